Source: an optimization exercise on an open RTL-to-GDS flow (aim: small area, a short achievable clock period and few clock cycles per item). Production flows keep margins and buffers that such runs may drop.
Where RTL was checked, it was by simulation tests only, not by an equivalence proof against the original.
The runs stand in the order in which they began. Some may have run side by side, so a run need not build on the results above it, and the first need not be the original design.
Not every run is shown, and edits may drop behaviour that the tests do not exercise.
Function not checked in run 2: the RTL went through the layout flow alone.
Power and IR drop assume default switching activity.

### flow/config.mk
export PLATFORM = sky130hd
export DESIGN_NAME = rsa_wrapper
export DESIGN_NICKNAME = rsa_wrapper
export VERILOG_FILES = /design/flow/design.v
export SDC_FILE = /design/flow/constraint.sdc
export NUM_CORES = 4
export LEC_CHECK = 0
export CAP_MARGIN = 20
export CORE_MARGIN = 2
export CORE_UTILIZATION = 40
export SETUP_SLACK_MARGIN = 0.5
export SLEW_MARGIN = 20
### flow/constraint.sdc
create_clock -name core_clock -period 16.0 [get_ports {avm_clk}]
set_input_delay 3.2000 -clock core_clock [delete_from_list [all_inputs] [get_ports {avm_clk}]]
set_output_delay 3.2000 -clock core_clock [all_outputs]
set_load 0.01 [all_outputs]
### flow/design.v
package rsa_pkg;
    localparam int default_key_bits = 256;
    typedef enum logic [2:0] {
        core_idle,
        core_prep,
        core_square,
        core_multiply,
        core_done
    } core_state_e;
    typedef enum logic [1:0] {
        mont_idle,
        mont_run,
        mont_done
    } mont_state_e;
endpackage
package avm_pkg;
    localparam int addr_bits = 5;
    localparam logic [addr_bits-1:0] rx_base     = 5'd0;
    localparam logic [addr_bits-1:0] tx_base     = 5'd4;
    localparam logic [addr_bits-1:0] status_base = 5'd8;
    localparam int tx_ok_bit = 6;
    localparam int rx_ok_bit = 7;
    typedef enum logic [2:0] {
        poll_rx,
        read_n,
        read_d,
        read_c,
        compute,
        poll_tx,
        send
    } bus_state_e;
    typedef enum logic [1:0] {
        field_n,
        field_d,
        field_c
    } field_e;
endpackage
module rsa_modprod #(
    parameter int key_bits = rsa_pkg::default_key_bits
) (
    input  logic                avm_clk,
    input  logic                avm_rst,
    input  logic                start,
    input  logic [key_bits-1:0] a,
    input  logic [key_bits-1:0] n,
    output logic [key_bits-1:0] result,
    output logic                finished
);
    localparam int cnt_bits = $clog2(key_bits);
    rsa_pkg::mont_state_e         state;
    logic [cnt_bits-1:0] cnt;
    logic [key_bits-1:0] r;
    logic [key_bits:0]   r_dbl;
    logic [key_bits:0]   r_red;
    assign r_dbl = {r, 1'b0};
    assign r_red = (r_dbl >= {1'b0, n}) ? r_dbl - {1'b0, n} : r_dbl;
    assign result   = r;
    assign finished = (state == rsa_pkg::mont_done);
    always_ff @(posedge avm_clk or posedge avm_rst) begin
        if (avm_rst) begin
            state <= rsa_pkg::mont_idle;
            cnt   <= '0;
        end else begin
            case (state)
                rsa_pkg::mont_idle: begin
                    if (start) begin
                        state <= rsa_pkg::mont_run;
                        cnt   <= '0;
                    end
                end
                rsa_pkg::mont_run: begin
                    cnt <= cnt + 1'b1;
                    if (cnt == cnt_bits'(key_bits - 1)) begin
                        state <= rsa_pkg::mont_done;
                    end
                end
                default: state <= rsa_pkg::mont_idle;
            endcase
        end
    end
    always_ff @(posedge avm_clk) begin
        if (state == rsa_pkg::mont_idle && start) begin
            r <= (a >= n) ? a - n : a;
        end else if (state == rsa_pkg::mont_run) begin
            r <= r_red[key_bits-1:0];
        end
    end
endmodule
module rsa_mont #(
    parameter int key_bits = rsa_pkg::default_key_bits
) (
    input  logic                avm_clk,
    input  logic                avm_rst,
    input  logic                start,
    input  logic [key_bits-1:0] a,
    input  logic [key_bits-1:0] b,
    input  logic [key_bits-1:0] n,
    output logic [key_bits-1:0] result,
    output logic                finished
);
    localparam int cnt_bits = $clog2(key_bits);
    rsa_pkg::mont_state_e         state;
    logic [cnt_bits-1:0] cnt;
    logic [key_bits-1:0] a_sh;
    logic [key_bits:0]   s;
    logic [key_bits+1:0] s_add;
    logic [key_bits+1:0] s_odd;
    logic [key_bits:0]   s_half;
    logic                last;
    assign s_add  = {1'b0, s} + (a_sh[0] ? {2'b00, b} : '0);
    assign s_odd  = s_add[0] ? s_add + {2'b00, n} : s_add;
    assign s_half = s_odd[key_bits+1:1];
    assign last   = (cnt == cnt_bits'(key_bits - 1));
    assign result   = s[key_bits-1:0];
    assign finished = (state == rsa_pkg::mont_done);
    always_ff @(posedge avm_clk or posedge avm_rst) begin
        if (avm_rst) begin
            state <= rsa_pkg::mont_idle;
            cnt   <= '0;
        end else begin
            case (state)
                rsa_pkg::mont_idle: begin
                    if (start) begin
                        state <= rsa_pkg::mont_run;
                        cnt   <= '0;
                    end
                end
                rsa_pkg::mont_run: begin
                    cnt <= cnt + 1'b1;
                    if (last) begin
                        state <= rsa_pkg::mont_done;
                    end
                end
                default: state <= rsa_pkg::mont_idle;
            endcase
        end
    end
    always_ff @(posedge avm_clk) begin
        if (state == rsa_pkg::mont_idle && start) begin
            s    <= '0;
            a_sh <= a;
        end else if (state == rsa_pkg::mont_run) begin
            a_sh <= a_sh >> 1;
            if (last && s_half >= {1'b0, n}) begin
                s <= s_half - {1'b0, n};
            end else begin
                s <= s_half;
            end
        end
    end
endmodule
module rsa_core #(
    parameter int key_bits = rsa_pkg::default_key_bits
) (
    input  logic                avm_clk,
    input  logic                avm_rst,
    input  logic                start,
    input  logic [key_bits-1:0] a,
    input  logic [key_bits-1:0] d,
    input  logic [key_bits-1:0] n,
    output logic [key_bits-1:0] result,
    output logic                finished
);
    localparam int bit_cnt_bits = $clog2(key_bits);
    rsa_pkg::core_state_e             state;
    logic [bit_cnt_bits-1:0] bit_cnt;
    logic [key_bits-1:0]     acc;
    logic [key_bits-1:0]     pw;
    logic [key_bits-1:0]     d_sh;
    logic [key_bits-1:0]     mp_result;
    logic [key_bits-1:0]     mm_result;
    logic [key_bits-1:0]     mm_a;
    logic                    mp_start;
    logic                    mp_finished;
    logic                    mm_start;
    logic                    mm_finished;
    logic                    last_bit;
    rsa_modprod #(
        .key_bits (key_bits)
    ) u_modprod (
        .avm_clk  (avm_clk),
        .avm_rst  (avm_rst),
        .start    (mp_start),
        .a        (a),
        .n        (n),
        .result   (mp_result),
        .finished (mp_finished)
    );
    assign mm_a = (state == rsa_pkg::core_multiply) ? acc : pw;
    rsa_mont #(
        .key_bits (key_bits)
    ) u_mont (
        .avm_clk  (avm_clk),
        .avm_rst  (avm_rst),
        .start    (mm_start),
        .a        (mm_a),
        .b        (pw),
        .n        (n),
        .result   (mm_result),
        .finished (mm_finished)
    );
    assign last_bit = (bit_cnt == bit_cnt_bits'(key_bits - 1));
    assign result   = acc;
    assign finished = (state == rsa_pkg::core_done);
    always_ff @(posedge avm_clk or posedge avm_rst) begin
        if (avm_rst) begin
            state    <= rsa_pkg::core_idle;
            bit_cnt  <= '0;
            mp_start <= 1'b0;
            mm_start <= 1'b0;
        end else begin
            mp_start <= 1'b0;
            mm_start <= 1'b0;
            case (state)
                rsa_pkg::core_idle: begin
                    if (start) begin
                        state    <= rsa_pkg::core_prep;
                        bit_cnt  <= '0;
                        mp_start <= 1'b1;
                    end
                end
                rsa_pkg::core_prep: begin
                    if (mp_finished) begin
                        mm_start <= 1'b1;
                        state    <= d_sh[0] ? rsa_pkg::core_multiply : rsa_pkg::core_square;
                    end
                end
                rsa_pkg::core_multiply: begin
                    if (mm_finished) begin
                        mm_start <= 1'b1;
                        state    <= rsa_pkg::core_square;
                    end
                end
                rsa_pkg::core_square: begin
                    if (mm_finished) begin
                        if (last_bit) begin
                            state <= rsa_pkg::core_done;
                        end else begin
                            mm_start <= 1'b1;
                            bit_cnt  <= bit_cnt + 1'b1;
                            state    <= d_sh[1] ? rsa_pkg::core_multiply : rsa_pkg::core_square;
                        end
                    end
                end
                default: state <= rsa_pkg::core_idle;
            endcase
        end
    end
    always_ff @(posedge avm_clk) begin
        if (state == rsa_pkg::core_idle && start) begin
            acc  <= key_bits'(1);
            d_sh <= d;
        end
        if (state == rsa_pkg::core_prep && mp_finished) begin
            pw <= mp_result;
        end
        if (state == rsa_pkg::core_multiply && mm_finished) begin
            acc <= mm_result;
        end
        if (state == rsa_pkg::core_square && mm_finished) begin
            pw   <= mm_result;
            d_sh <= d_sh >> 1;
        end
    end
endmodule
module rsa_wrapper #(
    parameter int key_bits = rsa_pkg::default_key_bits
) (
    input  logic                          avm_clk,
    input  logic                          avm_rst,
    output logic [avm_pkg::addr_bits-1:0] avm_address,
    output logic                          avm_read,
    input  logic [31:0]                   avm_readdata,
    output logic                          avm_write,
    output logic [31:0]                   avm_writedata,
    input  logic                          avm_waitrequest
);
    localparam int n_bytes  = key_bits / 8;
    localparam int cnt_bits = $clog2(n_bytes + 1);
    avm_pkg::bus_state_e          state;
    avm_pkg::field_e              field;
    logic [cnt_bits-1:0] byte_cnt;
    logic [key_bits-1:0] n_r;
    logic [key_bits-1:0] d_r;
    logic [key_bits-1:0] c_r;
    logic [key_bits-1:0] tx_sh;
    logic [key_bits-1:0] core_result;
    logic                core_start;
    logic                core_finished;
    logic                last_rx;
    logic                last_tx;
    assign last_rx = (byte_cnt == cnt_bits'(n_bytes - 1));
    assign last_tx = (byte_cnt == cnt_bits'(n_bytes - 2));
    assign avm_writedata = {24'd0, tx_sh[key_bits-1 -: 8]};
    rsa_core #(
        .key_bits (key_bits)
    ) u_core (
        .avm_clk  (avm_clk),
        .avm_rst  (avm_rst),
        .start    (core_start),
        .a        (c_r),
        .d        (d_r),
        .n        (n_r),
        .result   (core_result),
        .finished (core_finished)
    );
    always_ff @(posedge avm_clk or posedge avm_rst) begin
        if (avm_rst) begin
            state       <= avm_pkg::poll_rx;
            field       <= avm_pkg::field_n;
            byte_cnt    <= '0;
            avm_address <= avm_pkg::status_base;
            avm_read    <= 1'b1;
            avm_write   <= 1'b0;
            core_start  <= 1'b0;
        end else begin
            core_start <= 1'b0;
            case (state)
                avm_pkg::poll_rx: begin
                    if (!avm_waitrequest && avm_readdata[avm_pkg::rx_ok_bit]) begin
                        avm_address <= avm_pkg::rx_base;
                        case (field)
                            avm_pkg::field_n: state <= avm_pkg::read_n;
                            avm_pkg::field_d: state <= avm_pkg::read_d;
                            default: state <= avm_pkg::read_c;
                        endcase
                    end
                end
                avm_pkg::read_n, avm_pkg::read_d, avm_pkg::read_c: begin
                    if (!avm_waitrequest) begin
                        if (last_rx) begin
                            byte_cnt <= '0;
                            case (field)
                                avm_pkg::field_n: field <= avm_pkg::field_d;
                                avm_pkg::field_d: field <= avm_pkg::field_c;
                                default: field <= avm_pkg::field_n;
                            endcase
                        end else begin
                            byte_cnt <= byte_cnt + 1'b1;
                        end
                        if (last_rx && field == avm_pkg::field_c) begin
                            avm_read   <= 1'b0;
                            core_start <= 1'b1;
                            state      <= avm_pkg::compute;
                        end else begin
                            avm_address <= avm_pkg::status_base;
                            state       <= avm_pkg::poll_rx;
                        end
                    end
                end
                avm_pkg::compute: begin
                    if (core_finished) begin
                        avm_read    <= 1'b1;
                        avm_address <= avm_pkg::status_base;
                        state       <= avm_pkg::poll_tx;
                    end
                end
                avm_pkg::poll_tx: begin
                    if (!avm_waitrequest && avm_readdata[avm_pkg::tx_ok_bit]) begin
                        avm_read    <= 1'b0;
                        avm_write   <= 1'b1;
                        avm_address <= avm_pkg::tx_base;
                        state       <= avm_pkg::send;
                    end
                end
                avm_pkg::send: begin
                    if (!avm_waitrequest) begin
                        avm_write   <= 1'b0;
                        avm_read    <= 1'b1;
                        avm_address <= avm_pkg::status_base;
                        if (last_tx) begin
                            byte_cnt <= '0;
                            state    <= avm_pkg::poll_rx;
                        end else begin
                            byte_cnt <= byte_cnt + 1'b1;
                            state    <= avm_pkg::poll_tx;
                        end
                    end
                end
                default: state <= avm_pkg::poll_rx;
            endcase
        end
    end
    always_ff @(posedge avm_clk) begin
        if (!avm_waitrequest) begin
            case (state)
                avm_pkg::read_n: n_r <= {n_r[key_bits-9:0], avm_readdata[7:0]};
                avm_pkg::read_d: d_r <= {d_r[key_bits-9:0], avm_readdata[7:0]};
                avm_pkg::read_c: c_r <= {c_r[key_bits-9:0], avm_readdata[7:0]};
                avm_pkg::send: tx_sh <= tx_sh << 8;
                default: begin
                end
            endcase
        end
        if (state == avm_pkg::compute && core_finished) begin
            tx_sh <= {core_result[key_bits-9:0], 8'h00};
        end
    end
endmodule
### flow/run.sh
#!/bin/bash
# synth_recipe.tcl (not shown) runs the flow's synth.tcl, then flattens the netlist and writes it again
# the make line also repeats each setting of config.mk as NAME=value (left out here)
make -C /OpenROAD-flow-scripts/flow DESIGN_CONFIG=/design/flow/config.mk WORK_HOME=/design/flow/orfs CLKGATE_MAP_FILE= SYNTH_SCRIPT=/design/flow/synth_recipe.tcl finish
==> qor.yml, run 1 <==
status: "finished clean"
drt-initial-drc-count: 20300
fmax_mhz: 66.6
crit_path_end_kind: "flop"
critPathKind: "flop to flop"
coreArea_um2: 489000
synth_top_area_share_pct: 35.1
synth_flop_cell: "edfxtp_1"
synth_warnings: 4
worst_ep_required_time_ns: 16.85
avgSynthCellArea_um2: 8.24
layoutNonFillerInstCount: 31000
cpPeakStageDelay_ns: 0.61
fin_crit_sh_pct: 93.8
antenna_found_initial: 56
grt_max_degree: 199
cp_max_fo: 55
cts_tree: "done"
ys_types: 116
synth.top_cells.by_area: "edfxtp_1, nand2_1, ha_1"
routed-via-count: 186000
p_leak_nw: 88.4
netlist_instances: 23800
hold_class: "flop to flop"
nNetsFinal: 25600
tightestPinTransition_ns: 1.28
yosys.area.top_type: "edfxtp_1"
cts_buffer_depth: 4
dieArea_um2: 496000
fin_crit_ns: 15.01
clk_pin_slew_ns: 0.06
grt_pass1_vias: 174000
fp.dieH_um: 704
grt-ovfl-total: 0
ys_seq_elements: 2602
skew_ns: 0.138
port_buffers: 22
initial_core_util_pct: 40.1
io_pins: 74
firstDrtPassIters: 8
post_drt_wl_per_cell_um: 28.6
drv_slew: 0
ir_drop_mv: 0.111
postRouteWirelength_um: 886000
synth_edf_count: 2295
seq_area_frac_synth_pct: 38.4
drive_gt1_share_pct: 9.86
cts.sinks: 2602
vias_per_cell: 5.99
max-cap-violations: 0
cts_made_buffers: 319
slew_headroom_pct: 13.5
crit_top_cell: "buf_4"
dp_cells: 30400
final_core_util_pct: 45.5
rsz0062_at_grt: "false"
worst_setup_path_start_kind: "flop"
clock_latency_ns: 1.07
hpwlAfterDp_um: 720000
grtUsageTotal_pct: 34.0
rows: 257
cp.arrival_ns: 15.86
synthToLayoutAreaGrowth_pct: 13.4
ant_nets: 0
drc: 0
regArea_um2: 75300
multi_input_area_um2: 113000
hold_viol_final: 0
cp_slowest_cell: "or4_1"
nFillCells: 48700
p_per_area_nw_per_um2: 145
gp_congestion: 1.02
finalSetupViolations: 0
htreeDepth: 5
grt_pass1_wl_um: 1250000
synthArstFlopShare_pct: 1.88
die_x_um: 704
syn_area_um2: 196000
cts_root_buf: "clkbuf_16"
[Yosys cell counts, types with 33 or more instances]
library cell / count
nand2_1: 5065
a21oi_1: 2675
edfxtp_1: 2295
nor2_1: 1735
o21ai_0: 1653
ha_1: 1284
clkbuf_1: 1245
xnor2_1: 781
inv_1: 725
a21o_1: 667
nand4_1: 653
xor2_1: 467
o21bai_1: 420
a31oi_1: 388
and2_1: 387
nor3_1: 300
a211oi_1: 296
and3_1: 289
dfxtp_1: 258
o21a_1: 178
mux2_2: 167
nand3_1: 165
nand2b_1: 137
nor2b_1: 114
nor4_1: 106
o31ai_1: 98
or3_1: 97
a21boi_0: 93
o211ai_1: 86
mux2i_1: 78
buf_2: 73
o21ai_1: 64
a221oi_1: 57
or2_2: 50
dfrtp_1: 47
buf_4: 40
o31a_1: 35
and4_1: 33
[kinds of logic after synthesis]
family / Yosys count / synth area share (%)
AOI/OAI and AO/OA: 7036 / 21.4
xor gates and xnor gates: 1248 / 5.57
adders and majority gates: 1289 / 8.24
buffers and inverters: 2126 / 4.25
DFF: 2602 / 38.4
muxes: 270 / 1.50
other: 1 / 0.00191
and+or+nand+nor: 9231 / 20.6
[sequential cells by signal (all words and copies together) (netlist names), 2 cells and up]
signal and cells:
byte_cnt 6, u_core.bit_cnt 8, state 3, field 2, u_core.u_mont.a_sh 256, u_core.d_sh 256, d_r 256, u_core.pw 256
u_core.u_modprod.cnt 8, u_core.u_mont.cnt 8, u_core.u_modprod.r 256, tx_sh 248, u_core.state 3, n_r 256, avm_address 2, u_core.acc 256
u_core.u_mont.state 2, u_core.u_modprod.state 2, c_r 256, u_core.u_mont.s 257
[area by class of cell]
| type | count | area share [%] |
|---|---|---|
| Clock buffer | 383 | 3.75 |
| Timing Repair Buffer | 1506 | 5.37 |
| Sequential cell | 2602 | 33.8 |
| Multi-Input combinational cell | 19100 | 51.0 |
| Tap cell | 6475 | 3.64 |
| Antenna cell | 24 | 0.0270 |
| Inverter | 725 | 1.23 |
| Clock inverter | 204 | 1.14 |
[stage by stage]
stage	cell area (um^2)	hold WS (ns)	power (mW)	TNS (ns)	setup WS [ns]
finish	223000	0.410	32.4	0	0.990
global route	222000	0.422	33.9	0	0.431
detailed placement	211000	0.431	24.3	0	0.0776
floorplan	196000	0.426	18.5	-1593.94	-2.08
CTS	222000	0.410	32.0	0	0.506
global placement	211000	0.428	24.3	0	0.283
[critical path: cells and delay by family, from the launching register on]
kind | cells | cell delay [ns]
compound gates | 26 | 4.99
flops | 1 | 0.45
buf+inv | 13 | 2.31
simple gates | 20 | 5.20
mux | 2 | 0.45
fa+ha+maj | 3 | 0.98
xor+xnor | 3 | 0.38
[metal layers]
| layer | track usage, % | routed length [um] | up-vias | part of all wire, % |
|---|---|---|---|---|
| li1 | - | - | 86500 | - |
| met1 | 49.8 | 405000 | 90800 | 46 |
| met2 | 51.0 | 376000 | 7321 | 42 |
| met3 | 6.00 | 73800 | 1094 | 8.3 |
| met4 | 10.1 | 31300 | 14 | 3.5 |
| met5 | 0 | 96 | - | 0.011 |
[where the power goes]
part / switching (mW) / internal, mW / total (mW)
combinational: 10.1 / 5.48 / 15.6
sequential: 0.720 / 8.38 / 9.10
clock: 3.31 / 4.34 / 7.65
total: 14.2 / 18.2 / 32.4
[layout by cell type (no fill, tap or decap), types with 77 or more instances in the layout]
master and n:
nand2_1 5060, a21oi_1 2652, edfxtp_1 2295, nor2_1 1727, o21ai_0 1620, buf_4 1438
ha_1 1277, xnor2_1 779, inv_1 721, a21o_1 665, nand4_1 653, xor2_1 467
o21bai_1 419, and2_1 384, a31oi_1 382, clkbuf_16 323, a211oi_1 294, and3_1 288
nor3_1 288, dfxtp_1 258, o21a_1 177, mux2_2 167, nand3_1 163, nand2b_1 136
nor2b_1 112, or3_1 95, o31ai_1 92, nor4_1 91, o21ai_1 89, a21boi_0 88
o211ai_1 86, mux2i_1 77
[path summary, 6_finish.rpt]
kind	from	to	slack, ns	cells after the start
setup / recovery	u_core.u_mont.a_sh[0]	u_core.u_mont.s[251]	0.99	67
hold / removal	d_r[108]	d_r[116]	0.41	0
setup reg to reg	u_core.u_mont.a_sh[0]	u_core.u_mont.s[251]	0.99	67
hold reg to reg	d_r[108]	d_r[116]	0.41	0
max in group asynchronous	avm_rst	u_core.u_mont.cnt[5]	12.79	2
min in group asynchronous	avm_rst	avm_write	2.67	2
[what timing repair did]
action | CTS | global route
endpoints found under the setup margin | 250 | 257
setup buffers | 2 | 14
resized for setup | 14 | 124
hold buffers | 0 | 0
gates cloned | 0 | 3
pin swaps | 2 | 16
Testbench counts, summed over its fixed seeds: cycles 1,208,960, items 12.
==> run 2: changes to the inputs <==
==> flow/design.v (replaced) <==
package rsa_pkg;
    localparam int default_key_bits = 256;
    localparam int default_steps = 2;
    typedef enum logic [2:0] {
        core_load,
        core_prep,
        core_first,
        core_mul,
        core_conv,
        core_reduce,
        core_done
    } core_state_e;
    typedef enum logic [1:0] {
        op_square,
        op_multiply,
        op_exit
    } mont_op_e;
endpackage
package avm_pkg;
    localparam int addr_bits = 5;
    localparam logic [addr_bits-1:0] rx_base     = 5'd0;
    localparam logic [addr_bits-1:0] tx_base     = 5'd4;
    localparam logic [addr_bits-1:0] status_base = 5'd8;
    localparam int tx_ok_bit = 6;
    localparam int rx_ok_bit = 7;
    typedef enum logic [2:0] {
        poll_rx,
        read_rx,
        compute,
        poll_tx,
        send
    } bus_state_e;
endpackage
module rsa_modprod #(
    parameter int key_bits = rsa_pkg::default_key_bits,
    parameter int sw       = key_bits + 2
) (
    input  logic                conv,
    input  logic [sw-1:0]       ss,
    input  logic [sw-1:0]       sc,
    input  logic [key_bits:0]   x,
    input  logic [key_bits-1:0] n,
    output logic [key_bits:0]   sum,
    output logic                ge
);
    logic [key_bits+1:0] op_a;
    logic [key_bits+1:0] op_b;
    logic [key_bits+1:0] res;
    assign op_a = conv ? ss[key_bits+1:0] : {1'b0, x};
    assign op_b = conv ? sc[key_bits+1:0] : ~{2'b00, n};
    assign res  = op_a + op_b + {{(key_bits+1){1'b0}}, ~conv};
    assign sum  = res[key_bits:0];
    assign ge   = ~res[key_bits+1];
endmodule
module rsa_mont #(
    parameter int key_bits = rsa_pkg::default_key_bits,
    parameter int steps    = rsa_pkg::default_steps,
    parameter int sw       = key_bits + 2
) (
    input  logic [steps-1:0]    a_bits,
    input  logic [key_bits:0]   b,
    input  logic [key_bits-1:0] n,
    input  logic [sw-1:0]       ss_in,
    input  logic [sw-1:0]       sc_in,
    output logic [sw-1:0]       ss_out,
    output logic [sw-1:0]       sc_out
);
    localparam int tw = sw + 2;
    logic [tw-1:0] ss [0:steps];
    logic [tw-1:0] sc [0:steps];
    assign ss[0] = tw'(ss_in);
    assign sc[0] = tw'(sc_in);
    for (genvar j = 0; j < steps; j++) begin : g_step
        logic [tw-1:0] pp;
        logic [tw-1:0] qn;
        logic [tw-1:0] x;
        logic [tw-1:0] y;
        logic [tw-1:0] u;
        logic [tw-1:0] v;
        logic          q;
        assign pp = a_bits[j] ? tw'(b) : '0;
        assign q  = ss[j][0] ^ sc[j][0] ^ pp[0];
        assign qn = q ? tw'(n) : '0;
        assign x  = ss[j] ^ sc[j] ^ pp;
        assign y  = ((ss[j] & sc[j]) | (ss[j] & pp) | (sc[j] & pp)) << 1;
        assign u  = x ^ y ^ qn;
        assign v  = (x & y) | (x & qn) | (y & qn);
        assign ss[j+1] = u >> 1;
        assign sc[j+1] = v;
    end
    assign ss_out = ss[steps][sw-1:0];
    assign sc_out = sc[steps][sw-1:0];
endmodule
module rsa_core #(
    parameter int key_bits = rsa_pkg::default_key_bits,
    parameter int steps    = rsa_pkg::default_steps
) (
    input  logic                avm_clk,
    input  logic                avm_rst,
    input  logic                rx_valid,
    input  logic [7:0]          rx_byte,
    input  logic                tx_shift,
    input  logic                tx_done,
    output logic [7:0]          tx_first,
    output logic [7:0]          tx_next,
    output logic                finished
);
    localparam int sw       = key_bits + 2;
    localparam int iters    = (key_bits + 2 + steps - 1) / steps;
    localparam int rbits    = iters * steps;
    localparam int it_bits  = $clog2(iters + 1);
    localparam int pr_bits  = $clog2(rbits + 1);
    localparam int bp_bits  = $clog2(key_bits);
    localparam int n_bytes  = key_bits / 8;
    localparam int ld_bits  = $clog2(3 * n_bytes);
    localparam int ext_bits = (iters + 1) * steps;
    rsa_pkg::core_state_e state;
    rsa_pkg::mont_op_e    op;
    logic [key_bits-1:0] n_r;
    logic [key_bits-1:0] d_r;
    logic [key_bits:0]   acc;
    logic [key_bits:0]   base;
    logic [sw-1:0]       ss;
    logic [sw-1:0]       sc;
    logic [steps-1:0]    a_bits;
    logic [ld_bits-1:0]  ld_cnt;
    logic [pr_bits-1:0]  pr_cnt;
    logic [it_bits-1:0]  it_cnt;
    logic [bp_bits-1:0]  bp;
    logic [sw-1:0]       ss_nx;
    logic [sw-1:0]       sc_nx;
    logic [key_bits:0]   add_sum;
    logic                add_ge;
    logic                conv;
    logic                d_bit;
    logic [key_bits:0]   red;
    logic [ext_bits-1:0] acc_ext;
    logic [ext_bits-1:0] base_ext;
    logic [ext_bits-1:0] sum_ext;
    logic [steps-1:0]    acc_chunk;
    logic [steps-1:0]    base_chunk;
    assign acc_ext    = ext_bits'(acc);
    assign base_ext   = ext_bits'(base);
    assign sum_ext    = ext_bits'(add_sum);
    assign acc_chunk  = acc_ext[it_cnt*steps +: steps];
    assign base_chunk = base_ext[it_cnt*steps +: steps];
    assign d_bit      = d_r[bp];
    rsa_mont #(
        .key_bits (key_bits),
        .steps    (steps),
        .sw       (sw)
    ) u_mont (
        .a_bits (a_bits),
        .b      (acc),
        .n      (n_r),
        .ss_in  (ss),
        .sc_in  (sc),
        .ss_out (ss_nx),
        .sc_out (sc_nx)
    );
    assign conv = (state == rsa_pkg::core_conv);
    rsa_modprod #(
        .key_bits (key_bits),
        .sw       (sw)
    ) u_add (
        .conv (conv),
        .ss   (ss),
        .sc   (sc),
        .x    (acc),
        .n    (n_r),
        .sum  (add_sum),
        .ge   (add_ge)
    );
    assign red = add_ge ? add_sum : acc;
    assign tx_first = acc[key_bits-9 -: 8];
    assign tx_next  = acc[key_bits-17 -: 8];
    assign finished = (state == rsa_pkg::core_done);
    always_ff @(posedge avm_clk or posedge avm_rst) begin
        if (avm_rst) begin
            state  <= rsa_pkg::core_load;
            op     <= rsa_pkg::op_square;
            ld_cnt <= '0;
            pr_cnt <= '0;
            it_cnt <= '0;
            bp     <= '0;
        end else begin
            case (state)
                rsa_pkg::core_load: begin
                    if (rx_valid) begin
                        if (ld_cnt == ld_bits'(3 * n_bytes - 1)) begin
                            ld_cnt <= '0;
                            pr_cnt <= '0;
                            bp     <= bp_bits'(key_bits - 1);
                            state  <= rsa_pkg::core_prep;
                        end else begin
                            ld_cnt <= ld_cnt + 1'b1;
                        end
                    end
                end
                rsa_pkg::core_prep: begin
                    if (!d_bit && bp != '0) bp <= bp - 1'b1;
                    pr_cnt <= pr_cnt + 1'b1;
                    if (pr_cnt == pr_bits'(rbits - 1)) begin
                        state <= rsa_pkg::core_first;
                    end
                end
                rsa_pkg::core_first: begin
                    it_cnt <= it_bits'(1);
                    if (!d_bit) begin
                        state <= rsa_pkg::core_done;
                    end else if (bp == '0) begin
                        op    <= rsa_pkg::op_exit;
                        state <= rsa_pkg::core_mul;
                    end else begin
                        op    <= rsa_pkg::op_square;
                        bp    <= bp - 1'b1;
                        state <= rsa_pkg::core_mul;
                    end
                end
                rsa_pkg::core_mul: begin
                    it_cnt <= it_cnt + 1'b1;
                    if (it_cnt == it_bits'(iters)) begin
                        state <= rsa_pkg::core_conv;
                    end
                end
                rsa_pkg::core_conv: begin
                    it_cnt <= it_bits'(1);
                    state  <= rsa_pkg::core_mul;
                    case (op)
                        rsa_pkg::op_square: begin
                            if (d_bit) begin
                                op <= rsa_pkg::op_multiply;
                            end else if (bp == '0) begin
                                op <= rsa_pkg::op_exit;
                            end else begin
                                bp <= bp - 1'b1;
                            end
                        end
                        rsa_pkg::op_multiply: begin
                            if (bp == '0) begin
                                op <= rsa_pkg::op_exit;
                            end else begin
                                op <= rsa_pkg::op_square;
                                bp <= bp - 1'b1;
                            end
                        end
                        default: begin
                            state <= rsa_pkg::core_reduce;
                        end
                    endcase
                end
                rsa_pkg::core_reduce: begin
                    state <= rsa_pkg::core_done;
                end
                rsa_pkg::core_done: begin
                    if (tx_done) state <= rsa_pkg::core_load;
                end
                default: state <= rsa_pkg::core_load;
            endcase
        end
    end
    always_ff @(posedge avm_clk) begin
        case (state)
            rsa_pkg::core_load: begin
                if (rx_valid) begin
                    n_r <= {n_r[key_bits-9:0], d_r[key_bits-1 -: 8]};
                    d_r <= {d_r[key_bits-9:0], acc[key_bits-1 -: 8]};
                    acc <= {1'b0, acc[key_bits-9:0], rx_byte};
                end
            end
            rsa_pkg::core_prep: begin
                acc <= {red[key_bits-1:0], 1'b0};
            end
            rsa_pkg::core_first: begin
                base <= acc;
                ss   <= '0;
                sc   <= '0;
                if (!d_bit) begin
                    acc <= (key_bits + 1)'(1);
                end
                if (d_bit && bp == '0) begin
                    a_bits <= steps'(1);
                end else begin
                    a_bits <= acc[steps-1:0];
                end
            end
            rsa_pkg::core_mul: begin
                ss <= ss_nx;
                sc <= sc_nx;
                case (op)
                    rsa_pkg::op_square:   a_bits <= acc_chunk;
                    rsa_pkg::op_multiply: a_bits <= base_chunk;
                    default:              a_bits <= '0;
                endcase
            end
            rsa_pkg::core_conv: begin
                acc <= add_sum;
                ss  <= '0;
                sc  <= '0;
                if (op == rsa_pkg::op_square && d_bit) begin
                    a_bits <= base[steps-1:0];
                end else if (bp != '0) begin
                    a_bits <= add_sum[steps-1:0];
                end else begin
                    a_bits <= steps'(1);
                end
            end
            rsa_pkg::core_reduce: begin
                acc <= red;
            end
            rsa_pkg::core_done: begin
                if (tx_shift) acc <= {acc[key_bits-8:0], 8'h00};
            end
            default: begin
            end
        endcase
    end
endmodule
module rsa_wrapper #(
    parameter int key_bits = rsa_pkg::default_key_bits
) (
    input  logic                          avm_clk,
    input  logic                          avm_rst,
    output logic [avm_pkg::addr_bits-1:0] avm_address,
    output logic                          avm_read,
    input  logic [31:0]                   avm_readdata,
    output logic                          avm_write,
    output logic [31:0]                   avm_writedata,
    input  logic                          avm_waitrequest
);
    localparam int n_bytes = key_bits / 8;
    localparam int rx_bits = $clog2(3 * n_bytes);
    avm_pkg::bus_state_e state;
    logic [rx_bits-1:0]  byte_cnt;
    logic [7:0]          rx_byte;
    logic                rx_valid;
    logic [7:0]          tx_byte;
    logic                tx_shift;
    logic                tx_done;
    logic [7:0]          tx_first;
    logic [7:0]          tx_next;
    logic                core_finished;
    assign avm_writedata = {24'd0, tx_byte};
    rsa_core #(
        .key_bits (key_bits)
    ) u_core (
        .avm_clk  (avm_clk),
        .avm_rst  (avm_rst),
        .rx_valid (rx_valid),
        .rx_byte  (rx_byte),
        .tx_shift (tx_shift),
        .tx_done  (tx_done),
        .tx_first (tx_first),
        .tx_next  (tx_next),
        .finished (core_finished)
    );
    always_ff @(posedge avm_clk or posedge avm_rst) begin
        if (avm_rst) begin
            state       <= avm_pkg::poll_rx;
            byte_cnt    <= '0;
            avm_address <= avm_pkg::status_base;
            avm_read    <= 1'b1;
            avm_write   <= 1'b0;
            rx_valid    <= 1'b0;
            tx_shift    <= 1'b0;
            tx_done     <= 1'b0;
        end else begin
            rx_valid <= 1'b0;
            tx_shift <= 1'b0;
            tx_done  <= 1'b0;
            case (state)
                avm_pkg::poll_rx: begin
                    if (!avm_waitrequest && avm_readdata[avm_pkg::rx_ok_bit]) begin
                        avm_address <= avm_pkg::rx_base;
                        state       <= avm_pkg::read_rx;
                    end
                end
                avm_pkg::read_rx: begin
                    if (!avm_waitrequest) begin
                        rx_valid <= 1'b1;
                        if (byte_cnt == rx_bits'(3 * n_bytes - 1)) begin
                            byte_cnt <= '0;
                            avm_read <= 1'b0;
                            state    <= avm_pkg::compute;
                        end else begin
                            byte_cnt    <= byte_cnt + 1'b1;
                            avm_address <= avm_pkg::status_base;
                            state       <= avm_pkg::poll_rx;
                        end
                    end
                end
                avm_pkg::compute: begin
                    if (core_finished) begin
                        avm_read    <= 1'b1;
                        avm_address <= avm_pkg::status_base;
                        state       <= avm_pkg::poll_tx;
                    end
                end
                avm_pkg::poll_tx: begin
                    if (!avm_waitrequest && avm_readdata[avm_pkg::tx_ok_bit]) begin
                        avm_read    <= 1'b0;
                        avm_write   <= 1'b1;
                        avm_address <= avm_pkg::tx_base;
                        state       <= avm_pkg::send;
                    end
                end
                avm_pkg::send: begin
                    if (!avm_waitrequest) begin
                        avm_write   <= 1'b0;
                        avm_read    <= 1'b1;
                        avm_address <= avm_pkg::status_base;
                        tx_shift    <= 1'b1;
                        if (byte_cnt == rx_bits'(n_bytes - 2)) begin
                            byte_cnt <= '0;
                            tx_done  <= 1'b1;
                            state    <= avm_pkg::poll_rx;
                        end else begin
                            byte_cnt <= byte_cnt + 1'b1;
                            state    <= avm_pkg::poll_tx;
                        end
                    end
                end
                default: state <= avm_pkg::poll_rx;
            endcase
        end
    end
    always_ff @(posedge avm_clk) begin
        if (state == avm_pkg::read_rx && !avm_waitrequest) begin
            rx_byte <= avm_readdata[7:0];
        end
        if (state == avm_pkg::compute && core_finished) begin
            tx_byte <= tx_first;
        end
        if (state == avm_pkg::send && !avm_waitrequest) begin
            tx_byte <= tx_next;
        end
    end
endmodule
==> run 2 against run 1 <==
Power fell by 42%. Routed wire length fell by 45%. Clock-buffer cell count fell by 153. Sequential cell count fell by 988. Area after synthesis fell by 34%. Register-to-register slack improved by 3.5 ns. Final cell count fell by 43%. Die area fell by 34%. Non-clock buffer count fell by 1234. Largest power group unchanged.
==> qor.yml, run 2 <==
synth_xor_area_share_pct: 1.78
critPathKind: "flop to flop"
synth_simple_gate_area_share_pct: 17.9
yosys.area.top_type: "edfxtp_1"
io_pins: 74
fin_crit_ns: 11.47
cp_max_fo: 80
vias_per_cell: 6.06
ir_drop_mv: 0.105
met2_length_um: 209000
cts_made_buffers: 199
seq_area_frac_synth_pct: 37.1
synth.top_cells.by_area: "edfxtp_1, fa_1, nand2_1"
tightestPinTransition_ns: 1.33
cts-hold-fix-buffers: 0
final_core_util_pct: 43.6
fp.dieH_um: 574
synth_top_area_share_pct: 36.0
nFillCells: 31300
synthArstFlopShare_pct: 3.35
finalSetupViolations: 0
min_from: "u_core.d_r[33]"
status: "finished clean"
max-cap-violations: 0
cts_buffer_depth: 4
r2r_cells: 21
grt_pass1_vias: 103000
post_drt_wl_per_cell_um: 27.7
ant_nets: 0
routed-via-count: 106000
power_frac_clock_pct: 25.7
post-place-ws_ns: 5.10
synth_warnings: 5
skew_ns: 0.165
coreArea_um2: 324000
wl_met3_um: 51100
internal-power_mw: 11.1
synth_comb_area_leader: "adder cells"
htreeDepth: 4
seq_power_share_pct: 32.3
cts.sinks: 1614
hold_viol_final: 0
layout_common_cells: "nand2_1, edfxtp_1, a21oi_1, inv_1, and2_1"
place_area_um2: 135000
drv_slew: 0
port_buffers: 22
synth_compound_area_share_pct: 13.9
die_x_um: 574
drive_gt1_share_pct: 6.73
whs_path_depth: 0
nNetsFinal: 14400
tns_ns: 0
dp_cells: 17200
initial_core_util_pct: 40.1
synthToLayoutAreaGrowth_pct: 8.66
drt-initial-drc-count: 13700
p_leak_nw: 54.4
layoutNonFillerInstCount: 17600
synth_common_cells: "nand2_1, edfxtp_1, a21oi_1"
p_switching_mw: 7.72
dieArea_um2: 330000
rsz0062_at_grt: "false"
p_sw_share_pct: 41.0
slew_headroom_pct: 10.1
grtUsageTotal_pct: 29.0
hold_class: "flop to flop"
synth_most_common_cell: "nand2_1"
ys_seq_elements: 1614
r2r-start: "u_core.state[0]"
gp_congestion: 1.05
cp.arrival_ns: 12.10
final_common_cell: "nand2_1"
firstDrtPassIters: 8
netlist_instances: 13400
postRouteWirelength_um: 487000
grt-ovfl-total: 0
clk_pin_slew_ns: 0.06
fmax_mhz: 87.2
synth_flop_cell: "edfxtp_1"
worst_ep_required_time_ns: 16.64
synth_fa_ha_area_share_pct: 18.5
worst_setup_path_start_kind: "flop"
rrSetupSlack_ns: 4.53
cts_setup_buffers: 0
grt_pass1_wl_um: 714000
r2r-end: "u_core.acc[64]"
p_per_area_nw_per_um2: 133
cts_root_buf: "clkbuf_16"
ys_types: 100
fin_crit_sh_pct: 71.7
min_to: "u_core.d_r[41]"
top_layer: "met5"
synth_mux_area_share_pct: 4.79
synth_edf_count: 1560
clock_latency_ns: 1.01
worst_slack_ns: 4.53
fin_area_um2: 141000
cts_tree: "done"
reg_top3: "u_core.sc (258), u_core.ss (258)"
ctsResizeCount: 0
syn_area_um2: 130000
rows: 209
crit_path_end_kind: "flop"
drc: 0
grt_max_degree: 189
avgSynthCellArea_um2: 9.68
antenna_found_initial: 23
wl_met1_um: 201000
hpwlAfterDp_um: 347000
comb_power_share_pct: 42.0
run 2: cell count changes after synthesis, sizes merged, moves of 549 or more:
cell    delta
a21o     -549
a21oi   -1543
and2     +671
edfxtp   -735
fa      +1022
ha      -1011
nand2   -3138
nor2     -794
o21ai   -1138
xnor2    -646
run 2: final cells by class:
type	instances	area, um^2	area share (%)
multi-input combinational	9827	74400	52.6
clock buffer	230	5160	3.65
inverter	1135	4290	3.04
tap	4325	5410	3.83
antenna	8	20.0	0.0142
timing repair buffer	272	2280	1.61
sequential	1614	48200	34.1
clock inverter	140	1600	1.13
run 2: logic make-up (layout without fill, tap and decap cells):
group,count (synthesis),after routing
flip-flops,1614,1614
XOR/XNOR,265,265
buffers and inverters,2023,1777
AND/OR/NAND/NOR,4917,4917
AO/OA/AOI/OAI,2909,2909
adder cells (fa/ha/maj),1310,1310
multiplexers,399,399
other,1,35
run 2: how the worst max path moves through the flow:
| stage | startpoint | to |
|---|---|---|
| after floorplan | u_core.state[2] | u_core.op[0] |
| final | u_core.state[0] | u_core.acc[64] |
| after global placement | u_core.state[0] | u_core.acc[64] |
| after global routing | u_core.state[0] | u_core.acc[119] |
| after CTS | u_core.state[0] | u_core.acc[144] |
| after detailed placement | u_core.state[0] | u_core.acc[144] |
run 2: critical path: stages, from the launching register on:
cell and delay, ns:
dfrtp_4 0.93, nor2_2 0.14, nand2_4 0.59, buf_4 0.86, buf_4 0.75, buf_4 0.72
buf_4 0.70, a21oi_1 0.17, ha_1 0.56, nand4_1 0.21, nor4_1 1.00, nand3_1 0.24
a211oi_1 0.58, or2_0 0.50, a22o_4 0.29, o31a_4 0.26, and2_4 0.48, buf_4 0.85
mux2_2 0.45, o22ai_1 0.12, a2111oi_0 0.14, a31o_2 0.28
run 2: metal layers:
layer  vias to the layer above  GRT usage (%)
met5                         -              0
met4                        14           12.9
met3                      1251           6.15
met2                      5909           42.8
met1                     53500           40.8
li1                      45700              -
run 2: metrics by stage:
stage,total power [mW],hold slack [ns]
after global placement,13.7,0.423
after CTS,18.7,0.439
after detailed placement,13.8,0.429
final,18.8,0.426
after global routing,19.8,0.448
after floorplan,11.3,0.421
run 2: power groups by stage:
stage	sequential, mW	clock, mW	combinational, mW
floorplan	6.06	0	5.21
global placement	6.15	0	7.58
detailed placement	6.14	0	7.67
CTS	6.07	4.89	7.72
global route	6.12	5.04	8.62
finish	6.09	4.83	7.91
==> run 3: changes to the inputs <==
==> flow/design.v (replaced) <==
package rsa_pkg;
    localparam int default_key_bits = 256;
    localparam int default_steps = 6;
    typedef enum logic [3:0] {
        core_load,
        core_prep,
        core_first,
        core_mul,
        core_conv,
        core_reduce,
        core_one,
        core_done
    } core_state_e;
    typedef enum logic [2:0] {
        op_square,       
        op_mul1,         
        op_mul3,         
        op_pre_square,   
        op_pre_mul,      
        op_exit          
    } mont_op_e;
    typedef enum logic [1:0] {
        pend_none,
        pend_mul1,
        pend_sq_mul3,
        pend_mul3
    } pend_e;
endpackage
package avm_pkg;
    localparam int addr_bits = 5;
    localparam logic [addr_bits-1:0] rx_base     = 5'd0;
    localparam logic [addr_bits-1:0] tx_base     = 5'd4;
    localparam logic [addr_bits-1:0] status_base = 5'd8;
    localparam int tx_ok_bit = 6;
    localparam int rx_ok_bit = 7;
    typedef enum logic [2:0] {
        poll_rx,
        read_rx,
        compute,
        poll_tx,
        send
    } bus_state_e;
endpackage
module rsa_modprod #(
    parameter int key_bits = rsa_pkg::default_key_bits,
    parameter int sw       = key_bits + 2
) (
    input  logic                conv,
    input  logic [sw-1:0]       ss,
    input  logic [sw-1:0]       sc,
    input  logic                ci,
    input  logic [key_bits:0]   x,
    input  logic [key_bits-1:0] n,
    output logic [key_bits:0]   sum,
    output logic                ge
);
    logic [key_bits+1:0] op_a;
    logic [key_bits+1:0] op_b;
    logic [key_bits+1:0] res;
    assign op_a = conv ? ss[key_bits+1:0] : {1'b0, x};
    assign op_b = conv ? sc[key_bits+1:0] : ~{2'b00, n};
    assign res  = op_a + op_b + {{(key_bits+1){1'b0}}, conv ? ci : 1'b1};
    assign sum  = res[key_bits:0];
    assign ge   = ~res[key_bits+1];
endmodule
module rsa_mont #(
    parameter int key_bits = rsa_pkg::default_key_bits,
    parameter int steps    = 6,
    parameter int sw       = key_bits + 2
) (
    input  logic [steps-1:0]    a_bits,
    input  logic [key_bits:0]   b,
    input  logic [key_bits-1:0] n,
    input  logic [8*steps-1:0]  n_tab,
    input  logic [steps-1:0]    ab,
    input  logic [sw-1:0]       ss_in,
    input  logic [sw-1:0]       sc_in,
    input  logic                ci_in,
    output logic [sw-1:0]       ss_out,
    output logic [sw-1:0]       sc_out,
    output logic                ci_out
);
    localparam int tw = sw + steps + 1;
    logic [steps-1:0] t_low;
    logic [steps-1:0] q;
    logic [tw-1:0] pp0;
    logic [tw-1:0] qn0;
    logic [tw-1:0] pp1;
    logic [tw-1:0] qn1;
    logic [tw-1:0] pp2;
    logic [tw-1:0] qn2;
    logic [tw-1:0] pp3;
    logic [tw-1:0] qn3;
    logic [tw-1:0] pp4;
    logic [tw-1:0] qn4;
    logic [tw-1:0] pp5;
    logic [tw-1:0] qn5;
    assign pp0 = a_bits[0] ? (tw'(b) << 0) : '0;
    assign qn0 = q[0] ? (tw'(n) << 0) : '0;
    assign pp1 = a_bits[1] ? (tw'(b) << 1) : '0;
    assign qn1 = q[1] ? (tw'(n) << 1) : '0;
    assign pp2 = a_bits[2] ? (tw'(b) << 2) : '0;
    assign qn2 = q[2] ? (tw'(n) << 2) : '0;
    assign pp3 = a_bits[3] ? (tw'(b) << 3) : '0;
    assign qn3 = q[3] ? (tw'(n) << 3) : '0;
    assign pp4 = a_bits[4] ? (tw'(b) << 4) : '0;
    assign qn4 = q[4] ? (tw'(n) << 4) : '0;
    assign pp5 = a_bits[5] ? (tw'(b) << 5) : '0;
    assign qn5 = q[5] ? (tw'(n) << 5) : '0;
    assign t_low = ss_in[steps-1:0] + sc_in[steps-1:0] + steps'(ci_in) + ab;
    logic [steps-1:0] qt0;
    assign qt0 = n_tab[steps'(t_low[2:0]) * steps +: steps];
    logic [steps-1:0] qt1;
    assign qt1 = n_tab[steps'(t_low[5:3]) * steps +: steps];
    assign q = steps'((qt0 << 0) + (qt1 << 3));
    logic [tw-1:0] cs0_s;
    logic [tw-1:0] cs0_c;
    assign cs0_s = tw'(ss_in) ^ tw'(sc_in) ^ tw'(ci_in);
    assign cs0_c = ((tw'(ss_in) & tw'(sc_in)) | (tw'(ss_in) & tw'(ci_in)) | (tw'(sc_in) & tw'(ci_in))) << 1;
    logic [tw-1:0] cs1_s;
    logic [tw-1:0] cs1_c;
    assign cs1_s = cs0_s ^ cs0_c ^ pp0;
    assign cs1_c = ((cs0_s & cs0_c) | (cs0_s & pp0) | (cs0_c & pp0)) << 1;
    logic [tw-1:0] cs2_s;
    logic [tw-1:0] cs2_c;
    assign cs2_s = pp1 ^ pp2 ^ pp3;
    assign cs2_c = ((pp1 & pp2) | (pp1 & pp3) | (pp2 & pp3)) << 1;
    logic [tw-1:0] cs3_s;
    logic [tw-1:0] cs3_c;
    assign cs3_s = pp4 ^ pp5 ^ cs1_s;
    assign cs3_c = ((pp4 & pp5) | (pp4 & cs1_s) | (pp5 & cs1_s)) << 1;
    logic [tw-1:0] cs4_s;
    logic [tw-1:0] cs4_c;
    assign cs4_s = cs1_c ^ cs2_s ^ cs2_c;
    assign cs4_c = ((cs1_c & cs2_s) | (cs1_c & cs2_c) | (cs2_s & cs2_c)) << 1;
    logic [tw-1:0] cs5_s;
    logic [tw-1:0] cs5_c;
    assign cs5_s = cs3_s ^ cs3_c ^ cs4_s;
    assign cs5_c = ((cs3_s & cs3_c) | (cs3_s & cs4_s) | (cs3_c & cs4_s)) << 1;
    logic [tw-1:0] cs6_s;
    logic [tw-1:0] cs6_c;
    assign cs6_s = cs4_c ^ cs5_s ^ cs5_c;
    assign cs6_c = ((cs4_c & cs5_s) | (cs4_c & cs5_c) | (cs5_s & cs5_c)) << 1;
    logic [tw-1:0] cs7_s;
    logic [tw-1:0] cs7_c;
    assign cs7_s = cs6_s ^ cs6_c ^ qn0;
    assign cs7_c = ((cs6_s & cs6_c) | (cs6_s & qn0) | (cs6_c & qn0)) << 1;
    logic [tw-1:0] cs8_s;
    logic [tw-1:0] cs8_c;
    assign cs8_s = qn1 ^ qn2 ^ qn3;
    assign cs8_c = ((qn1 & qn2) | (qn1 & qn3) | (qn2 & qn3)) << 1;
    logic [tw-1:0] cs9_s;
    logic [tw-1:0] cs9_c;
    assign cs9_s = qn4 ^ qn5 ^ cs7_s;
    assign cs9_c = ((qn4 & qn5) | (qn4 & cs7_s) | (qn5 & cs7_s)) << 1;
    logic [tw-1:0] cs10_s;
    logic [tw-1:0] cs10_c;
    assign cs10_s = cs7_c ^ cs8_s ^ cs8_c;
    assign cs10_c = ((cs7_c & cs8_s) | (cs7_c & cs8_c) | (cs8_s & cs8_c)) << 1;
    logic [tw-1:0] cs11_s;
    logic [tw-1:0] cs11_c;
    assign cs11_s = cs9_s ^ cs9_c ^ cs10_s;
    assign cs11_c = ((cs9_s & cs9_c) | (cs9_s & cs10_s) | (cs9_c & cs10_s)) << 1;
    logic [tw-1:0] cs12_s;
    logic [tw-1:0] cs12_c;
    assign cs12_s = cs10_c ^ cs11_s ^ cs11_c;
    assign cs12_c = ((cs10_c & cs11_s) | (cs10_c & cs11_c) | (cs11_s & cs11_c)) << 1;
    logic [tw-1:0] sum_x;
    logic [tw-1:0] sum_y;
    assign sum_x = cs12_s;
    assign sum_y = cs12_c;
    assign ci_out = |sum_x[steps-1:0];
    assign ss_out = sw'(sum_x >> steps);
    assign sc_out = sw'(sum_y >> steps);
endmodule
module rsa_core #(
    parameter int key_bits = rsa_pkg::default_key_bits,
    parameter int steps    = rsa_pkg::default_steps
) (
    input  logic                avm_clk,
    input  logic                avm_rst,
    input  logic                rx_valid,
    input  logic [7:0]          rx_byte,
    input  logic                tx_shift,
    input  logic                tx_done,
    output logic [7:0]          tx_first,
    output logic [7:0]          tx_next,
    output logic                finished
);
    localparam int sw       = key_bits + 2;
    localparam int iters    = (key_bits + 2 + steps - 1) / steps;
    localparam int rbits    = iters * steps;
    localparam int it_bits  = $clog2(iters + 1);
    localparam int pr_bits  = $clog2(rbits + 1);
    localparam int cnt_bits = $clog2(key_bits + 1);
    localparam int n_bytes  = key_bits / 8;
    localparam int ld_bits  = $clog2(3 * n_bytes);
    localparam int ext_bits = (iters + 2) * steps;
    rsa_pkg::core_state_e state;
    rsa_pkg::mont_op_e    op;
    rsa_pkg::pend_e       pend;
    logic [key_bits-1:0] n_r;
    logic [key_bits-1:0] d_r;
    logic [key_bits:0]   acc;
    logic [key_bits:0]   base;
    logic [key_bits:0]   base3;
    logic [sw-1:0]       ss;
    logic [sw-1:0]       sc;
    logic                ci;
    logic [steps-1:0]    a_bits;
    logic [steps-1:0]    a_next;
    logic [steps-1:0]    ab_r;
    logic [steps-1:0]    n_inv;
    logic [8*steps-1:0]  n_tab;
    logic [6*steps-1:0]  n_tab_r;
    logic                lead2;
    logic [ld_bits-1:0]  ld_cnt;
    logic [pr_bits-1:0]  pr_cnt;
    logic [it_bits-1:0]  it_cnt;
    logic [cnt_bits-1:0] cnt;
    logic st_load;
    logic st_prep;
    logic st_first;
    logic st_mul;
    logic st_conv;
    logic st_red;
    logic st_one;
    logic st_done;
    logic [sw-1:0]       ss_nx;
    logic [sw-1:0]       sc_nx;
    logic                ci_nx;
    logic [key_bits:0]   add_sum;
    logic                add_ge;
    logic [key_bits:0]   red;
    logic                acc_keep;
    logic [key_bits:0]   d_pad1;
    logic [key_bits+1:0] d_pad2;
    logic                t0;
    logic                t1;
    logic [ext_bits-1:0] acc_ext;
    logic [ext_bits-1:0] base_ext;
    logic [ext_bits-1:0] base3_ext;
    logic [steps-1:0]    acc_chunk;
    logic [steps-1:0]    base_chunk;
    logic [steps-1:0]    base3_chunk;
    assign acc_ext     = ext_bits'(acc);
    assign base_ext    = ext_bits'(base);
    assign base3_ext   = ext_bits'(base3);
    assign acc_chunk   = acc_ext[it_cnt*steps +: steps];
    assign base_chunk  = base_ext[it_cnt*steps +: steps];
    assign base3_chunk = base3_ext[it_cnt*steps +: steps];
    assign d_pad1 = {d_r, 1'b0};
    assign d_pad2 = {d_r, 2'b00};
    assign t0     = d_pad1[cnt];
    assign t1     = d_pad2[cnt];
    rsa_mont #(
        .key_bits (key_bits),
        .steps    (steps),
        .sw       (sw)
    ) u_mont (
        .a_bits (a_bits),
        .b      (acc),
        .n      (n_r),
        .n_tab  (n_tab),
        .ab     (ab_r),
        .ss_in  (ss),
        .sc_in  (sc),
        .ci_in  (ci),
        .ss_out (ss_nx),
        .sc_out (sc_nx),
        .ci_out (ci_nx)
    );
    rsa_modprod #(
        .key_bits (key_bits),
        .sw       (sw)
    ) u_add (
        .conv (st_conv),
        .ss   (ss),
        .sc   (sc),
        .ci   (ci),
        .x    (acc),
        .n    (n_r),
        .sum  (add_sum),
        .ge   (add_ge)
    );
    assign red = add_ge ? add_sum : acc;
    assign acc_keep = (op == rsa_pkg::op_pre_mul) && !lead2;
    assign tx_first = acc[key_bits-9 -: 8];
    assign tx_next  = acc[key_bits-17 -: 8];
    assign finished = st_done;
    rsa_pkg::core_state_e state_nx;
    rsa_pkg::mont_op_e    op_nx;
    rsa_pkg::pend_e       pend_nx;
    logic [cnt_bits-1:0]  cnt_nx;
    logic                 lead2_nx;
    always_comb begin
        state_nx = state;
        op_nx    = op;
        pend_nx  = pend;
        cnt_nx   = cnt;
        lead2_nx = lead2;
        case (state)
            rsa_pkg::core_load: begin
                if (rx_valid && ld_cnt == ld_bits'(3 * n_bytes - 1)) begin
                    cnt_nx   = cnt_bits'(key_bits);
                    state_nx = rsa_pkg::core_prep;
                end
            end
            rsa_pkg::core_prep: begin
                if (!t0 && cnt != '0) cnt_nx = cnt - 1'b1;
                if (pr_cnt == pr_bits'(rbits - 1)) state_nx = rsa_pkg::core_first;
            end
            rsa_pkg::core_first: begin
                if (cnt == '0) begin
                    state_nx = rsa_pkg::core_one;
                end else if (cnt == cnt_bits'(1)) begin
                    op_nx    = rsa_pkg::op_exit;
                    state_nx = rsa_pkg::core_mul;
                end else begin
                    op_nx    = rsa_pkg::op_pre_square;
                    state_nx = rsa_pkg::core_mul;
                end
            end
            rsa_pkg::core_mul: begin
                if (it_cnt == it_bits'(iters + 1)) state_nx = rsa_pkg::core_conv;
            end
            rsa_pkg::core_conv: begin
                state_nx = rsa_pkg::core_mul;
                if (op == rsa_pkg::op_exit) begin
                    state_nx = rsa_pkg::core_reduce;
                end else if (op == rsa_pkg::op_pre_square) begin
                    op_nx    = rsa_pkg::op_pre_mul;
                    lead2_nx = t1;
                    cnt_nx   = cnt - 2'd2;
                end else if (op == rsa_pkg::op_square && pend == rsa_pkg::pend_mul1) begin
                    op_nx   = rsa_pkg::op_mul1;
                    pend_nx = rsa_pkg::pend_none;
                end else if (op == rsa_pkg::op_square && pend == rsa_pkg::pend_sq_mul3) begin
                    pend_nx = rsa_pkg::pend_mul3;
                end else if (op == rsa_pkg::op_square && pend == rsa_pkg::pend_mul3) begin
                    op_nx   = rsa_pkg::op_mul3;
                    pend_nx = rsa_pkg::pend_none;
                end else if (cnt == '0) begin
                    op_nx = rsa_pkg::op_exit;
                end else begin
                    op_nx = rsa_pkg::op_square;
                    if (!t0) begin
                        pend_nx = rsa_pkg::pend_none;
                        cnt_nx  = cnt - 1'b1;
                    end else if (t1 && cnt != cnt_bits'(1)) begin
                        pend_nx = rsa_pkg::pend_sq_mul3;
                        cnt_nx  = cnt - 2'd2;
                    end else begin
                        pend_nx = rsa_pkg::pend_mul1;
                        cnt_nx  = cnt - 1'b1;
                    end
                end
            end
            rsa_pkg::core_reduce: state_nx = rsa_pkg::core_done;
            rsa_pkg::core_one:    state_nx = rsa_pkg::core_done;
            rsa_pkg::core_done: begin
                if (tx_done) state_nx = rsa_pkg::core_load;
            end
            default: state_nx = rsa_pkg::core_load;
        endcase
    end
    always_ff @(posedge avm_clk or posedge avm_rst) begin
        if (avm_rst) begin
            state    <= rsa_pkg::core_load;
            op       <= rsa_pkg::op_square;
            pend     <= rsa_pkg::pend_none;
            cnt      <= '0;
            lead2    <= 1'b0;
            ld_cnt   <= '0;
            pr_cnt   <= '0;
            it_cnt   <= '0;
            st_load  <= 1'b1;
            st_prep  <= 1'b0;
            st_first <= 1'b0;
            st_mul   <= 1'b0;
            st_conv  <= 1'b0;
            st_red   <= 1'b0;
            st_one   <= 1'b0;
            st_done  <= 1'b0;
        end else begin
            state    <= state_nx;
            op       <= op_nx;
            pend     <= pend_nx;
            cnt      <= cnt_nx;
            lead2    <= lead2_nx;
            st_load  <= (state_nx == rsa_pkg::core_load);
            st_prep  <= (state_nx == rsa_pkg::core_prep);
            st_first <= (state_nx == rsa_pkg::core_first);
            st_mul   <= (state_nx == rsa_pkg::core_mul);
            st_conv  <= (state_nx == rsa_pkg::core_conv);
            st_red   <= (state_nx == rsa_pkg::core_reduce);
            st_one   <= (state_nx == rsa_pkg::core_one);
            st_done  <= (state_nx == rsa_pkg::core_done);
            if (st_load && rx_valid) begin
                ld_cnt <= (ld_cnt == ld_bits'(3 * n_bytes - 1)) ? '0 : ld_cnt + 1'b1;
            end
            pr_cnt <= st_prep ? pr_cnt + 1'b1 : '0;
            it_cnt <= st_mul ? it_cnt + 1'b1 : it_bits'(2);
        end
    end
    always_ff @(posedge avm_clk) begin
        if (st_mul) begin
            ss <= ss_nx;
            sc <= sc_nx;
            ci <= ci_nx;
        end else begin
            ss <= '0;
            sc <= '0;
            ci <= 1'b0;
        end
    end
    always_ff @(posedge avm_clk) begin
        if ((st_load && rx_valid) || (st_done && tx_shift)) begin
            acc <= {1'b0, acc[key_bits-9:0], rx_byte};
        end else if (st_prep) begin
            acc <= {red[key_bits-1:0], 1'b0};
        end else if (st_conv && !acc_keep) begin
            acc <= add_sum;
        end else if (st_red) begin
            acc <= red;
        end else if (st_one) begin
            acc <= (key_bits + 1)'(1);
        end
        if (st_load && rx_valid) begin
            n_r <= {n_r[key_bits-9:0], d_r[key_bits-1 -: 8]};
            d_r <= {d_r[key_bits-9:0], acc[key_bits-1 -: 8]};
        end
        if (st_first) begin
            base <= acc;
        end
        if (st_conv && op == rsa_pkg::op_pre_mul) begin
            base3 <= add_sum;
        end
    end
    logic [2*steps-1:0] first_a;
    logic [steps-1:0]   first_b;
    logic [steps-1:0]   first_ab;
    logic [steps-1:0]   next_ab;
    always_comb begin
        if (st_first) begin
            first_a = (op_nx == rsa_pkg::op_exit) ? (2*steps)'(1) : acc[2*steps-1:0];
        end else begin
            case (op_nx)
                rsa_pkg::op_square:     first_a = acc_keep ? acc[2*steps-1:0] : add_sum[2*steps-1:0];
                rsa_pkg::op_mul1,
                rsa_pkg::op_pre_mul:    first_a = base[2*steps-1:0];
                rsa_pkg::op_mul3:       first_a = base3[2*steps-1:0];
                default:                first_a = (2*steps)'(1);
            endcase
        end
    end
    assign first_b = (st_conv && !acc_keep) ? add_sum[steps-1:0] : acc[steps-1:0];
    assign first_ab = first_a[steps-1:0] * first_b;
    assign next_ab  = a_next * acc[steps-1:0];
    always_ff @(posedge avm_clk) begin
        if (st_first || st_conv) begin
            a_bits <= first_a[steps-1:0];
            a_next <= first_a[2*steps-1:steps];
            ab_r   <= first_ab;
        end else if (st_mul) begin
            a_bits <= a_next;
            ab_r   <= next_ab;
            case (op)
                rsa_pkg::op_square,
                rsa_pkg::op_pre_square: a_next <= acc_chunk;
                rsa_pkg::op_mul1,
                rsa_pkg::op_pre_mul:    a_next <= base_chunk;
                rsa_pkg::op_mul3:       a_next <= base3_chunk;
                default:                a_next <= '0;
            endcase
        end
    end
    logic [steps-1:0] inv_p;
    logic [steps-1:0] inv_sum;
    assign inv_sum = inv_p + (inv_p[0] ? n_r[steps-1:0] : '0);
    assign n_tab = {n_tab_r, n_inv, steps'(0)};
    always_ff @(posedge avm_clk) begin
        if (st_prep && pr_cnt == pr_bits'(steps)) begin
            for (int x = 2; x < 8; x++) begin
                n_tab_r[(x-2)*steps +: steps] <= steps'(x * n_inv);
            end
        end
    end
    always_ff @(posedge avm_clk) begin
        if (!st_prep) begin
            inv_p <= steps'(1);
        end else if (pr_cnt < pr_bits'(steps)) begin
            inv_p <= inv_sum >> 1;
            n_inv <= {inv_p[0], n_inv[steps-1:1]};
        end
    end
endmodule
module rsa_wrapper #(
    parameter int key_bits = rsa_pkg::default_key_bits
) (
    input  logic                          avm_clk,
    input  logic                          avm_rst,
    output logic [avm_pkg::addr_bits-1:0] avm_address,
    output logic                          avm_read,
    input  logic [31:0]                   avm_readdata,
    output logic                          avm_write,
    output logic [31:0]                   avm_writedata,
    input  logic                          avm_waitrequest
);
    localparam int n_bytes = key_bits / 8;
    localparam int rx_bits = $clog2(3 * n_bytes);
    avm_pkg::bus_state_e state;
    logic [rx_bits-1:0]  byte_cnt;
    logic [7:0]          rx_byte;
    logic                rx_valid;
    logic [7:0]          tx_byte;
    logic                tx_shift;
    logic                tx_done;
    logic [7:0]          tx_first;
    logic [7:0]          tx_next;
    logic                core_finished;
    assign avm_writedata = {24'd0, tx_byte};
    rsa_core #(
        .key_bits (key_bits)
    ) u_core (
        .avm_clk  (avm_clk),
        .avm_rst  (avm_rst),
        .rx_valid (rx_valid),
        .rx_byte  (rx_byte),
        .tx_shift (tx_shift),
        .tx_done  (tx_done),
        .tx_first (tx_first),
        .tx_next  (tx_next),
        .finished (core_finished)
    );
    always_ff @(posedge avm_clk or posedge avm_rst) begin
        if (avm_rst) begin
            state       <= avm_pkg::poll_rx;
            byte_cnt    <= '0;
            avm_address <= avm_pkg::status_base;
            avm_read    <= 1'b1;
            avm_write   <= 1'b0;
            rx_valid    <= 1'b0;
            tx_shift    <= 1'b0;
            tx_done     <= 1'b0;
        end else begin
            rx_valid <= 1'b0;
            tx_shift <= 1'b0;
            tx_done  <= 1'b0;
            case (state)
                avm_pkg::poll_rx: begin
                    if (!avm_waitrequest && avm_readdata[avm_pkg::rx_ok_bit]) begin
                        avm_address <= avm_pkg::rx_base;
                        state       <= avm_pkg::read_rx;
                    end
                end
                avm_pkg::read_rx: begin
                    if (!avm_waitrequest) begin
                        rx_valid <= 1'b1;
                        if (byte_cnt == rx_bits'(3 * n_bytes - 1)) begin
                            byte_cnt <= '0;
                            avm_read <= 1'b0;
                            state    <= avm_pkg::compute;
                        end else begin
                            byte_cnt    <= byte_cnt + 1'b1;
                            avm_address <= avm_pkg::status_base;
                            state       <= avm_pkg::poll_rx;
                        end
                    end
                end
                avm_pkg::compute: begin
                    if (core_finished) begin
                        avm_read    <= 1'b1;
                        avm_address <= avm_pkg::status_base;
                        state       <= avm_pkg::poll_tx;
                    end
                end
                avm_pkg::poll_tx: begin
                    if (!avm_waitrequest && avm_readdata[avm_pkg::tx_ok_bit]) begin
                        avm_read    <= 1'b0;
                        avm_write   <= 1'b1;
                        avm_address <= avm_pkg::tx_base;
                        state       <= avm_pkg::send;
                    end
                end
                avm_pkg::send: begin
                    if (!avm_waitrequest) begin
                        avm_write   <= 1'b0;
                        avm_read    <= 1'b1;
                        avm_address <= avm_pkg::status_base;
                        tx_shift    <= 1'b1;
                        if (byte_cnt == rx_bits'(n_bytes - 2)) begin
                            byte_cnt <= '0;
                            tx_done  <= 1'b1;
                            state    <= avm_pkg::poll_rx;
                        end else begin
                            byte_cnt <= byte_cnt + 1'b1;
                            state    <= avm_pkg::poll_tx;
                        end
                    end
                end
                default: state <= avm_pkg::poll_rx;
            endcase
        end
    end
    always_ff @(posedge avm_clk) begin
        if (state == avm_pkg::read_rx && !avm_waitrequest) begin
            rx_byte <= avm_readdata[7:0];
        end
        if (state == avm_pkg::compute && core_finished) begin
            tx_byte <= tx_first;
        end
        if (state == avm_pkg::send && !avm_waitrequest) begin
            tx_byte <= tx_next;
        end
    end
endmodule
--- a/flow/config.mk
+++ b/flow/config.mk
@@ -6,7 +6,7 @@
 export NUM_CORES = 4
 export LEC_CHECK = 0
-export CAP_MARGIN = 20
+export CAP_MARGIN = 40
 export CORE_MARGIN = 2
 export CORE_UTILIZATION = 40
-export SETUP_SLACK_MARGIN = 0.5
-export SLEW_MARGIN = 20
+export SETUP_SLACK_MARGIN = 5
+export SLEW_MARGIN = 40
==> run 3 against run 2 <==
Still clean on timing, DRC and antenna. Die area rose by 57%. Register-to-register slack improved by 1.8 ns. Combinational power rose to 2.9 times the previous value. Clock power rose by 17%. Global-route usage fell by 3.8 points. Sequential share of layout area fell by 10 points. Worst hold slack improved by 0.026 ns. Design area rose by 56%. First-iteration DRC count rose by 3.3%. Critical path type unchanged.
==> qor.yml, run 3 <==
rrSetupSlack_ns: 6.30
synth_flop_cell: "edfxtp_1"
layout_common_cells: "inv_1, fa_1, and2_1, nand2_1, edfxtp_1"
cp_max_fo: 87
cts_made_buffers: 236
gp_congestion: 0.960
grt_pass1_vias: 156000
nNetsFinal: 23900
drv_slew: 0
synthToLayoutAreaGrowth_pct: 7.27
cpPeakStageDelay_ns: 0.94
cts-hold-fix-buffers: 0
drive_gt1_share_pct: 6.31
rows: 262
cp_slowest_cell: "dfrtp_4"
cp.arrival_ns: 10.53
seq_area_frac_synth_pct: 25.6
r2r-start: "u_core.st_conv"
post_drt_wl_per_cell_um: 24.0
fin_area_um2: 220000
crit_top_cell: "a21oi_1"
synth_edf_count: 1340
drt-initial-drc-count: 14200
critPathKind: "flop to flop"
post-place-ws_ns: 6.39
place_area_um2: 212000
ir_drop_mv: 0.106
yosys.area.top_type: "fa_1"
r2r_cells: 22
firstDrtPassIters: 8
netlist_instances: 20900
avgSynthCellArea_um2: 9.78
fin_crit_sh_pct: 60.6
synth.top_cells.by_area: "fa_1, edfxtp_1, and2_1"
worst_ep_required_time_ns: 16.82
slew_headroom_pct: 33.6
hold_viol_final: 0
synth_top_area_share_pct: 30.2
ys_types: 101
finalSetupViolations: 0
cts_buffer_depth: 4
power_mw: 35.9
synthArstFlopShare_pct: 3.42
rsz0062_at_grt: "false"
setup.worst_path.start: "u_core.st_conv"
postRouteWirelength_um: 650000
io_pins: 74
fp.dieH_um: 720
path_cells: "buf_4, buf_4, o21ai_0, ha_1, a21oi_1, o21ai_0, a21oi_1, a31oi_1, o21ai_0, a21oi_1, o31ai_1, buf_4, a21oi_1, o21ai_1, xor2_4, buf_12, buf_16, buf_4, nand2_1, a21oi_1, a31oi_1, o221ai_1"
worst_slack_ns: 6.30
endpoint: "u_core.acc[143]"
tightestPinTransition_ns: 0.995
synth_most_common_cell: "inv_1"
cts_root_buf: "clkbuf_16"
nFillCells: 48900
grt_max_degree: 157
grt_pass1_wl_um: 1000000
p_per_area_nw_per_um2: 163
hpwlAfterDp_um: 471000
antenna_found_initial: 23
r2r-end: "u_core.acc[143]"
dieArea_um2: 518000
grtUsageTotal_pct: 25.2
max-cap-violations: 0
cts_tree: "done"
worst_setup_path_start_kind: "flop"
ys_seq_elements: 1929
clock_latency_ns: 1.04
reg_top3: "u_core.sc (258), u_core.ss (258)"
p_leak_nw: 90.8
synth_common_cells: "inv_1, fa_1, and2_1"
drc: 0
coreArea_um2: 510000
grt-ovfl-total: 0
final_common_cell: "inv_1"
syn_area_um2: 205000
fin_crit_ns: 9.70
hold_class: "flop to flop"
vias_per_cell: 5.54
port_buffers: 22
routed-via-count: 150000
status: "finished clean"
cts.sinks: 1929
clk_pin_slew_ns: 0.06
tns_ns: 0
ant_nets: 0
skew_ns: 0.119
cts_setup_buffers: 0
die_x_um: 720
htreeDepth: 4
ctsResizeCount: 0
initial_core_util_pct: 40.2
crit_path_end_kind: "flop"
fmax_mhz: 103
synth_warnings: 2
[run 3: cell count changes in the layout (fill, tap and decap cells not counted), sizes merged, moves of 255 or more]
| cell | previous run | this run |
|---|---|---|
| fa | 1027 | 3094 |
| and2 | 1059 | 2612 |
| inv | 1145 | 3792 |
| dfxtp | 0 | 523 |
| mux2 | 30 | 294 |
| a21oi | 1138 | 810 |
| nor2 | 943 | 552 |
| nor2b | 285 | 540 |
| ha | 273 | 600 |
[run 3: layout make-up]
| class | count | area (um^2) | area share (%) |
|---|---|---|---|
| sequential | 1929 | 52400 | 23.8 |
| tap | 6732 | 8420 | 3.83 |
| timing repair buffer | 326 | 3240 | 1.47 |
| clock buffer | 297 | 6390 | 2.91 |
| inverter | 3787 | 14200 | 6.47 |
| antenna | 8 | 20.0 | 0.00911 |
| clock inverter | 142 | 1580 | 0.719 |
| multi-input combinational | 13900 | 134000 | 60.8 |
[run 3: metal layers]
| layer | vias to the layer above | track usage (%) | wire [um] |
|---|---|---|---|
| li1 | 65200 | - | - |
| met1 | 78000 | 34.9 | 275000 |
| met2 | 6076 | 39.6 | 295000 |
| met3 | 1152 | 4.49 | 52200 |
| met4 | 8 | 9.24 | 28700 |
| met5 | - | 0 | 52 |
[run 3: stage by stage]
step | instances | util (%) | hold WS, ns
after CTS | 27100 | 43.1 | 0.447
after global routing | 27100 | 43.1 | 0.453
after global placement | 26700 | 41.4 | 0.428
after detailed placement | 26700 | 41.5 | 0.432
final | 27100 | 43.1 | 0.452
after floorplan | 21000 | - | 0.420
[run 3: cell families after synthesis]
family	synth area share, %
AO/OA/AOI/OAI	9.80
buffers and inverters	9.52
multiplexers	4.00
AND/OR/NAND/NOR	15.9
flip-flops	25.6
adder cells (fa/ha/maj)	33.9
other	0.00183
XOR/XNOR	1.39
[run 3: worst max-delay path, delay by kind of cell, from the launching register on]
kind / cells / cell delay, ns
AO/OA/AOI/OAI: 13 / 3.86
XOR/XNOR: 1 / 0.25
adder cells (fa/ha/maj): 1 / 0.53
buffers and inverters: 6 / 3.16
flip-flops: 1 / 0.94
AND/OR/NAND/NOR: 1 / 0.48
[run 3: worst min path at each step]
stage              startpoint        endpoint  slack [ns]  depth (start not counted)
6_report       u_core.d_r[29]  u_core.d_r[37]        0.45                          0
5_1_grt        u_core.d_r[29]  u_core.d_r[37]        0.45                          0
4_1_cts        u_core.d_r[29]  u_core.d_r[37]        0.45                          0
3_5_place_dp   u_core.d_r[29]  u_core.d_r[37]        0.43                          0
3_3_place_gp   u_core.d_r[23]  u_core.d_r[31]        0.43                          0
2_1_floorplan  u_core.d_r[25]  u_core.d_r[33]        0.42                          0
[run 3: where the power goes]
group / internal (mW) / switching, mW / leakage, nW
Sequential: 6.12 / 0.916 / 17.0
Combinational: 9.22 / 14.0 / 70.1
Clock: 3.22 / 2.44 / 3.83
Total: 18.6 / 17.4 / 90.8
Testbench counts for the RTL of run 3, summed over its fixed seeds: cycles 187,468, items 12.
==> run 4: changes to the inputs <==
==> flow/flow/run.sh (new file) <==
#!/bin/bash
# Standard layout with a tighter repair target than the clock period asks for:
# repair_timing works towards MARGIN ns of setup slack at the design's clock.
set -euo pipefail
MARGIN=$(cat flow/margin.txt)
bash standard.sh SETUP_SLACK_MARGIN=$MARGIN finish > standard.log 2>&1
==> flow/flow/margin.txt (new file) <==
8
==> flow/standard.sh (new file) <==
#!/bin/bash
# synth_recipe.tcl (not shown) runs the flow's synth.tcl, then flattens the netlist and writes it again
# the make line also repeats each setting of config.mk as NAME=value (left out here)
make -C /OpenROAD-flow-scripts/flow DESIGN_CONFIG=/design/flow/config.mk WORK_HOME=/design/flow/orfs CLKGATE_MAP_FILE= SYNTH_SCRIPT=/design/flow/synth_recipe.tcl "${@:-finish}"
--- a/flow/config.mk
+++ b/flow/config.mk
@@ -9,4 +9,4 @@
 export CORE_MARGIN = 2
 export CORE_UTILIZATION = 40
-export SETUP_SLACK_MARGIN = 5
+export SETUP_SLACK_MARGIN = 0.5
 export SLEW_MARGIN = 40
removed: flow/run.sh
==> run 4 against run 3 <==
Still clean. Sequential share of layout area is 0.062 points lower. Via count rose by 0.53%. Critical path depth down 4. Final cell count about the same. Clock power is essentially flat. Sequential cell count is the same. First-iteration DRC count grew 6.6%. Combinational power barely moved. Area after synthesis stayed put. Die area stayed put. Global-route usage is essentially flat. Setup slack gained 1.7 ns.
==> qor.yml, run 4 <==
rsz0062_at_grt: "false"
comb_power_share_pct: 64.4
synth_edf_count: 1340
initial_core_util_pct: 40.2
final_common_cell: "inv_1"
syn_area_um2: 205000
nFillCells: 48700
slew_headroom_pct: 31.3
synth_mux_area_share_pct: 4.00
grt_pass1_vias: 156000
firstDrtPassIters: 6
routed-via-count: 151000
synthArstFlopShare_pct: 3.42
crit_path_end_kind: "flop"
cts_made_buffers: 233
cts_tree: "done"
clock_latency_ns: 1.06
cts.sinks: 1929
post_drt_wl_per_cell_um: 24.2
synth_most_common_cell: "inv_1"
port_buffers: 22
antenna_found_initial: 31
min_to: "u_core.d_r[31]"
grt_max_degree: 185
synth_flop_cell: "edfxtp_1"
io_pins: 74
whs_path_depth: 0
synth_common_cells: "inv_1, fa_1, and2_1"
p_per_area_nw_per_um2: 163
min_from: "u_core.d_r[23]"
cp_max_fo: 112
cts-hold-fix-buffers: 0
synth.top_cells.by_area: "fa_1, edfxtp_1, and2_1"
fin_area_um2: 220000
synth_top_area_share_pct: 30.2
fin_crit_ns: 8.03
r2r-start: "u_core.st_conv"
ir_drop_mv: 0.116
drc: 0
drv_slew: 0
hold_viol_final: 0
die_x_um: 720
max-cap-violations: 0
rows: 262
synth_comb_area_leader: "adder cells"
hold_class: "flop to flop"
dieArea_um2: 518000
synth_warnings: 2
tightestPinTransition_ns: 1.03
grtUsageTotal_pct: 25.2
p_sw_share_pct: 48.4
worst_ep_required_time_ns: 16.89
fmax_mhz: 125
nNetsFinal: 23900
hpwlAfterDp_um: 473000
coreArea_um2: 510000
ant_nets: 0
drt-initial-drc-count: 15100
critPathKind: "flop to flop"
power_frac_clock_pct: 15.8
status: "finished clean"
reg_top3: "u_core.sc (258), u_core.ss (258)"
synthToLayoutAreaGrowth_pct: 7.55
cts_buffer_depth: 4
worst_setup_path_start_kind: "flop"
skew_ns: 0.110
cp.arrival_ns: 8.92
seq_power_share_pct: 19.7
grt_pass1_wl_um: 1000000
ys_types: 101
rrSetupSlack_ns: 7.97
r2r-end: "u_core.acc[254]"
ys_seq_elements: 1929
synth_xor_area_share_pct: 1.39
finalSetupViolations: 0
netlist_instances: 20900
p_switching_mw: 17.3
clk_pin_slew_ns: 0.06
fp.dieH_um: 720
grt-ovfl-total: 0
vias_per_cell: 5.57
regArea_um2: 52400
synth_fa_ha_area_share_pct: 33.9
synth_compound_area_share_pct: 9.80
place_area_um2: 212000
multi_input_area_um2: 134000
p_leak_nw: 91.1
fin_crit_sh_pct: 50.2
drive_gt1_share_pct: 6.70
htreeDepth: 4
synth_simple_gate_area_share_pct: 15.9
yosys.area.top_type: "fa_1"
cts_root_buf: "clkbuf_16"
layout_common_cells: "inv_1, fa_1, and2_1, nand2_1, edfxtp_1"
tns_ns: 0
seq_area_frac_synth_pct: 25.6
gp_congestion: 0.953
r2r_cells: 18
postRouteWirelength_um: 657000
internal-power_mw: 18.5
avgSynthCellArea_um2: 9.78
-- run 4: worst max-delay path by stage --
stage	start	end	slack, ns	cells past startpoint
6_report	u_core.st_conv	u_core.acc[254]	7.97	18
5_1_grt	u_core.st_conv	u_core.acc[254]	8.04	18
4_1_cts	u_core.st_conv	u_core.acc[198]	8.01	21
3_5_place_dp	u_core.st_conv	u_core.acc[5]	6.52	20
3_3_place_gp	u_core.st_conv	u_core.acc[5]	6.13	19
2_1_floorplan	u_core.st_first	u_core.ab_r[5]	5.66	16
-- run 4: worst max-delay path: stages (launching register included) --
cell	delay (ns)
dfrtp_4	0.55
buf_16	0.35
buf_16	0.39
o21ai_0	0.30
ha_1	0.55
nand4_1	0.39
nor3_1	0.49
inv_1	0.12
o31ai_2	0.52
nor2_1	0.13
a211oi_1	0.52
nand3b_1	0.74
nand3_2	0.54
a311oi_1	0.24
nor4_1	0.60
a41oi_1	0.29
xnor2_2	0.45
a221oi_1	0.14
a211oi_1	0.24
-- run 4: logic make-up after synthesis --
logic type | count (synthesis)
other cells | 1
compound gates | 3086
buf+inv | 5143
fa+ha+maj | 3694
flops | 1929
mux | 561
xor+xnor | 323
simple gates | 6210
-- run 4: power by group through the flow --
stage	sequential (mW)	clock [mW]	combinational [mW]
finish	7.07	5.68	23.1
global route	7.10	5.94	27.5
CTS	7.04	5.77	23.4
detailed placement	7.13	0	23.1
global placement	7.14	0	22.8
floorplan	6.54	0	16.9
-- run 4: metrics by stage --
stage	hold WS, ns	power [mW]	util (%)	worst slack, ns	cells
after global routing	0.451	40.5	43.2	8.04	27100
after global placement	0.426	29.9	41.4	6.13	26600
after floorplan	0.420	23.4	-	5.66	21000
after detailed placement	0.433	30.3	41.5	6.52	26700
final	0.448	35.9	43.2	7.97	27100
after CTS	0.449	36.2	43.2	8.01	27100
-- run 4: layout make-up --
type                            instances  share of cell area (%)
Clock buffer                          272                    2.80
Timing Repair Buffer                  334                    1.59
Clock inverter                        160                   0.811
Inverter                             3787                    6.45
Sequential cell                      1929                    23.8
Tap cell                             6732                    3.82
Antenna cell                            9                  0.0102
Multi-Input combinational cell      13900                    60.7
-- run 4: timing repair --
item | 4_1_cts | 5_1_grt
setup buffers | 2 | 9
pin swaps | 0 | 6
endpoints found under the hold margin | 0 | 0
setup endpoints to repair | 371 | 301
gates cloned | 3 | 1
gates resized for setup | 21 | 16
-- run 4: metal layers --
metal | part of all wire [%] | GRT usage (%)
met1 | 43 | 35.3
met2 | 45 | 39.2
met3 | 8.2 | 4.23
met4 | 4.4 | 9.45
met5 | 0.0096 | 0

## what the ideal ports hide
The results above use ideal ports. As a check the final layouts listed here were re-extracted and re-timed, cells and wires unchanged.
Step 1 (the two cells are an assumption about what drives the block):
set clk [get_ports {avm_clk}]
set_driving_cell -lib_cell sky130_fd_sc_hd__clkbuf_16 $clk
set_driving_cell -lib_cell sky130_fd_sc_hd__buf_2 [delete_from_list [all_inputs] $clk]
Step 2, shift: input delay + t, output delay - t, t = (earliest + latest rising clock arrival at the registers) / 2. This alone moves slack from input paths to output paths.
Slacks: ideal ports / drivers / drivers and shift; pairs: ideal ports / drivers.
run | shift t [ns] | setup slack, ns | pins driven straight from the clock port
run 1 | 1.125 | 0.990 / 0.990 / 0.990 | 1
run 2 | 1.042 | 4.535 / 4.535 / 4.535 | 1
run 3 | 1.105 | 6.296 / 6.296 / 6.296 | 1
run 4 | 1.113 | 7.968 / 7.968 / 7.968 | 1
After both steps setup and hold are still met in every run listed.
